Context: an optimization exercise on an open-source flow, tuned for small area, a short achievable clock period and few clock cycles per item. The choices shown serve that exercise and are no tape-out recipe.
Only simulation tests tie the RTL to the original design; equivalence was not proved.
Runs are listed by start time; runs that overlapped did not see each other's results, and the first one shown may already differ from the original design.
Not every run is shown, and edits may drop behaviour that the tests do not exercise.
Power and IR drop assume default switching activity.

### flow/sine_rom.hex
0000
0019
0032
004b
0065
007e
0097
00b0
00c9
00e2
00fb
0114
012e
0147
0160
0179
0192
01ab
01c4
01dd
01f7
0210
0229
0242
025b
0274
028d
02a6
02c0
02d9
02f2
030b
0324
033d
0356
036f
0388
03a1
03bb
03d4
03ed
0406
041f
0438
0451
046a
0483
049c
04b5
04ce
04e7
0500
051a
0533
054c
0565
057e
0597
05b0
05c9
05e2
05fb
0614
062d
0646
065f
0678
0691
06aa
06c3
06dc
06f5
070e
0727
0740
0759
0772
078b
07a4
07bd
07d6
07ef
0807
0820
0839
0852
086b
0884
089d
08b6
08cf
08e8
0901
0919
0932
094b
0964
097d
0996
09af
09c7
09e0
09f9
0a12
0a2b
0a44
0a5c
0a75
0a8e
0aa7
0ac0
0ad8
0af1
0b0a
0b23
0b3b
0b54
0b6d
0b85
0b9e
0bb7
0bd0
0be8
0c01
0c1a
0c32
0c4b
0c64
0c7c
0c95
0cae
0cc6
0cdf
0cf8
0d10
0d29
0d41
0d5a
0d72
0d8b
0da4
0dbc
0dd5
0ded
0e06
0e1e
0e37
0e4f
0e68
0e80
0e99
0eb1
0eca
0ee2
0efb
0f13
0f2b
0f44
0f5c
0f75
0f8d
0fa5
0fbe
0fd6
0fee
1007
101f
1037
1050
1068
1080
1099
10b1
10c9
10e1
10fa
1112
112a
1142
115a
1173
118b
11a3
11bb
11d3
11eb
1204
121c
1234
124c
1264
127c
1294
12ac
12c4
12dc
12f4
130c
1324
133c
1354
136c
1384
139c
13b4
13cc
13e4
13fb
1413
142b
1443
145b
1473
148b
14a2
14ba
14d2
14ea
1501
1519
1531
1549
1560
1578
1590
15a7
15bf
15d7
15ee
1606
161d
1635
164c
1664
167c
1693
16ab
16c2
16da
16f1
1709
1720
1737
174f
1766
177e
1795
17ac
17c4
17db
17f2
180a
1821
1838
184f
1867
187e
1895
18ac
18c3
18db
18f2
1909
1920
1937
194e
1965
197c
1993
19aa
19c1
19d8
19ef
1a06
1a1d
1a34
1a4b
1a62
1a79
1a90
1aa7
1abe
1ad4
1aeb
1b02
1b19
1b30
1b46
1b5d
1b74
1b8a
1ba1
1bb8
1bce
1be5
1bfc
1c12
1c29
1c3f
1c56
1c6c
1c83
1c99
1cb0
1cc6
1cdd
1cf3
1d0a
1d20
1d36
1d4d
1d63
1d79
1d90
1da6
1dbc
1dd3
1de9
1dff
1e15
1e2b
1e42
1e58
1e6e
1e84
1e9a
1eb0
1ec6
1edc
1ef2
1f08
1f1e
1f34
1f4a
1f60
1f76
1f8c
1fa2
1fb7
1fcd
1fe3
1ff9
200f
2024
203a
2050
2065
207b
2091
20a6
20bc
20d1
20e7
20fd
2112
2128
213d
2153
2168
217d
2193
21a8
21be
21d3
21e8
21fe
2213
2228
223d
2253
2268
227d
2292
22a7
22bc
22d2
22e7
22fc
2311
2326
233b
2350
2365
237a
238e
23a3
23b8
23cd
23e2
23f7
240b
2420
2435
244a
245e
2473
2488
249c
24b1
24c5
24da
24ef
2503
2518
252c
2541
2555
2569
257e
2592
25a6
25bb
25cf
25e3
25f8
260c
2620
2634
2648
265c
2671
2685
2699
26ad
26c1
26d5
26e9
26fd
2711
2724
2738
274c
2760
2774
2788
279b
27af
27c3
27d6
27ea
27fe
2811
2825
2838
284c
2860
2873
2886
289a
28ad
28c1
28d4
28e7
28fb
290e
2921
2935
2948
295b
296e
2981
2994
29a7
29bb
29ce
29e1
29f4
2a07
2a1a
2a2c
2a3f
2a52
2a65
2a78
2a8b
2a9d
2ab0
2ac3
2ad6
2ae8
2afb
2b0d
2b20
2b33
2b45
2b58
2b6a
2b7d
2b8f
2ba1
2bb4
2bc6
2bd8
2beb
2bfd
2c0f
2c21
2c34
2c46
2c58
2c6a
2c7c
2c8e
2ca0
2cb2
2cc4
2cd6
2ce8
2cfa
2d0c
2d1e
2d2f
2d41
2d53
2d65
2d76
2d88
2d9a
2dab
2dbd
2dcf
2de0
2df2
2e03
2e15
2e26
2e37
2e49
2e5a
2e6b
2e7d
2e8e
2e9f
2eb0
2ec2
2ed3
2ee4
2ef5
2f06
2f17
2f28
2f39
2f4a
2f5b
2f6c
2f7d
2f8d
2f9e
2faf
2fc0
2fd0
2fe1
2ff2
3002
3013
3024
3034
3045
3055
3066
3076
3087
3097
30a7
30b8
30c8
30d8
30e8
30f9
3109
3119
3129
3139
3149
3159
3169
3179
3189
3199
31a9
31b9
31c8
31d8
31e8
31f8
3207
3217
3227
3236
3246
3255
3265
3274
3284
3293
32a3
32b2
32c1
32d0
32e0
32ef
32fe
330d
331d
332c
333b
334a
3359
3368
3377
3386
3395
33a3
33b2
33c1
33d0
33df
33ed
33fc
340b
3419
3428
3436
3445
3453
3462
3470
347f
348d
349b
34aa
34b8
34c6
34d4
34e2
34f1
34ff
350d
351b
3529
3537
3545
3553
3561
356e
357c
358a
3598
35a5
35b3
35c1
35ce
35dc
35ea
35f7
3605
3612
3620
362d
363a
3648
3655
3662
366f
367d
368a
3697
36a4
36b1
36be
36cb
36d8
36e5
36f2
36ff
370c
3718
3725
3732
373f
374b
3758
3765
3771
377e
378a
3797
37a3
37b0
37bc
37c8
37d5
37e1
37ed
37f9
3805
3812
381e
382a
3836
3842
384e
385a
3866
3871
387d
3889
3895
38a1
38ac
38b8
38c3
38cf
38db
38e6
38f2
38fd
3909
3914
391f
392b
3936
3941
394c
3958
3963
396e
3979
3984
398f
399a
39a5
39b0
39bb
39c5
39d0
39db
39e6
39f0
39fb
3a06
3a10
3a1b
3a25
3a30
3a3a
3a45
3a4f
3a59
3a64
3a6e
3a78
3a82
3a8d
3a97
3aa1
3aab
3ab5
3abf
3ac9
3ad3
3add
3ae6
3af0
3afa
3b04
3b0e
3b17
3b21
3b2a
3b34
3b3e
3b47
3b50
3b5a
3b63
3b6d
3b76
3b7f
3b88
3b92
3b9b
3ba4
3bad
3bb6
3bbf
3bc8
3bd1
3bda
3be3
3bec
3bf5
3bfd
3c06
3c0f
3c17
3c20
3c29
3c31
3c3a
3c42
3c4b
3c53
3c5b
3c64
3c6c
3c74
3c7d
3c85
3c8d
3c95
3c9d
3ca5
3cad
3cb5
3cbd
3cc5
3ccd
3cd5
3cdd
3ce4
3cec
3cf4
3cfb
3d03
3d0b
3d12
3d1a
3d21
3d28
3d30
3d37
3d3f
3d46
3d4d
3d54
3d5b
3d63
3d6a
3d71
3d78
3d7f
3d86
3d8d
3d93
3d9a
3da1
3da8
3daf
3db5
3dbc
3dc2
3dc9
3dd0
3dd6
3ddd
3de3
3de9
3df0
3df6
3dfc
3e03
3e09
3e0f
3e15
3e1b
3e21
3e27
3e2d
3e33
3e39
3e3f
3e45
3e4a
3e50
3e56
3e5c
3e61
3e67
3e6c
3e72
3e77
3e7d
3e82
3e88
3e8d
3e92
3e98
3e9d
3ea2
3ea7
3eac
3eb1
3eb6
3ebb
3ec0
3ec5
3eca
3ecf
3ed4
3ed8
3edd
3ee2
3ee7
3eeb
3ef0
3ef4
3ef9
3efd
3f02
3f06
3f0a
3f0f
3f13
3f17
3f1c
3f20
3f24
3f28
3f2c
3f30
3f34
3f38
3f3c
3f40
3f43
3f47
3f4b
3f4f
3f52
3f56
3f5a
3f5d
3f61
3f64
3f68
3f6b
3f6e
3f72
3f75
3f78
3f7b
3f7f
3f82
3f85
3f88
3f8b
3f8e
3f91
3f94
3f97
3f99
3f9c
3f9f
3fa2
3fa4
3fa7
3faa
3fac
3faf
3fb1
3fb4
3fb6
3fb8
3fbb
3fbd
3fbf
3fc1
3fc4
3fc6
3fc8
3fca
3fcc
3fce
3fd0
3fd2
3fd4
3fd5
3fd7
3fd9
3fdb
3fdc
3fde
3fe0
3fe1
3fe3
3fe4
3fe6
3fe7
3fe8
3fea
3feb
3fec
3fed
3fef
3ff0
3ff1
3ff2
3ff3
3ff4
3ff5
3ff6
3ff7
3ff7
3ff8
3ff9
3ffa
3ffa
3ffb
3ffc
3ffc
3ffd
3ffd
3ffe
3ffe
3ffe
3fff
3fff
3fff
4000
4000
4000
4000
4000
4000
### flow/run.sh
#!/bin/bash
# synth_recipe.tcl (not shown) runs the flow's synth.tcl, then flattens the netlist and writes it again
# the make line also repeats each setting of config.mk as NAME=value (left out here)
make -C /OpenROAD-flow-scripts/flow DESIGN_CONFIG=/design/flow/config.mk WORK_HOME=/design/flow/orfs CLKGATE_MAP_FILE= SYNTH_SCRIPT=/design/flow/synth_recipe.tcl finish
### flow/config.mk
export PLATFORM = sky130hd
export DESIGN_NAME = sine_error_pid_velocity
export DESIGN_NICKNAME = sine_error_pid_velocity
export VERILOG_FILES = /design/flow/design.v
export SDC_FILE = /design/flow/constraint.sdc
export NUM_CORES = 4
export LEC_CHECK = 0
export CAP_MARGIN = 20
export CORE_MARGIN = 2
export CORE_UTILIZATION = 40
export SLEW_MARGIN = 20
export SYNTH_MEMORY_MAX_BITS = 32768
### flow/constraint.sdc
create_clock -name core_clock -period 10.0 [get_ports {clk}]
set_input_delay 2.0000 -clock core_clock [delete_from_list [all_inputs] [get_ports {clk}]]
set_output_delay 2.0000 -clock core_clock [all_outputs]
set_load 0.01 [all_outputs]
### flow/design.v
`default_nettype none
package sepv_pkg;
	localparam int unsigned REG_INDEX_W = 3;
	localparam int unsigned DATA_W      = 16;
	localparam logic [REG_INDEX_W-1:0] REG_KP     = 3'd0;
	localparam logic [REG_INDEX_W-1:0] REG_KI     = 3'd1;
	localparam logic [REG_INDEX_W-1:0] REG_KD     = 3'd2;
	localparam logic [REG_INDEX_W-1:0] REG_LIMIT  = 3'd3;
	localparam logic [REG_INDEX_W-1:0] REG_TARGET = 3'd4;
	localparam logic [63:0] INV_TWO_PI_Q32 = 64'd683565276;
	localparam logic [63:0] HALF_PI_Q30    = 64'd1686629713;
	localparam logic [19:0] US_PER_SECOND  = 20'd1000000;
	localparam logic signed [48:0] INTEGRAL_MAX = 49'sh0_7FFF_FFFF_FFFF;
	localparam logic [14:0] LIMIT_RESET = 15'd32767;
endpackage
`default_nettype wire
`default_nettype none
module sine_error_pid_velocity (
	input  wire                     clk,
	input  wire                     arst_n,
	input  wire                     item_valid,
	output logic                    item_stall,
	input  wire signed [14:0]       roll_angle,
	input  wire        [19:0]       elapsed_us,
	output logic                    result_valid,
	input  wire                     result_stall,
	output logic signed [15:0]      wheel_velocity,
	output logic                    limited,
	input  wire                     write_enable,
	input  wire [sepv_pkg::REG_INDEX_W-1:0] reg_index,
	input  wire [sepv_pkg::DATA_W-1:0]      write_data
);
	localparam int SINE_TABLE_BITS = 10;
	localparam int QUARTER = 1 << SINE_TABLE_BITS;
	localparam int AW = SINE_TABLE_BITS + 1;
	localparam logic [63:0] PHASE_RND = 64'd1 << (41 - SINE_TABLE_BITS);
	logic [14:0] SINE_ROM [0:QUARTER];
	initial $readmemh("sine_rom.hex", SINE_ROM);
	localparam logic [3:0] ST_IDLE  = 4'd0;
	localparam logic [3:0] ST_PHASE = 4'd1;
	localparam logic [3:0] ST_ROM   = 4'd2;
	localparam logic [3:0] ST_SINE  = 4'd3;
	localparam logic [3:0] ST_MP    = 4'd4;
	localparam logic [3:0] ST_ME    = 4'd5;
	localparam logic [3:0] ST_MI    = 4'd6;
	localparam logic [3:0] ST_DI    = 4'd7;
	localparam logic [3:0] ST_ADDI  = 4'd8;
	localparam logic [3:0] ST_MD1   = 4'd9;
	localparam logic [3:0] ST_MD2   = 4'd10;
	localparam logic [3:0] ST_DD    = 4'd11;
	localparam logic [3:0] ST_ADDD  = 4'd12;
	localparam logic [3:0] ST_FIN   = 4'd13;
	logic [3:0]  state_q;
	logic [5:0]  cnt_q;
	logic        result_valid_q;
	logic [15:0] kp_q, ki_q, kd_q;
	logic [14:0] limit_q;
	logic signed [15:0] target_q;
	logic signed [47:0] integral_q;
	logic signed [16:0] prev_q;
	logic        roll_neg_q;
	logic [19:0] dt_q;
	logic [AW-1:0] addr_q;
	logic        sin_neg_q;
	logic [14:0] rom_q;
	logic signed [16:0] err_q;
	logic signed [17:0] de_q;
	logic        ineg_q;
	logic [63:0] mul_a_q;
	logic [19:0] mul_b_q;
	logic [63:0] prod_q;
	logic [63:0] div_n_q;
	logic [19:0] div_d_q;
	logic [19:0] div_r_q;
	logic signed [55:0] sum_q;
	logic signed [15:0] vel_q;
	logic        lim_q;
	logic accept, mul_done, fire;
	logic [14:0] roll_mag;
	logic [63:0] phase_w;
	logic [SINE_TABLE_BITS-1:0] idx_w;
	logic [1:0] quad_w;
	logic signed [15:0] sin_w;
	logic signed [16:0] err_w;
	logic [16:0] err_w_mag;
	logic [16:0] err_mag;
	logic [17:0] de_mag;
	logic signed [48:0] acc_w, acc_sat;
	logic [47:0] acc_mag;
	logic [20:0] div_t;
	logic div_ge;
	logic [19:0] div_r_next;
	logic [54:0] sum_mag;
	logic [33:0] round_w;
	logic        over_w;
	logic [14:0] mag_w;
	assign accept   = item_valid && !item_stall;
	assign item_stall = state_q != ST_IDLE;
	assign mul_done = mul_b_q == '0;
	assign fire     = state_q == ST_FIN && (!result_valid_q || !result_stall);
	assign roll_mag = roll_angle[14] ? 15'(-roll_angle) : roll_angle;
	assign phase_w  = prod_q + PHASE_RND;
	assign idx_w    = phase_w[42-SINE_TABLE_BITS +: SINE_TABLE_BITS];
	assign quad_w   = phase_w[43:42];
	assign sin_w     = sin_neg_q ? -$signed({1'b0, rom_q}) : $signed({1'b0, rom_q});
	assign err_w     = 17'(target_q) - 17'(sin_w);
	assign err_w_mag = err_w[16] ? 17'(-err_w) : err_w;
	assign err_mag   = err_q[16] ? 17'(-err_q) : err_q;
	assign de_mag    = de_q[17] ? 18'(-de_q) : de_q;
	assign acc_w = 49'(integral_q) + (err_q[16] ? -$signed({12'd0, prod_q[36:0]})
		: $signed({12'd0, prod_q[36:0]}));
	always_comb begin
		priority if (acc_w > sepv_pkg::INTEGRAL_MAX)
			acc_sat = sepv_pkg::INTEGRAL_MAX;
		else if (acc_w < -sepv_pkg::INTEGRAL_MAX)
			acc_sat = -sepv_pkg::INTEGRAL_MAX;
		else
			acc_sat = acc_w;
	end
	assign acc_mag = acc_sat[48] ? 48'(-acc_sat) : acc_sat[47:0];
	assign div_t      = {div_r_q, div_n_q[63]};
	assign div_ge     = div_t >= {1'b0, div_d_q};
	assign div_r_next = div_ge ? 20'(div_t - {1'b0, div_d_q}) : div_t[19:0];
	assign sum_mag = sum_q[55] ? 55'(-sum_q) : sum_q[54:0];
	assign round_w = 34'((56'(sum_mag) + 56'd2097152) >> 22);
	assign over_w  = round_w > 34'(limit_q);
	assign mag_w   = over_w ? limit_q : round_w[14:0];
	always_ff @(posedge clk or negedge arst_n) begin
		if (!arst_n) begin
			state_q        <= ST_IDLE;
			cnt_q          <= '0;
			result_valid_q <= 1'b0;
			kp_q           <= '0;
			ki_q           <= '0;
			kd_q           <= '0;
			limit_q        <= sepv_pkg::LIMIT_RESET;
			target_q       <= '0;
			integral_q     <= '0;
			prev_q         <= '0;
		end else begin
			if (write_enable) begin
				unique case (reg_index)
					sepv_pkg::REG_KP:     kp_q <= write_data;
					sepv_pkg::REG_KI:     ki_q <= write_data;
					sepv_pkg::REG_KD:     kd_q <= write_data;
					sepv_pkg::REG_LIMIT:  limit_q <= write_data[14:0];
					sepv_pkg::REG_TARGET: target_q <= $signed(write_data);
					default: ;
				endcase
			end
			if (fire)
				result_valid_q <= 1'b1;
			else if (result_valid_q && !result_stall)
				result_valid_q <= 1'b0;
			unique case (state_q)
				ST_IDLE:  if (accept) state_q <= ST_PHASE;
				ST_PHASE: if (mul_done) state_q <= ST_ROM;
				ST_ROM:   state_q <= ST_SINE;
				ST_SINE: begin
					prev_q  <= err_w;
					state_q <= ST_MP;
				end
				ST_MP:    if (mul_done) state_q <= ST_ME;
				ST_ME: begin
					if (mul_done) begin
						integral_q <= acc_sat[47:0];
						state_q    <= ST_MI;
					end
				end
				ST_MI: begin
					cnt_q <= '0;
					if (mul_done) state_q <= ST_DI;
				end
				ST_DI: begin
					cnt_q <= cnt_q + 6'd1;
					if (cnt_q == 6'd63) state_q <= ST_ADDI;
				end
				ST_ADDI:  state_q <= ST_MD1;
				ST_MD1:   if (mul_done) state_q <= ST_MD2;
				ST_MD2: begin
					cnt_q <= '0;
					if (mul_done) state_q <= ST_DD;
				end
				ST_DD: begin
					cnt_q <= cnt_q + 6'd1;
					if (cnt_q == 6'd63) state_q <= ST_ADDD;
				end
				ST_ADDD:  state_q <= ST_FIN;
				ST_FIN:   if (fire) state_q <= ST_IDLE;
				default:  state_q <= ST_IDLE;
			endcase
		end
	end
	always_ff @(posedge clk)
		rom_q <= SINE_ROM[addr_q];
	always_ff @(posedge clk) begin
		if (mul_b_q != '0) begin
			if (mul_b_q[0])
				prod_q <= prod_q + mul_a_q;
			mul_a_q <= {mul_a_q[62:0], 1'b0};
			mul_b_q <= {1'b0, mul_b_q[19:1]};
		end
		if (state_q == ST_DI || state_q == ST_DD) begin
			div_r_q <= div_r_next;
			div_n_q <= {div_n_q[62:0], div_ge};
		end
		unique case (state_q)
			ST_IDLE: begin
				if (accept) begin
					roll_neg_q <= roll_angle[14];
					dt_q       <= (elapsed_us == '0) ? 20'd1 : elapsed_us;
					mul_a_q    <= sepv_pkg::INV_TWO_PI_Q32;
					mul_b_q    <= 20'(roll_mag);
					prod_q     <= '0;
				end
			end
			ST_PHASE: begin
				if (mul_done) begin
					addr_q    <= quad_w[0] ? AW'(QUARTER) - AW'(idx_w) : AW'(idx_w);
					sin_neg_q <= quad_w[1] ^ roll_neg_q;
				end
			end
			ST_SINE: begin
				err_q   <= err_w;
				de_q    <= 18'(err_w) - 18'(prev_q);
				mul_a_q <= 64'(err_w_mag);
				mul_b_q <= 20'(kp_q);
				prod_q  <= '0;
			end
			ST_MP: begin
				if (mul_done) begin
					sum_q   <= err_q[16] ? -$signed(56'(prod_q[32:0]))
						: $signed(56'(prod_q[32:0]));
					mul_a_q <= 64'(err_mag);
					mul_b_q <= dt_q;
					prod_q  <= '0;
				end
			end
			ST_ME: begin
				if (mul_done) begin
					ineg_q  <= acc_sat[48];
					mul_a_q <= 64'(acc_mag);
					mul_b_q <= 20'(ki_q);
					prod_q  <= '0;
				end
			end
			ST_MI: begin
				div_n_q <= prod_q;
				div_d_q <= sepv_pkg::US_PER_SECOND;
				div_r_q <= '0;
			end
			ST_ADDI: begin
				sum_q   <= sum_q + (ineg_q ? -$signed(56'(div_n_q[54:0]))
					: $signed(56'(div_n_q[54:0])));
				mul_a_q <= 64'(de_mag);
				mul_b_q <= 20'(kd_q);
				prod_q  <= '0;
			end
			ST_MD1: begin
				if (mul_done) begin
					mul_a_q <= prod_q;
					mul_b_q <= sepv_pkg::US_PER_SECOND;
					prod_q  <= '0;
				end
			end
			ST_MD2: begin
				div_n_q <= prod_q;
				div_d_q <= dt_q;
				div_r_q <= '0;
			end
			ST_ADDD: begin
				sum_q <= sum_q + (de_q[17] ? -$signed(56'(div_n_q[54:0]))
					: $signed(56'(div_n_q[54:0])));
			end
			ST_FIN: begin
				if (fire) begin
					vel_q <= (sum_q > 0) ? -$signed({1'b0, mag_w}) : $signed({1'b0, mag_w});
					lim_q <= over_w;
				end
			end
			default: ;
		endcase
	end
	assign result_valid   = result_valid_q;
	assign wheel_velocity = vel_q;
	assign limited        = lim_q;
endmodule
`default_nettype wire
==> results by group, run 1 <==
Placement
  – DP HPWL: 173000 um
  – Buffers on Ports: 77
  – Global placement routability congestion: 1.05

CTS
  – H-tree depth: 3
  – Num CTS Buffers: 72
  – Post CTS Setup Buffer Count: 0
  – Clock Tree Root: clkbuf_16
  – CTS max path bufs: 3
  – Worst-Skew Late Latency: 690 ps
  – CTS tree: built
  – CTS clk-pin slew, worst paths: 70 ps
  – TritonCTS sink count: 564

Floorplan
  – Initial Util: 0.402
  – Die span in y: 365 um
  – Die width: 365 um
  – Die area: 133000 um^2
  – Row count: 132
  – Core Footprint: 129000 um^2
  – Boundary Pins: 78

Global routing
  – Largest net degree at the start of global routing: 150
  – GR Overflow Total: 0
  – First-pass GRT wire length: 341000 um
  – GR Util All Layers: 0.341
  – Vias in the first global route: 50.7k
  – Initial antenna violation count: 21

Min path
  – Hold Crit Class: reg2reg

Job
  – Max cap viols: 0

STA
  – # setup viols final: 0
  – Tcrit/Tclk final: 0.933
  – Max Slew Vio Count: 0
  – Crit path time final: 9330 ps
  – Final Hold Fails: 0
  – Slew headroom: 0.155
  – Max Clock Skew: 23.5 ps
  – RSZ-0062 raised after global routing: false
  – Measured slew at the worst slew-check pin: 1260 ps
  – TNS Setup: 0 ps
  – Max Fclk: 107 MHz

Critical path
  – Crit path capture: mul_a_q[46]
  – CP max stage cell: nor4bb_1
  – Crit path launch type: flip-flop
  – Setup CP Type: reg2reg
  – Critical Path RT: 10540 ps
  – Slowest stage delay, CP: 920 ps
  – CP Launch Point: prod_q[1]
  – RR Startpoint: prod_q[1]
  – Crit-path max FO: 9
  – Cell repeated most along the worst path: nand2_1
  – R2r worst-path depth: 31
  – FF-to-FF End: mul_a_q[46]
  – Critical Path AT: 9870 ps
  – CP Capture Type: flip-flop
  – Reg-to-reg slack, setup: 670 ps

Route
  – Via count: 55.3k
  – Final WL: 235000 um
  – Wire per inst: 27.8 um
  – Initial drt markers: 7549
  – DRC: 0
  – Vias per inst: 6.54
  – Post-route ant nets: 0
  – Number of iterations in the first detailed-routing pass: 9

Logic synthesis
  – Synth warn: 1
  – Seq cells post-synth: 564
  – Register area share after synthesis: 0.276
  – Cell variety after synth: 97
  – Syn Inst Count: 6803
  – Mapped Area: 52000 um^2
  – Top_reg_cell synth: edfxtp_1
  – Asr flop ratio synth: 0.275
  – Number of flops mapped to enable cells by yosys: 226
  – Avg Inst Size Synth: 7.65 um^2

Power
  – Power per cell area: 327 nW/um^2
  – Total power: 18.7 mW
  – Worst ir drop on vdd: 0.343 mV
  – Lkg Pwr: 22.5 nW

Status
  – Status: timing/DRC/antenna clean

Finish
  – Share of cells above drive strength 1: 0.0732
  – Fin nets: 6984
  – Synth-to-Final Area Change: 9.72%
[layer usage]
metal / wire [um] / GRT usage / vias to the layer above
met5: 112 / 0 / -
li1: - / - / 24800
met2: 98600 / 0.506 / 3312
met4: 17300 / 0.217 / 16
met3: 23500 / 0.0731 / 842
met1: 95800 / 0.450 / 26300
[layout make-up]
type	count	area, um^2
fill	13100	72200
multi-input combinational	5536	35200
sequential	564	14400
tap	1742	2180
timing repair buffer	248	2090
clock buffer	98	2010
inverter	226	848
clock inverter	36	420
antenna	3	7.51
[what timing repair did]
| action | 4_1_cts | 5_1_grt |
|---|---|---|
| endpoints found under the setup margin | 0 | 7 |
| gates resized for setup | 0 | 2 |
| hold buffers | 0 | 0 |
[worst min path at each step]
stage,slack (ps),cells past startpoint,endpoint,from
6_report,480,2,prev_q[14],prev_q[14]
5_1_grt,500,2,prev_q[1],prev_q[1]
4_1_cts,480,2,prev_q[1],prev_q[1]
3_5_place_dp,470,2,mul_b_q[12],ki_q[12]
3_3_place_gp,460,2,prev_q[2],prev_q[2]
2_1_floorplan,440,1,mul_b_q[19],dt_q[19]
[through the flow]
step                 util  hold slack, ps  worst slack, ps  cell area [um^2]  std cells
floorplan               -             438             1520             52000       6803
global placement    0.422             465              823             54600       8315
detailed placement  0.422             471              714             54600       8315
CTS                 0.441             484              680             57000       8449
global route        0.441             498             41.6             57100       8450
finish              0.441             484              670             57100       8453
[flip-flops by register name (all words and copies together), names as in the netlist, 6 cells and up]
name and count:
div_n_q 64, mul_a_q 64, prod_q 64, sum_q 56, integral_q 48, div_d_q 20
div_r_q 20, dt_q 20, mul_b_q 20, de_q 18, err_q 17, prev_q 17
kd_q 16, ki_q 16, kp_q 16, target_q 16, vel_q 16, limit_q 15
rom_q 15, addr_q 11, cnt_q 6
[critical path: cells and delay by family, from the launching register on]
| family | cells | cell delay (ps) |
|---|---|---|
| buffers and inverters | 4 | 850 |
| AND/OR/NAND/NOR | 15 | 4770 |
| AO/OA/AOI/OAI | 7 | 1510 |
| XOR/XNOR | 2 | 660 |
| adder cells (fa/ha/maj) | 3 | 990 |
| flip-flops | 1 | 390 |
[cell usage in the layout, fill, tap and decap left out, types with 29 or more instances in the layout]
cell type	n
a21oi_1	615
nor2b_1	50
a21o_1	146
clkdlybuf4s50_1	76
a31oi_1	92
or4_1	33
a222oi_1	32
dfxtp_1	182
a211oi_1	96
o21ai_0	600
o21a_1	47
nor2_1	590
edfxtp_1	226
o31ai_1	83
a311oi_1	43
mux2i_1	86
and2_1	54
and3_1	40
a221oi_1	41
nand3_1	133
nand4_1	39
dfrtp_1	140
o211ai_1	94
o22ai_1	44
xor2_1	165
or2_2	30
o311ai_0	41
xnor2_1	269
mux2_2	84
or3_1	67
nor4_1	53
nand2b_1	64
ha_1	271
nor3_1	143
inv_1	213
o221ai_1	29
a22oi_1	35
clkbuf_16	73
buf_4	169
nand2_1	879
[power by group]
part	leakage (nW)	total, mW	switching [mW]	internal, mW
registers	5.53	3.69	0.604	3.08
clock network	1.19	2.71	1.14	1.56
logic	15.8	12.3	8.11	4.16
[logic make-up (layout without fill, tap and decap cells)]
family | count (synthesis) | count (layout) | synth area share
AOI/OAI and AO/OA | 2347 | 2347 | 0.290
and+or+nand+nor | 2279 | 2279 | 0.201
buffers and inverters | 703 | 608 | 0.0513
DFF | 564 | 564 | 0.276
xor gates and xnor gates | 436 | 436 | 0.0736
adders and majority gates | 296 | 296 | 0.0712
muxes | 178 | 178 | 0.0380
other | 0 | 3 | 0
[synthesized netlist by cell type, drive strengths merged (92+ instances only)]
library cell	count	area, um^2
a211oi	97	733
a21o	146	1100
a21oi	617	3090
a31oi	92	576
clkbuf	394	1480
dfrtp	140	3500
dfxtp	183	3660
edfxtp	226	6790
ha	271	3390
inv	219	822
nand2	882	3310
nand3	133	666
nor2	599	2250
nor3	149	746
o211ai	94	706
o21ai	613	3070
xnor2	271	2380
xor2	165	1450
Testbench counts, summed over its fixed seeds: cycles 348,903, items 1,600.
==> run 2: changes to the inputs <==
==> flow/design.v (replaced) <==
`default_nettype none
package sepv_pkg;
	localparam int unsigned REG_INDEX_W = 3;
	localparam int unsigned DATA_W      = 16;
	localparam logic [REG_INDEX_W-1:0] REG_KP     = 3'd0;
	localparam logic [REG_INDEX_W-1:0] REG_KI     = 3'd1;
	localparam logic [REG_INDEX_W-1:0] REG_KD     = 3'd2;
	localparam logic [REG_INDEX_W-1:0] REG_LIMIT  = 3'd3;
	localparam logic [REG_INDEX_W-1:0] REG_TARGET = 3'd4;
	localparam logic [63:0] INV_TWO_PI_Q32 = 64'd683565276;
	localparam logic [63:0] HALF_PI_Q30    = 64'd1686629713;
	localparam logic [19:0] US_PER_SECOND  = 20'd1000000;
	localparam logic signed [48:0] INTEGRAL_MAX = 49'sh0_7FFF_FFFF_FFFF;
	localparam logic [14:0] LIMIT_RESET = 15'd32767;
endpackage
`default_nettype wire
`default_nettype none
module sine_error_pid_velocity (
	input  wire                     clk,
	input  wire                     arst_n,
	input  wire                     item_valid,
	output logic                    item_stall,
	input  wire signed [14:0]       roll_angle,
	input  wire        [19:0]       elapsed_us,
	output logic                    result_valid,
	input  wire                     result_stall,
	output logic signed [15:0]      wheel_velocity,
	output logic                    limited,
	input  wire                     write_enable,
	input  wire [sepv_pkg::REG_INDEX_W-1:0] reg_index,
	input  wire [sepv_pkg::DATA_W-1:0]      write_data
);
	localparam int QUARTER = 1024;
	localparam int SPS  = 2;           
	localparam int NS   = 11;          
	localparam int LAT  = 24;          
	localparam int CAP  = LAT + 3;     
	localparam int FD   = CAP - 1;     
	localparam int PW   = 5;           
	logic [14:0] SINE_ROM [0:QUARTER];
	initial $readmemh("sine_rom.hex", SINE_ROM);
	logic [15:0] kp_q, ki_q, kd_q;
	logic [14:0] limit_q;
	logic signed [15:0] target_q;
	logic signed [47:0] integral_q;
	logic signed [16:0] prev_q;
	logic [PW-1:0] cnt_q;           
	logic          stall_q;
	logic          accept, handover;
	logic [PW-1:0] cnt_n;
	logic [LAT:0]  v_q;             
	assign accept     = item_valid && !stall_q;
	assign handover   = result_valid && !result_stall;
	assign cnt_n      = cnt_q + PW'(accept) - PW'(handover);
	assign item_stall = stall_q;
	logic [14:0] s0_m;
	logic        s0_rs;
	logic [19:0] s0_dt;
	logic [31:0] s1_ph;
	logic        s1_rs;
	logic [19:0] s1_dt;
	logic [11:0] s1_p;
	logic [10:0] s2_addr;
	logic        s2_neg;
	logic [19:0] s2_dt;
	assign s1_p = s1_ph[30:19];
	logic [14:0] s3_rom;
	logic        s3_neg;
	logic [19:0] s3_dt;
	logic signed [16:0] s3_err;
	logic signed [17:0] s3_de;
	assign s3_err = s3_neg ? 17'(target_q) + $signed({2'b0, s3_rom})
		: 17'(target_q) - $signed({2'b0, s3_rom});
	assign s3_de  = 18'(s3_err) - 18'(prev_q);
	logic [15:0] s4_ea;
	logic        s4_es, s4_ds;
	logic [16:0] s4_da;
	logic [19:0] s4_dt;
	logic [35:0] s5_E;
	logic [32:0] s5_N;
	logic        s5_es;
	logic [19:0] s5_dt;
	logic signed [48:0] s6_E;
	logic [46:0] s6_Nd;
	logic [19:0] s6_dt;
	logic signed [48:0] s6_acc;
	logic               s6_hi, s6_lo;
	logic signed [47:0] s6_sat;
	logic signed [47:0] s7_acc;
	assign s6_acc = 49'(integral_q) + s6_E;
	assign s6_hi  = !s6_acc[48] && s6_acc[47];
	assign s6_lo  = s6_acc[48] && (!s6_acc[47] || s6_acc[46:0] == '0);
	assign s6_sat = s6_hi ? 48'sh7FFF_FFFF_FFFF : s6_lo ? -48'sh7FFF_FFFF_FFFF : s6_acc[47:0];
	logic [46:0] s8_A;
	logic [31:0] s9_X0, s9_X1;
	logic [30:0] s9_X2;
	logic [62:0] s9_X;
	assign s9_X = 63'(s9_X0) + (63'(s9_X1) << 16) + (63'(s9_X2) << 32);
	logic [21:5]        es_q;       
	logic [21:5][15:0]  ea_q;       
	logic [21:5]        ds_q;       
	logic [21:8]        as_q;       
	logic [NS:0]        dv_ovf;
	logic [NS:0][19:0]  dv_r;
	logic [NS:0][43:0]  dv_w;       
	logic [NS:0][19:0]  dv_d;
	logic [NS:0][21:0]  dv_d3;
	logic [NS-1:0][19:0] dn_r;
	logic [NS-1:0][43:0] dn_w;
	logic [43:0] qd19, qd20, qd21;
	logic [NS:0][13:0]  iv_r;
	logic [NS:0][43:0]  iv_w;
	logic [NS-1:0][13:0] in_r;
	logic [NS-1:0][43:0] in_w;
	always_comb begin
		logic [19:0] rd;
		logic [43:0] wd;
		logic [21:0] td;
		logic [22:0] d1, d2, d3;
		logic [13:0] ri;
		logic [43:0] wi;
		logic [15:0] ti;
		int j;
		td = '0;
		d1 = '0;
		d2 = '0;
		d3 = '0;
		ti = '0;
		for (int k = 0; k < NS; k++) begin
			rd = dv_r[k];
			wd = dv_w[k];
			ri = iv_r[k];
			wi = iv_w[k];
			for (int t = 0; t < SPS; t++) begin
				j = 42 - 2 * (k * SPS + t);
				td = {rd, wd[j+1], wd[j]};
				d1 = {1'b0, td} - {3'b0, dv_d[k]};
				d2 = {1'b0, td} - {2'b0, dv_d[k], 1'b0};
				d3 = {1'b0, td} - {1'b0, dv_d3[k]};
				if (!d3[22]) begin
					rd = d3[19:0];
					wd[j+1] = 1'b1;
					wd[j] = 1'b1;
				end else if (!d2[22]) begin
					rd = d2[19:0];
					wd[j+1] = 1'b1;
					wd[j] = 1'b0;
				end else if (!d1[22]) begin
					rd = d1[19:0];
					wd[j+1] = 1'b0;
					wd[j] = 1'b1;
				end else begin
					rd = td[19:0];
					wd[j+1] = 1'b0;
					wd[j] = 1'b0;
				end
				ti = {ri, wi[j+1], wi[j]};
				if (ti >= 16'd46875) begin
					ri = 14'(ti - 16'd46875);
					wi[j+1] = 1'b1;
					wi[j] = 1'b1;
				end else if (ti >= 16'd31250) begin
					ri = 14'(ti - 16'd31250);
					wi[j+1] = 1'b1;
					wi[j] = 1'b0;
				end else if (ti >= 16'd15625) begin
					ri = 14'(ti - 16'd15625);
					wi[j+1] = 1'b0;
					wi[j] = 1'b1;
				end else begin
					ri = ti[13:0];
					wi[j+1] = 1'b0;
					wi[j] = 1'b0;
				end
			end
			dn_r[k] = rd;
			dn_w[k] = wd;
			in_r[k] = ri;
			in_w[k] = wi;
		end
	end
	logic signed [32:0] s21_P;
	logic [43:0] s21_qD;
	logic signed [46:0] s22_sum;
	logic [43:0] s21_qI;
	assign s21_qI = iv_w[NS];
	logic [45:0] s22_mag;
	logic [23:0] s23_r;
	logic        s23_neg;
	assign s22_mag = s22_sum[46] ? 46'(-s22_sum) : s22_sum[45:0];
	logic        s23_over;
	logic [14:0] s23_lim;
	logic [16:0] s24_d;
	assign s23_over = s23_r > 24'(limit_q);
	assign s23_lim  = s23_over ? limit_q : s23_r[14:0];
	logic [FD-1:0][16:0] fifo_q;
	logic [PW-1:0] wptr_q, rptr_q;
	logic [PW:0]   fcnt_q;
	logic          out_v_q;
	logic [16:0]   out_d_q;
	logic          in_v, load, from_fifo, to_fifo;
	assign in_v      = v_q[LAT];
	assign load      = !out_v_q || !result_stall;
	assign from_fifo = load && fcnt_q != '0;
	assign to_fifo   = in_v && !(load && fcnt_q == '0);
	assign result_valid   = out_v_q;
	assign wheel_velocity = out_d_q[16:1];
	assign limited        = out_d_q[0];
	always_ff @(posedge clk or negedge arst_n) begin
		if (!arst_n) begin
			kp_q       <= '0;
			ki_q       <= '0;
			kd_q       <= '0;
			limit_q    <= sepv_pkg::LIMIT_RESET;
			target_q   <= '0;
			integral_q <= '0;
			prev_q     <= '0;
			cnt_q      <= '0;
			stall_q    <= 1'b0;
			v_q        <= '0;
			wptr_q     <= '0;
			rptr_q     <= '0;
			fcnt_q     <= '0;
			out_v_q    <= 1'b0;
		end else begin
			if (write_enable) begin
				unique case (reg_index)
					sepv_pkg::REG_KP:     kp_q <= write_data;
					sepv_pkg::REG_KI:     ki_q <= write_data;
					sepv_pkg::REG_KD:     kd_q <= write_data;
					sepv_pkg::REG_LIMIT:  limit_q <= write_data[14:0];
					sepv_pkg::REG_TARGET: target_q <= $signed(write_data);
					default: ;
				endcase
			end
			cnt_q   <= cnt_n;
			stall_q <= cnt_n == PW'(CAP);
			v_q     <= {v_q[LAT-1:0], accept};
			if (v_q[3])
				prev_q <= s3_err;
			if (v_q[6])
				integral_q <= s6_sat;
			if (to_fifo)
				wptr_q <= (wptr_q == PW'(FD - 1)) ? '0 : wptr_q + 1'b1;
			if (from_fifo)
				rptr_q <= (rptr_q == PW'(FD - 1)) ? '0 : rptr_q + 1'b1;
			fcnt_q <= fcnt_q + (PW+1)'(to_fifo) - (PW+1)'(from_fifo);
			if (load)
				out_v_q <= from_fifo || in_v;
		end
	end
	always_ff @(posedge clk) begin
		s0_m  <= roll_angle[14] ? 15'(-roll_angle) : roll_angle;
		s0_rs <= roll_angle[14];
		s0_dt <= (elapsed_us == '0) ? 20'd1 : elapsed_us;
		s1_ph <= 32'(s0_m) * 32'd83443 + 32'd262656;
		s1_rs <= s0_rs;
		s1_dt <= s0_dt;
		s2_addr <= s1_p[10] ? 11'(QUARTER) - 11'(s1_p[9:0]) : 11'(s1_p[9:0]);
		s2_neg  <= s1_p[11] ^ s1_rs;
		s2_dt   <= s1_dt;
		s3_rom <= SINE_ROM[s2_addr];
		s3_neg <= s2_neg;
		s3_dt  <= s2_dt;
		s4_es <= s3_err[16];
		s4_ea <= s3_err[16] ? 16'(-s3_err) : 16'(s3_err);
		s4_ds <= s3_de[17];
		s4_da <= s3_de[17] ? 17'(-s3_de) : 17'(s3_de);
		s4_dt <= s3_dt;
		s5_E  <= 36'(s4_ea) * 36'(s4_dt);
		s5_N  <= 33'(s4_da) * 33'(kd_q);
		s5_es <= s4_es;
		s5_dt <= s4_dt;
		s6_E  <= s5_es ? -$signed(49'(s5_E)) : $signed(49'(s5_E));
		s6_Nd <= 47'(s5_N) * 47'd15625;
		s6_dt <= s5_dt;
		s7_acc <= s6_sat;
		s8_A <= s7_acc[47] ? 47'(-s7_acc) : s7_acc[46:0];
		s9_X0 <= 32'(s8_A[15:0]) * 32'(ki_q);
		s9_X1 <= 32'(s8_A[31:16]) * 32'(ki_q);
		s9_X2 <= 31'(s8_A[46:32]) * 31'(ki_q);
		es_q[5] <= s4_es;
		ea_q[5] <= s4_ea;
		ds_q[5] <= s4_ds;
		as_q[8] <= s7_acc[47];
		for (int s = 6; s <= 21; s++) begin
			es_q[s] <= es_q[s-1];
			ea_q[s] <= ea_q[s-1];
			ds_q[s] <= ds_q[s-1];
		end
		for (int s = 9; s <= 21; s++)
			as_q[s] <= as_q[s-1];
		dv_ovf[0] <= s6_Nd[46:38] >= s6_dt;
		dv_r[0]   <= 20'(s6_Nd[46:38]);
		dv_w[0]   <= {s6_Nd[37:0], 6'd0};
		dv_d[0]   <= s6_dt;
		dv_d3[0]  <= 22'(s6_dt) * 22'd3;
		for (int k = 0; k < NS; k++) begin
			dv_ovf[k+1] <= dv_ovf[k];
			dv_r[k+1]   <= dn_r[k];
			dv_w[k+1]   <= dn_w[k];
			dv_d[k+1]   <= dv_d[k];
			dv_d3[k+1]  <= dv_d3[k];
		end
		qd19 <= dv_ovf[NS] ? '1 : dv_w[NS];
		qd20 <= qd19;
		qd21 <= qd20;
		iv_r[0] <= 14'(s9_X[62:50]);
		iv_w[0] <= s9_X[49:6];
		for (int k = 0; k < NS; k++) begin
			iv_r[k+1] <= in_r[k];
			iv_w[k+1] <= in_w[k];
		end
		s21_P  <= es_q[20] ? -$signed(33'(32'(ea_q[20]) * 32'(kp_q)))
			: $signed(33'(32'(ea_q[20]) * 32'(kp_q)));
		s22_sum <= 47'(s21_P)
			+ (as_q[21] ? -$signed(47'(s21_qI)) : $signed(47'(s21_qI)))
			+ (ds_q[21] ? -$signed(47'(qd21)) : $signed(47'(qd21)));
		s23_r   <= 24'((47'(s22_mag) + 47'd2097152) >> 22);
		s23_neg <= s22_sum > 0;
		s24_d <= {s23_neg ? -$signed({1'b0, s23_lim}) : $signed({1'b0, s23_lim}), s23_over};
		for (int i = 0; i < FD; i++)
			if (to_fifo && wptr_q == PW'(i))
				fifo_q[i] <= s24_d;
		if (load)
			out_d_q <= from_fifo ? fifo_q[rptr_q] : s24_d;
	end
endmodule
`default_nettype wire
==> run 2 against run 1 <==
Compared with the run above:
- flip-flop and latch count rose by 3042
- clock skew grew 50 ps
- die area rose to 4.9 times the previous value
- register-to-register slack better by 870 ps
- highest routed layer unchanged
==> results by group, run 2 <==
STA
  – Final Hold Fails: 0 (unchanged)
  – Crit path time final: 8460 ps (-875 ps)
  – # setup viols final: 0 (unchanged)
  – Tcrit/Tclk final: 0.846 (-0.0875)
  – TNS Setup: 0 ps (unchanged)
  – Max Fclk: 118 MHz (+10%)
  – Measured slew at the worst slew-check pin: 1200 ps (-59.4 ps)
  – Max Clock Skew: 73.8 ps (+50.3 ps)
  – Slew headroom: 0.192 (+0.0366)
  – Max Slew Vio Count: 0 (unchanged)
  – RSZ-0062 raised after global routing: false

Route
  – Via count: 204k (+270%)
  – Final WL: 755000 um (+220%)
  – Vias per inst: 5.51 (-16%)
  – Post-route ant nets: 0 (unchanged)
  – DRC: 0 (unchanged)
  – Wire per inst: 20.3 um (-27%)
  – Initial drt markers: 15.8k (+110%)
  – Number of iterations in the first detailed-routing pass: 7 (-2)

Logic synthesis
  – Avg Inst Size Synth: 9.14 um^2 (+20%)
  – Simple-gate share of the synthesized area: 0.136 (-0.0643)
  – Seq cells post-synth: 3606 (+540%)
  – XOR/XNOR share of the synthesized area: 0.0614 (-0.0122)
  – Mux cell area share after synthesis: 0.0252 (-0.0127)
  – Most frequent cell after synthesis: inv_1
  – Cell variety after synth: 106 (+9.3%)
  – Main combinational cell family by area after synthesis: adder cells
  – Adder-Cell Fraction of Synth Area: 0.247 (+0.176)
  – Register area share after synthesis: 0.299 (+0.0236)
  – Number of flops mapped to enable cells by yosys: 459 (+100%)
  – Syn Inst Count: 28.4k (+320%)
  – Main area contributors after synthesis: dfxtp_1, ha_1, fa_1
  – Post-synth top cells: inv_1, dfxtp_1, ha_1, nand2_1, a21oi_1
  – Mapped Area: 260000 um^2 (+400%)
  – Synth warn: 1 (unchanged)
  – Post-synth top area share: 0.228 (+0.0973)
  – Compound-Gate Fraction of Synth Area: 0.173 (-0.117)
  – Asr flop ratio synth: 0.0532 (-0.222)
  – Top cell type by total area after synthesis: dfxtp_1
  – Top_reg_cell synth: dfxtp_1

CTS
  – Num CTS Buffers: 384 (+430%)
  – CTS clk-pin slew, worst paths: 60 ps (about the same)
  – CTS tree: built
  – Clock Tree Root: clkbuf_16
  – CTS max path bufs: 4 (+1)
  – Hold bufs inserted after CTS: 0 (unchanged)
  – H-tree depth: 5 (+2)
  – TritonCTS sink count: 3606 (+540%)
  – Post CTS Setup Buffer Count: 0 (unchanged)
  – # resized after CTS: 0 (unchanged)
  – Worst-Skew Late Latency: 1030 ps (+340 ps)

Global routing
  – GR Overflow Total: 0 (unchanged)
  – Met3 Use GR: 0.0248 (-0.0483)
  – Initial antenna violation count: 58 (+180%)
  – GR Util All Layers: 0.223 (-0.119)
  – Met2 GRT Util: 0.368 (-0.138)
  – First-pass GRT wire length: 1170000 um (+240%)
  – Vias in the first global route: 202k (+300%)
  – Most Used Layer, Global Route: met2
  – Largest net degree at the start of global routing: 184 (+23%)
  – Met1 usage: 0.302 (-0.148)

Floorplan
  – Core Footprint: 646000 um^2 (+400%)
  – Boundary Pins: 78 (unchanged)
  – Row count: 295 (+120%)
  – Die span in y: 810 um (+120%)
  – Initial Util: 0.402 (about the same)
  – Die area: 656000 um^2 (+390%)
  – Die width: 810 um (+120%)

Finish
  – Max reg flops: 528
  – Largest regs: iv_w: 528 flops, dv_w: 464 flops, fifo_q: 442 flops
  – Synth-to-Final Area Change: 9.08%
  – FILL cells: 62.5k (+380%)
  – Share of cells above drive strength 1: 0.0542 (-0.0190)
  – Commonest cells after routing, fill and taps aside: inv_1, dfxtp_1, ha_1
  – Reg with most FFs: iv_w
  – Commonest non-fill, non-tap cell in the layout: inv_1
  – Fin nets: 32.3k (+360%)

Job
  – Max cap viols: 0 (unchanged)

Critical path
  – Crit-path max FO: 30 (+21)
  – CP Launch Point: dv_d3[22]
  – Critical Path AT: 9270 ps (-600 ps)
  – RR Startpoint: dv_d3[22]
  – Reg-to-reg slack, setup: 1540 ps (+870 ps)
  – CP Capture Type: flip-flop
  – R2r worst-path depth: 28 (-9.7%)
  – Crit path capture: dv_r[41]
  – FF-to-FF End: dv_r[41]
  – Critical Path RT: 10810 ps (+270 ps)
  – Cell repeated most along the worst path: nand2_1
  – CP max stage cell: a2111oi_0
  – Crit path launch type: flip-flop
  – Setup CP Type: reg2reg
  – Slowest stage delay, CP: 770 ps (-150 ps)

Placement
  – Global placement routability congestion: 0.948 (-10%)
  – DP HPWL: 586000 um (+240%)
  – Buffers on Ports: 77 (unchanged)

Min path
  – Hold Crit Class: reg2reg

Status
  – Status: timing/DRC/antenna clean
## run 2: changes by cell type in the layout (fill, tap and decap cells not counted), sizes merged, moves of 1042 or more
| cell | delta |
|---|---|
| fa | +1547 |
| nand2 | +1628 |
| a21oi | +1160 |
| ha | +2341 |
| dfxtp | +2772 |
| inv | +2791 |
| nor2 | +1042 |
## run 2: worst min path at each step
stage	from	end	cells past startpoint
6_report	s4_ds	ds_q[5]	0
2_1_floorplan	as_q[9]	as_q[10]	0
4_1_cts	s4_ds	ds_q[5]	0
3_3_place_gp	s5_dt[17]	s6_dt[17]	0
5_1_grt	s4_ds	ds_q[5]	0
3_5_place_dp	as_q[20]	as_q[21]	0
## run 2: kinds of logic after synthesis
family                   Yosys count
AND/OR/NAND/NOR                 7414
adder cells (fa/ha/maj)         4204
XOR/XNOR                        1819
AO/OA/AOI/OAI                   6882
flip-flops                      3606
buffers and inverters           3993
multiplexers                     478
## run 2: critical path, delay by kind of cell (launching register included)
| kind | cells | cell delay, ps |
|---|---|---|
| buf+inv | 3 | 650 |
| fa+ha+maj | 3 | 1050 |
| compound gates | 14 | 4130 |
| simple gates | 8 | 1970 |
| flops | 1 | 480 |
## run 2: per-stage QoR
| step | std cells | hold slack, ps | cell area (um^2) | worst slack [ps] | util |
|---|---|---|---|---|---|
| after CTS | 37100 | 266 | 283000 | 1370 | 0.438 |
| after detailed placement | 36400 | 312 | 270000 | 1420 | 0.418 |
| after global routing | 37100 | 256 | 283000 | 834 | 0.438 |
| after global placement | 36400 | 310 | 270000 | 1510 | 0.418 |
| after floorplan | 28400 | 310 | 260000 | 2680 | - |
| final | 37100 | 282 | 283000 | 1540 | 0.438 |
## run 2: layer usage
metal | part of all wire | vias to the layer above
met4 | 0.040 | 12
met5 | 0.00063 | -
met1 | 0.44 | 99200
met2 | 0.46 | 5908
li1 | - | 97900
met3 | 0.057 | 1362
## run 2: final cells by class
cell class              count  area [um^2]  share of cell area
diodes                     32         80.1            0.000283
clock buffers             531        11000              0.0390
clock inverters           180         2380             0.00841
inverters                2984        11200              0.0395
multi-input cells       20800       167000               0.590
flip-flops and latches   3606        77800               0.275
well taps                8613        10800              0.0380
repair buffers            352         2850              0.0101
Testbench counts for the RTL of run 2, summed over its fixed seeds: cycles 2,016, items 1,600.
Power of run 2 is not shown: default switching activity piles up to over one toggle a cycle in this logic, so the estimate is an artifact.
==> run 3: changes to the inputs <==
--- a/flow/design.v
+++ b/flow/design.v
@@ -34,5 +34,5 @@
 	localparam int SPS  = 2;           
 	localparam int NS   = 11;          
-	localparam int LAT  = 24;          
+	localparam int LAT  = 20;          
 	localparam int CAP  = LAT + 3;     
 	localparam int FD   = CAP - 1;     
@@ -43,11 +43,11 @@
 	logic [14:0] limit_q;
 	logic signed [15:0] target_q;
-	logic signed [47:0] integral_q;
+	logic signed [47:0] integral_q;     
 	logic signed [16:0] prev_q;
-	logic [PW-1:0] cnt_q;           
+	logic [PW-1:0] cnt_q;               
 	logic          stall_q;
 	logic          accept, handover;
 	logic [PW-1:0] cnt_n;
-	logic [LAT:0]  v_q;             
+	logic [LAT:0]  v_q;                 
 	assign accept     = item_valid && !stall_q;
 	assign handover   = result_valid && !result_stall;
@@ -61,44 +61,42 @@
 	logic [19:0] s1_dt;
 	logic [11:0] s1_p;
-	logic [10:0] s2_addr;
+	logic [10:0] s1_addr;
+	logic [14:0] s2_rom;
 	logic        s2_neg;
 	logic [19:0] s2_dt;
-	assign s1_p = s1_ph[30:19];
-	logic [14:0] s3_rom;
-	logic        s3_neg;
-	logic [19:0] s3_dt;
+	assign s1_p    = s1_ph[30:19];
+	assign s1_addr = s1_p[10] ? 11'(QUARTER) - 11'(s1_p[9:0]) : 11'(s1_p[9:0]);
+	logic signed [16:0] s2_err;
+	logic signed [17:0] s2_de;
 	logic signed [16:0] s3_err;
-	logic signed [17:0] s3_de;
-	assign s3_err = s3_neg ? 17'(target_q) + $signed({2'b0, s3_rom})
-		: 17'(target_q) - $signed({2'b0, s3_rom});
-	assign s3_de  = 18'(s3_err) - 18'(prev_q);
-	logic [15:0] s4_ea;
-	logic        s4_es, s4_ds;
-	logic [16:0] s4_da;
+	logic        s3_ds;
+	logic [16:0] s3_da;
+	logic [19:0] s3_dt;
+	assign s2_err = s2_neg ? 17'(target_q) + $signed({2'b0, s2_rom})
+		: 17'(target_q) - $signed({2'b0, s2_rom});
+	assign s2_de  = 18'(s2_err) - 18'(prev_q);
+	logic signed [37:0] s4_E;
+	logic [32:0] s4_N;
 	logic [19:0] s4_dt;
-	logic [35:0] s5_E;
-	logic [32:0] s5_N;
-	logic        s5_es;
+	logic signed [48:0] s4_acc;
+	logic               s4_hi, s4_lo;
+	logic signed [47:0] s4_sat;
+	logic [46:0] s5_Nd;
 	logic [19:0] s5_dt;
-	logic signed [48:0] s6_E;
-	logic [46:0] s6_Nd;
-	logic [19:0] s6_dt;
-	logic signed [48:0] s6_acc;
-	logic               s6_hi, s6_lo;
-	logic signed [47:0] s6_sat;
-	logic signed [47:0] s7_acc;
-	assign s6_acc = 49'(integral_q) + s6_E;
-	assign s6_hi  = !s6_acc[48] && s6_acc[47];
-	assign s6_lo  = s6_acc[48] && (!s6_acc[47] || s6_acc[46:0] == '0);
-	assign s6_sat = s6_hi ? 48'sh7FFF_FFFF_FFFF : s6_lo ? -48'sh7FFF_FFFF_FFFF : s6_acc[47:0];
-	logic [46:0] s8_A;
-	logic [31:0] s9_X0, s9_X1;
-	logic [30:0] s9_X2;
-	logic [62:0] s9_X;
-	assign s9_X = 63'(s9_X0) + (63'(s9_X1) << 16) + (63'(s9_X2) << 32);
-	logic [21:5]        es_q;       
-	logic [21:5][15:0]  ea_q;       
-	logic [21:5]        ds_q;       
-	logic [21:8]        as_q;       
+	assign s4_acc = 49'(integral_q) + 49'(s4_E);
+	assign s4_hi  = !s4_acc[48] && s4_acc[47];
+	assign s4_lo  = s4_acc[48] && (!s4_acc[47] || s4_acc[46:0] == '0);
+	assign s4_sat = s4_hi ? 48'sh7FFF_FFFF_FFFF : s4_lo ? -48'sh7FFF_FFFF_FFFF : s4_acc[47:0];
+	logic [46:0] s5_u;
+	logic [27:0] s6_X0, s6_X1, s6_X2;
+	logic [26:0] s6_X3;
+	logic        s6_as;
+	logic [62:0] s6_X;
+	assign s5_u = integral_q[46:0] ^ {47{integral_q[47]}};
+	assign s6_X = 63'(s6_X0) + (63'(s6_X1) << 12) + (63'(s6_X2) << 24) + (63'(s6_X3) << 36)
+		+ (s6_as ? 63'(ki_q) : 63'd0);
+	logic [17:4][16:0] err_q;       
+	logic [18:4]       ds_q;        
+	logic [18:7]       as_q;        
 	logic [NS:0]        dv_ovf;
 	logic [NS:0][19:0]  dv_r;
@@ -108,5 +106,5 @@
 	logic [NS-1:0][19:0] dn_r;
 	logic [NS-1:0][43:0] dn_w;
-	logic [43:0] qd19, qd20, qd21;
+	logic [43:0] qd18;
 	logic [NS:0][13:0]  iv_r;
 	logic [NS:0][43:0]  iv_w;
@@ -180,18 +178,19 @@
 		end
 	end
-	logic signed [32:0] s21_P;
-	logic [43:0] s21_qD;
-	logic signed [46:0] s22_sum;
-	logic [43:0] s21_qI;
-	assign s21_qI = iv_w[NS];
-	logic [45:0] s22_mag;
-	logic [23:0] s23_r;
-	logic        s23_neg;
-	assign s22_mag = s22_sum[46] ? 46'(-s22_sum) : s22_sum[45:0];
-	logic        s23_over;
-	logic [14:0] s23_lim;
-	logic [16:0] s24_d;
-	assign s23_over = s23_r > 24'(limit_q);
-	assign s23_lim  = s23_over ? limit_q : s23_r[14:0];
+	logic signed [32:0] s18_P;
+	logic [43:0] s18_qI;
+	logic signed [46:0] s19_sum;
+	assign s18_qI = iv_w[NS];
+	logic        s19_s;
+	logic [45:0] s19_x;
+	logic [23:0] s19_r;
+	logic        s19_over;
+	logic [14:0] s19_lim;
+	logic [16:0] s20_d;
+	assign s19_s    = s19_sum[46];
+	assign s19_x    = s19_sum[45:0] ^ {46{s19_s}};
+	assign s19_r    = 24'((47'(s19_x) + (s19_s ? 47'd2097153 : 47'd2097152)) >> 22);
+	assign s19_over = s19_r > 24'(limit_q);
+	assign s19_lim  = s19_over ? limit_q : s19_r[14:0];
 	logic [FD-1:0][16:0] fifo_q;
 	logic [PW-1:0] wptr_q, rptr_q;
@@ -237,8 +236,8 @@
 			stall_q <= cnt_n == PW'(CAP);
 			v_q     <= {v_q[LAT-1:0], accept};
-			if (v_q[3])
-				prev_q <= s3_err;
-			if (v_q[6])
-				integral_q <= s6_sat;
+			if (v_q[2])
+				prev_q <= s2_err;
+			if (v_q[4])
+				integral_q <= s4_sat;
 			if (to_fifo)
 				wptr_q <= (wptr_q == PW'(FD - 1)) ? '0 : wptr_q + 1'b1;
@@ -257,43 +256,35 @@
 		s1_rs <= s0_rs;
 		s1_dt <= s0_dt;
-		s2_addr <= s1_p[10] ? 11'(QUARTER) - 11'(s1_p[9:0]) : 11'(s1_p[9:0]);
-		s2_neg  <= s1_p[11] ^ s1_rs;
-		s2_dt   <= s1_dt;
-		s3_rom <= SINE_ROM[s2_addr];
-		s3_neg <= s2_neg;
+		s2_rom <= SINE_ROM[s1_addr];
+		s2_neg <= s1_p[11] ^ s1_rs;
+		s2_dt  <= s1_dt;
+		s3_err <= s2_err;
+		s3_ds  <= s2_de[17];
+		s3_da  <= s2_de[17] ? 17'(-s2_de) : 17'(s2_de);
 		s3_dt  <= s2_dt;
-		s4_es <= s3_err[16];
-		s4_ea <= s3_err[16] ? 16'(-s3_err) : 16'(s3_err);
-		s4_ds <= s3_de[17];
-		s4_da <= s3_de[17] ? 17'(-s3_de) : 17'(s3_de);
+		s4_E  <= 38'(s3_err) * $signed({18'd0, s3_dt});
+		s4_N  <= 33'(s3_da) * 33'(kd_q);
 		s4_dt <= s3_dt;
-		s5_E  <= 36'(s4_ea) * 36'(s4_dt);
-		s5_N  <= 33'(s4_da) * 33'(kd_q);
-		s5_es <= s4_es;
+		s5_Nd <= 47'(s4_N) * 47'd15625;
 		s5_dt <= s4_dt;
-		s6_E  <= s5_es ? -$signed(49'(s5_E)) : $signed(49'(s5_E));
-		s6_Nd <= 47'(s5_N) * 47'd15625;
-		s6_dt <= s5_dt;
-		s7_acc <= s6_sat;
-		s8_A <= s7_acc[47] ? 47'(-s7_acc) : s7_acc[46:0];
-		s9_X0 <= 32'(s8_A[15:0]) * 32'(ki_q);
-		s9_X1 <= 32'(s8_A[31:16]) * 32'(ki_q);
-		s9_X2 <= 31'(s8_A[46:32]) * 31'(ki_q);
-		es_q[5] <= s4_es;
-		ea_q[5] <= s4_ea;
-		ds_q[5] <= s4_ds;
-		as_q[8] <= s7_acc[47];
-		for (int s = 6; s <= 21; s++) begin
-			es_q[s] <= es_q[s-1];
-			ea_q[s] <= ea_q[s-1];
+		s6_X0 <= 28'(s5_u[11:0]) * 28'(ki_q);
+		s6_X1 <= 28'(s5_u[23:12]) * 28'(ki_q);
+		s6_X2 <= 28'(s5_u[35:24]) * 28'(ki_q);
+		s6_X3 <= 27'(s5_u[46:36]) * 27'(ki_q);
+		s6_as <= integral_q[47];
+		err_q[4] <= s3_err;
+		ds_q[4]  <= s3_ds;
+		as_q[7]  <= s6_as;
+		for (int s = 5; s <= 17; s++)
+			err_q[s] <= err_q[s-1];
+		for (int s = 5; s <= 18; s++)
 			ds_q[s] <= ds_q[s-1];
-		end
-		for (int s = 9; s <= 21; s++)
+		for (int s = 8; s <= 18; s++)
 			as_q[s] <= as_q[s-1];
-		dv_ovf[0] <= s6_Nd[46:38] >= s6_dt;
-		dv_r[0]   <= 20'(s6_Nd[46:38]);
-		dv_w[0]   <= {s6_Nd[37:0], 6'd0};
-		dv_d[0]   <= s6_dt;
-		dv_d3[0]  <= 22'(s6_dt) * 22'd3;
+		dv_ovf[0] <= 20'(s5_Nd[46:38]) >= s5_dt;
+		dv_r[0]   <= 20'(s5_Nd[46:38]);
+		dv_w[0]   <= {s5_Nd[37:0], 6'd0};
+		dv_d[0]   <= s5_dt;
+		dv_d3[0]  <= 22'(s5_dt) * 22'd3;
 		for (int k = 0; k < NS; k++) begin
 			dv_ovf[k+1] <= dv_ovf[k];
@@ -303,26 +294,22 @@
 			dv_d3[k+1]  <= dv_d3[k];
 		end
-		qd19 <= dv_ovf[NS] ? '1 : dv_w[NS];
-		qd20 <= qd19;
-		qd21 <= qd20;
-		iv_r[0] <= 14'(s9_X[62:50]);
-		iv_w[0] <= s9_X[49:6];
+		qd18 <= dv_ovf[NS] ? '1 : dv_w[NS];
+		iv_r[0] <= 14'(s6_X[62:50]);
+		iv_w[0] <= s6_X[49:6];
 		for (int k = 0; k < NS; k++) begin
 			iv_r[k+1] <= in_r[k];
 			iv_w[k+1] <= in_w[k];
 		end
-		s21_P  <= es_q[20] ? -$signed(33'(32'(ea_q[20]) * 32'(kp_q)))
-			: $signed(33'(32'(ea_q[20]) * 32'(kp_q)));
-		s22_sum <= 47'(s21_P)
-			+ (as_q[21] ? -$signed(47'(s21_qI)) : $signed(47'(s21_qI)))
-			+ (ds_q[21] ? -$signed(47'(qd21)) : $signed(47'(qd21)));
-		s23_r   <= 24'((47'(s22_mag) + 47'd2097152) >> 22);
-		s23_neg <= s22_sum > 0;
-		s24_d <= {s23_neg ? -$signed({1'b0, s23_lim}) : $signed({1'b0, s23_lim}), s23_over};
+		s18_P <= 33'($signed(err_q[17])) * $signed({17'd0, kp_q});
+		s19_sum <= 47'(s18_P)
+			+ $signed(47'(s18_qI) ^ {47{as_q[18]}})
+			+ $signed(47'(qd18) ^ {47{ds_q[18]}})
+			+ 47'(as_q[18]) + 47'(ds_q[18]);
+		s20_d <= {(s19_sum > 0) ? -$signed({1'b0, s19_lim}) : $signed({1'b0, s19_lim}), s19_over};
 		for (int i = 0; i < FD; i++)
 			if (to_fifo && wptr_q == PW'(i))
-				fifo_q[i] <= s24_d;
+				fifo_q[i] <= s20_d;
 		if (load)
-			out_d_q <= from_fifo ? fifo_q[rptr_q] : s24_d;
+			out_d_q <= from_fifo ? fifo_q[rptr_q] : s20_d;
 	end
 endmodule
--- a/flow/config.mk
+++ b/flow/config.mk
@@ -8,5 +8,6 @@
 export CAP_MARGIN = 20
 export CORE_MARGIN = 2
-export CORE_UTILIZATION = 40
+export CORE_UTILIZATION = 50
+export SETUP_SLACK_MARGIN = 2.5
 export SLEW_MARGIN = 20
 export SYNTH_MEMORY_MAX_BITS = 32768
==> run 3 against run 2 <==
Compared with the run above:
- clock-buffer cell count down 73
- area after synthesis down 4.1%
- register-to-register slack better by 1200 ps
- flip-flop and latch count down 374
- non-clock buffer count up 145
==> results by group, run 3 <==
Logic synthesis
  – Avg Inst Size Synth: 9.11 um^2 (-0.34%)
  – Main combinational cell family by area after synthesis: adder cells
  – XOR/XNOR share of the synthesized area: 0.0593 (-0.00208)
  – Most frequent cell after synthesis: inv_1
  – Top_reg_cell synth: dfxtp_1
  – Post-synth top area share: 0.213 (-0.0145)
  – Post-synth top cells: inv_1, dfxtp_1, ha_1, nand2_1, fa_1
  – Asr flop ratio synth: 0.0582 (+0.00492)
  – Main area contributors after synthesis: dfxtp_1, ha_1, fa_1
  – Register area share after synthesis: 0.279 (-0.0200)
  – Simple-gate share of the synthesized area: 0.138 (+0.00198)
  – Seq cells post-synth: 3232 (-10%)
  – Top cell type by total area after synthesis: dfxtp_1
  – Synth warn: 1 (unchanged)
  – Adder-Cell Fraction of Synth Area: 0.264 (+0.0169)
  – Syn Inst Count: 27.3k (-3.8%)
  – Cell variety after synth: 144 (+36%)
  – Mapped Area: 249000 um^2 (-4.1%)
  – Compound-Gate Fraction of Synth Area: 0.171 (-0.00186)
  – Number of flops mapped to enable cells by yosys: 391 (-15%)
  – Mux cell area share after synthesis: 0.0273 (+0.00211)

Finish
  – Fin nets: 31.6k (-2.4%)
  – Largest regs: iv_w: 528 flops, dv_w: 464 flops, fifo_q: 374 flops
  – Reg with most FFs: iv_w
  – Max reg flops: 528 (unchanged)
  – Commonest non-fill, non-tap cell in the layout: inv_1
  – Share of cells above drive strength 1: 0.0734 (+0.0192)
  – Commonest cells after routing, fill and taps aside: inv_1, ha_1, dfxtp_1
  – Synth-to-Final Area Change: 9.47%
  – Core Util, Final: 0.549 (+0.110)
  – FILL cells: 45.1k (-28%)

Job
  – Max cap viols: 0 (unchanged)

Critical path
  – Slowest stage delay, CP: 850 ps (+80 ps)
  – CP Capture Type: flip-flop
  – Crit-path max FO: 16 (-47%)
  – Critical Path AT: 8160 ps (-1110 ps)
  – Crit. path cell count: 22 (-21%)
  – R2r worst-path depth: 22 (-21%)
  – CP bufs+invs: 5 (+2)
  – Critical Path RT: 10920 ps (+110 ps)
  – Setup CP Type: reg2reg
  – CP max stage cell: xor2_2
  – RR Startpoint: integral_q[47]
  – Cell repeated most along the worst path: fa_1
  – Reg-to-reg slack, setup: 2760 ps (+1210 ps)
  – Largest delay share family, worst path: adder cells
  – Crit path launch type: flip-flop
  – CP Launch Point: integral_q[47]
  – Cell Chain, Critical Path: buf_12 -> buf_4 -> xor2_2 -> nand2_1 -> fa_1 -> fa_1 -> inv_1 -> fa_1 -> inv_1 -> fa_1 -> inv_1 -> fa_1 -> ha_1 -> nand2_1 -> o21ai_0 -> o41ai_1 -> o211ai_1 -> a31oi_1 -> a21oi_1 -> a21o_1 -> a21oi_1 -> xnor2_1

Route
  – Post-route ant nets: 0 (unchanged)
  – DRC: 0 (unchanged)
  – Final WL: 712000 um (-5.7%)
  – Initial drt markers: 14.9k (-5.6%)
  – Number of iterations in the first detailed-routing pass: 9 (+2)
  – Via count: 197k (-3.8%)
  – Wire per inst: 20.7 um (+1.9%)
  – Vias per inst: 5.73 (+4.0%)

Placement
  – DP HPWL: 547000 um (-6.5%)
  – Buffers on Ports: 77 (unchanged)
  – Global placement routability congestion: 0.995 (+5.0%)

Global routing
  – Vias in the first global route: 194k (-3.8%)
  – Initial antenna violation count: 53 (-8.6%)
  – GR Util All Layers: 0.276 (+0.0531)
  – First-pass GRT wire length: 1110000 um (-5.0%)
  – Largest net degree at the start of global routing: 114 (-38%)
  – GR Overflow Total: 0 (unchanged)

STA
  – Measured slew at the worst slew-check pin: 1180 ps (-21.5 ps)
  – Crit path time final: 7240 ps (-1210 ps)
  – # setup viols final: 0 (unchanged)
  – Final Hold Fails: 0 (unchanged)
  – Max Slew Vio Count: 0 (unchanged)
  – RSZ-0062 raised after global routing: false
  – Max Clock Skew: 50.4 ps (-23.4 ps)
  – Slew headroom: 0.210 (+0.0176)
  – TNS Setup: 0 ps (unchanged)
  – Tcrit/Tclk final: 0.724 (-0.121)
  – Max Fclk: 138 MHz (+17%)

Floorplan
  – Die span in y: 710 um (-12%)
  – Boundary Pins: 78 (unchanged)
  – Row count: 259 (-12%)
  – Die area: 504000 um^2 (-23%)
  – Initial Util: 0.501 (+0.0992)
  – Core Footprint: 497000 um^2 (-23%)
  – Die width: 710 um (-12%)

CTS
  – H-tree depth: 5 (unchanged)
  – CTS max path bufs: 4 (unchanged)
  – Num CTS Buffers: 355 (-7.6%)
  – Clock Tree Root: clkbuf_16
  – Worst-Skew Late Latency: 1010 ps (-20 ps)
  – TritonCTS sink count: 3232 (-10%)
  – CTS tree: built
  – Hold bufs inserted after CTS: 0 (unchanged)
  – CTS clk-pin slew, worst paths: 70 ps (about the same)

Status
  – Status: timing/DRC/antenna clean

Min path
  – Min-delay src: iv_w[278]
  – Hold depth: 0 (unchanged)
  – Hold Crit Class: reg2reg
-- run 3: per-stage QoR --
step                cell area [um^2]  hold WS (ps)  worst slack [ps]  instances
global placement              257000           310              1200      33400
finish                        273000           292              2760      34300
floorplan                     249000           310              2880      27300
global route                  273000           287              2400      34300
CTS                           270000           293              2390      34100
detailed placement            257000           312              1150      33400
-- run 3: cell families (layout without fill, tap and decap cells) --
| kind of cell | count (synthesis) | count (layout) |
|---|---|---|
| other | 0 | 135 |
| buffers and inverters | 3982 | 4194 |
| and+or+nand+nor | 7189 | 7190 |
| AOI/OAI and AO/OA | 6442 | 6442 |
| DFF | 3232 | 3232 |
| xor gates and xnor gates | 1680 | 1680 |
| adders and majority gates | 4269 | 4269 |
| muxes | 526 | 526 |
-- run 3: metal layers --
metal	GRT usage	share of wire	vias up
met5	0	0.00012	-
met1	0.372	0.44	95300
met2	0.451	0.46	5688
li1	-	-	94300
met3	0.0293	0.054	1382
met4	0.116	0.046	12
-- run 3: worst paths after layout --
path / endpoint
max: s6_X0[27]
min: iv_w[322]
max reg2reg: s6_X0[27]
min reg2reg: iv_w[322]
max in group asynchronous: kd_q[1]
min in group asynchronous: out_v_q
-- run 3: layout make-up --
type                       instances  area (um^2)  share of cell area
timing repair buffer             497         4260              0.0156
clock inverter                   199         2630             0.00965
inverter                        3039        11400              0.0420
multi-input combinational      20100       166000               0.609
tap                             6655         8330              0.0306
sequential                      3232        69700               0.256
clock buffer                     458         9890              0.0363
antenna                          135          338             0.00124
timing repair inverter             1         7.51           0.0000275
-- run 3: what timing repair did --
action                                  4_1_cts  5_1_grt
setup buffers                                31       70
pin swaps                                    18       54
endpoints found under the setup margin      229      247
resized for setup                           153      330
gates cloned                                  2        5
Testbench counts for the RTL of run 3, summed over its fixed seeds: cycles 1,952, items 1,600.
Power of run 3 is left out for the same reason.
==> run 4: changes to the inputs <==
==> flow/design.v (replaced) <==
`default_nettype none
package sepv_pkg;
	localparam int unsigned REG_INDEX_W = 3;
	localparam int unsigned DATA_W      = 16;
	localparam logic [REG_INDEX_W-1:0] REG_KP     = 3'd0;
	localparam logic [REG_INDEX_W-1:0] REG_KI     = 3'd1;
	localparam logic [REG_INDEX_W-1:0] REG_KD     = 3'd2;
	localparam logic [REG_INDEX_W-1:0] REG_LIMIT  = 3'd3;
	localparam logic [REG_INDEX_W-1:0] REG_TARGET = 3'd4;
	localparam logic [63:0] INV_TWO_PI_Q32 = 64'd683565276;
	localparam logic [63:0] HALF_PI_Q30    = 64'd1686629713;
	localparam logic [19:0] US_PER_SECOND  = 20'd1000000;
	localparam logic signed [48:0] INTEGRAL_MAX = 49'sh0_7FFF_FFFF_FFFF;
	localparam logic [14:0] LIMIT_RESET = 15'd32767;
endpackage
`default_nettype wire
`default_nettype none
module sine_error_pid_velocity (
	input  wire                     clk,
	input  wire                     arst_n,
	input  wire                     item_valid,
	output logic                    item_stall,
	input  wire signed [14:0]       roll_angle,
	input  wire        [19:0]       elapsed_us,
	output logic                    result_valid,
	input  wire                     result_stall,
	output logic signed [15:0]      wheel_velocity,
	output logic                    limited,
	input  wire                     write_enable,
	input  wire [sepv_pkg::REG_INDEX_W-1:0] reg_index,
	input  wire [sepv_pkg::DATA_W-1:0]      write_data
);
	localparam int QUARTER = 1024;
	localparam int DSPS = 2;           
	localparam int DNS  = 11;          
	localparam int ISPS = 3;           
	localparam int INS  = 8;           
	localparam int LAT  = 16;          
	localparam int CAP  = LAT + 3;     
	localparam int FD   = CAP - 1;     
	localparam int PW   = 5;           
	logic [14:0] SINE_ROM [0:QUARTER];
	initial $readmemh("sine_rom.hex", SINE_ROM);
	logic [15:0] kp_q, ki_q, kd_q;
	logic [14:0] limit_q;
	logic signed [15:0] target_q;
	logic signed [47:0] integral_q;     
	logic signed [16:0] prev_q;
	logic [29:0] kd15_q;                
	logic [PW-1:0] cnt_q;               
	logic          stall_q;
	logic          accept, handover;
	logic [PW-1:0] cnt_n;
	logic [LAT:0]  v_q;                 
	assign accept     = item_valid && !stall_q;
	assign handover   = result_valid && !result_stall;
	assign cnt_n      = cnt_q + PW'(accept) - PW'(handover);
	assign item_stall = stall_q;
	logic [14:0] s0_m;
	logic        s0_rs;
	logic [19:0] s0_dt;
	logic [31:0] s1_ph, s0_ph;
	sepv_phase u_phase (.m(s0_m), .ph(s0_ph));
	logic        s1_rs;
	logic [19:0] s1_dt;
	logic [11:0] s1_p;
	logic [10:0] s1_addr;
	logic [14:0] s2_rom;
	logic        s2_neg;
	logic [19:0] s2_dt;
	assign s1_p    = s1_ph[30:19];
	assign s1_addr = s1_p[10] ? 11'(QUARTER) - 11'(s1_p[9:0]) : 11'(s1_p[9:0]);
	logic signed [16:0] s2_err;
	logic signed [17:0] s2_de;
	logic signed [16:0] s3_err;
	logic        s3_ds;
	logic [16:0] s3_da;
	logic [19:0] s3_dt;
	assign s2_err = s2_neg ? 17'(target_q) + $signed({2'b0, s2_rom})
		: 17'(target_q) - $signed({2'b0, s2_rom});
	assign s2_de  = 18'(s2_err) - 18'(prev_q);
	logic signed [27:0] s4_E0, s4_E1;   
	logic signed [27:0] s3_E0, s3_E1;
	sepv_smul #(.WA(17), .WB(10)) u_e0 (.a(s3_err), .b(s3_dt[9:0]), .p(s3_E0));
	sepv_smul #(.WA(17), .WB(10)) u_e1 (.a(s3_err), .b(s3_dt[19:10]), .p(s3_E1));
	logic [46:0] s3_Nd;               
	sepv_umul #(.WA(17), .WB(30)) u_nd (.a(s3_da), .b(kd15_q), .p(s3_Nd));
	logic signed [48:0] s4_acc;
	logic               s4_hi, s4_lo;
	logic signed [47:0] s4_sat;
	assign s4_acc = 49'(integral_q) + 49'(s4_E0) + (49'(s4_E1) <<< 10);
	assign s4_hi  = !s4_acc[48] && s4_acc[47];
	assign s4_lo  = s4_acc[48] && (!s4_acc[47] || s4_acc[46:0] == '0);
	assign s4_sat = s4_hi ? 48'sh7FFF_FFFF_FFFF : s4_lo ? -48'sh7FFF_FFFF_FFFF : s4_acc[47:0];
	logic [46:0] s5_u;
	logic        s5_as;
	logic [27:0] s6_X0, s6_X1, s6_X2;
	logic [26:0] s6_X3;
	logic        s6_as;
	logic [62:0] s6_X;
	logic [27:0] s5_X0, s5_X1, s5_X2;
	logic [26:0] s5_X3;
	sepv_umul #(.WA(12), .WB(16)) u_x0 (.a(s5_u[11:0]), .b(ki_q), .p(s5_X0));
	sepv_umul #(.WA(12), .WB(16)) u_x1 (.a(s5_u[23:12]), .b(ki_q), .p(s5_X1));
	sepv_umul #(.WA(12), .WB(16)) u_x2 (.a(s5_u[35:24]), .b(ki_q), .p(s5_X2));
	sepv_umul #(.WA(11), .WB(16)) u_x3 (.a(s5_u[46:36]), .b(ki_q), .p(s5_X3));
	assign s6_X = 63'(s6_X0) + (63'(s6_X1) << 12) + (63'(s6_X2) << 24) + (63'(s6_X3) << 36)
		+ (s6_as ? 63'(ki_q) : 63'd0);
	logic [13:4][16:0] err_q;       
	logic [15:4]       ds_q;        
	logic [15:7]       as_q;        
	logic [DNS:1]        dv_ovf;    
	logic [DNS:0][19:0]  dv_r;
	logic [DNS:0][43:0]  dv_w;      
	logic [DNS:0][19:0]  dv_d;
	logic [DNS:0][21:0]  dv_d3;
	logic [DNS-1:0][19:0] dn_r;
	logic [DNS-1:0][43:0] dn_w;
	logic [INS:0][13:0]  iv_r;
	logic [INS:0][43:0]  iv_w;
	logic [INS-1:0][13:0] in_r;
	logic [INS-1:0][43:0] in_w;
	for (genvar k = 0; k < DNS; k++) begin : g_dstage
		logic [19:0] r1;
		logic [1:0]  q0, q1;
		sepv_div4_step u_step0 (.r(dv_r[k]), .b(dv_w[k][43-4*k -: 2]), .d(dv_d[k]), .d3(dv_d3[k]),
			.r_n(r1), .q(q0));
		sepv_div4_step u_step1 (.r(r1), .b(dv_w[k][41-4*k -: 2]), .d(dv_d[k]), .d3(dv_d3[k]),
			.r_n(dn_r[k]), .q(q1));
		if (k == 0) begin : g_first
			assign dn_w[k] = {q0, q1, dv_w[k][39:0]};
		end else if (k == DNS - 1) begin : g_last
			assign dn_w[k] = {dv_w[k][43:4], q0, q1};
		end else begin : g_mid
			assign dn_w[k] = {dv_w[k][43:44-4*k], q0, q1, dv_w[k][39-4*k:0]};
		end
	end
	for (genvar k = 0; k < INS; k++) begin : g_istage
		logic [13:0] r1, r2;
		logic [1:0]  q0, q1, q2;
		sepv_idiv4_step u_step0 (.r(iv_r[k]), .b(iv_w[k][43-6*k -: 2]), .r_n(r1), .q(q0));
		if (k < INS - 1) begin : g_full
			sepv_idiv4_step u_step1 (.r(r1), .b(iv_w[k][41-6*k -: 2]), .r_n(r2), .q(q1));
			sepv_idiv4_step u_step2 (.r(r2), .b(iv_w[k][39-6*k -: 2]), .r_n(in_r[k]), .q(q2));
			if (k == 0) begin : g_first
				assign in_w[k] = {q0, q1, q2, iv_w[k][37:0]};
			end else begin : g_mid
				assign in_w[k] = {iv_w[k][43:44-6*k], q0, q1, q2, iv_w[k][37-6*k:0]};
			end
		end else begin : g_last
			assign in_r[k] = r1;
			assign in_w[k] = {iv_w[k][43:2], q0};
		end
	end
	logic signed [32:0] s15_P;
	logic signed [25:0] s13_P0, s13_P1, s14_P0, s14_P1;    
	sepv_smul #(.WA(17), .WB(8)) u_p0 (.a($signed(err_q[13])), .b(kp_q[7:0]), .p(s13_P0));
	sepv_smul #(.WA(17), .WB(8)) u_p1 (.a($signed(err_q[13])), .b(kp_q[15:8]), .p(s13_P1));
	logic [43:0] s15_qD, s15_qI;
	logic signed [46:0] s16_sum;
	assign s15_qD = dv_ovf[DNS] ? '1 : dv_w[DNS];
	assign s15_qI = iv_w[INS];
	logic [16:0] s16_d;
	sepv_round u_round (.sum(s16_sum), .limit(limit_q), .d(s16_d));
	logic [FD-1:0][16:0] fifo_q;
	logic [PW-1:0] wptr_q, rptr_q;
	logic [PW:0]   fcnt_q;
	logic          out_v_q;
	logic [16:0]   out_d_q;
	logic          in_v, load, from_fifo, to_fifo;
	assign in_v      = v_q[LAT];
	assign load      = !out_v_q || !result_stall;
	assign from_fifo = load && fcnt_q != '0;
	assign to_fifo   = in_v && !(load && fcnt_q == '0);
	assign result_valid   = out_v_q;
	assign wheel_velocity = out_d_q[16:1];
	assign limited        = out_d_q[0];
	always_ff @(posedge clk or negedge arst_n) begin
		if (!arst_n) begin
			kp_q       <= '0;
			ki_q       <= '0;
			kd_q       <= '0;
			limit_q    <= sepv_pkg::LIMIT_RESET;
			target_q   <= '0;
			integral_q <= '0;
			prev_q     <= '0;
			cnt_q      <= '0;
			stall_q    <= 1'b0;
			v_q        <= '0;
			wptr_q     <= '0;
			rptr_q     <= '0;
			fcnt_q     <= '0;
			out_v_q    <= 1'b0;
		end else begin
			if (write_enable) begin
				unique case (reg_index)
					sepv_pkg::REG_KP:     kp_q <= write_data;
					sepv_pkg::REG_KI:     ki_q <= write_data;
					sepv_pkg::REG_KD:     kd_q <= write_data;
					sepv_pkg::REG_LIMIT:  limit_q <= write_data[14:0];
					sepv_pkg::REG_TARGET: target_q <= $signed(write_data);
					default: ;
				endcase
			end
			cnt_q   <= cnt_n;
			stall_q <= cnt_n == PW'(CAP);
			v_q     <= {v_q[LAT-1:0], accept};
			if (v_q[2])
				prev_q <= s2_err;
			if (v_q[4])
				integral_q <= s4_sat;
			if (to_fifo)
				wptr_q <= (wptr_q == PW'(FD - 1)) ? '0 : wptr_q + 1'b1;
			if (from_fifo)
				rptr_q <= (rptr_q == PW'(FD - 1)) ? '0 : rptr_q + 1'b1;
			fcnt_q <= fcnt_q + (PW+1)'(to_fifo) - (PW+1)'(from_fifo);
			if (load)
				out_v_q <= from_fifo || in_v;
		end
	end
	always_ff @(posedge clk) begin
		kd15_q <= 30'(kd_q) * 30'd15625;
		s0_m  <= roll_angle[14] ? 15'(-roll_angle) : roll_angle;
		s0_rs <= roll_angle[14];
		s0_dt <= (elapsed_us == '0) ? 20'd1 : elapsed_us;
		s1_ph <= s0_ph;
		s1_rs <= s0_rs;
		s1_dt <= s0_dt;
		s2_rom <= SINE_ROM[s1_addr];
		s2_neg <= s1_p[11] ^ s1_rs;
		s2_dt  <= s1_dt;
		s3_err <= s2_err;
		s3_ds  <= s2_de[17];
		s3_da  <= s2_de[17] ? 17'(-s2_de) : 17'(s2_de);
		s3_dt  <= s2_dt;
		s4_E0 <= s3_E0;
		s4_E1 <= s3_E1;
		s5_u  <= s4_sat[46:0] ^ {47{s4_sat[47]}};
		s5_as <= s4_sat[47];
		s6_X0 <= s5_X0;
		s6_X1 <= s5_X1;
		s6_X2 <= s5_X2;
		s6_X3 <= s5_X3;
		s6_as <= s5_as;
		err_q[4] <= s3_err;
		ds_q[4]  <= s3_ds;
		as_q[7]  <= s6_as;
		for (int s = 5; s <= 13; s++)
			err_q[s] <= err_q[s-1];
		for (int s = 5; s <= 15; s++)
			ds_q[s] <= ds_q[s-1];
		for (int s = 8; s <= 15; s++)
			as_q[s] <= as_q[s-1];
		dv_r[0]   <= 20'(s3_Nd[46:38]);
		dv_w[0]   <= {s3_Nd[37:0], 6'd0};
		dv_d[0]   <= s3_dt;
		dv_d3[0]  <= 22'(s3_dt) * 22'd3;
		dv_ovf[1] <= dv_r[0] >= dv_d[0];
		for (int k = 0; k < DNS; k++) begin
			dv_r[k+1]   <= dn_r[k];
			dv_w[k+1]   <= dn_w[k];
			dv_d[k+1]   <= dv_d[k];
			dv_d3[k+1]  <= dv_d3[k];
		end
		for (int k = 1; k < DNS; k++)
			dv_ovf[k+1] <= dv_ovf[k];
		iv_r[0] <= 14'(s6_X[62:50]);
		iv_w[0] <= s6_X[49:6];
		for (int k = 0; k < INS; k++) begin
			iv_r[k+1] <= in_r[k];
			iv_w[k+1] <= in_w[k];
		end
		s14_P0 <= s13_P0;
		s14_P1 <= s13_P1;
		s15_P  <= 33'(s14_P0) + (33'(s14_P1) <<< 8);
		s16_sum <= 47'(s15_P)
			+ $signed(47'(s15_qI) ^ {47{as_q[15]}})
			+ $signed(47'(s15_qD) ^ {47{ds_q[15]}})
			+ 47'(as_q[15]) + 47'(ds_q[15]);
		for (int i = 0; i < FD; i++)
			if (to_fifo && wptr_q == PW'(i))
				fifo_q[i] <= s16_d;
		if (load)
			out_d_q <= from_fifo ? fifo_q[rptr_q] : s16_d;
	end
endmodule
module sepv_div4_step (
	input  wire [19:0] r,
	input  wire [1:0]  b,
	input  wire [19:0] d,
	input  wire [21:0] d3,
	output logic [19:0] r_n,
	output logic [1:0]  q
);
	logic [21:0] t;
	logic [22:0] d1, d2, dd3;
	assign t   = {r, b};
	assign d1  = {1'b0, t} - {3'b0, d};
	assign d2  = {1'b0, t} - {2'b0, d, 1'b0};
	assign dd3 = {1'b0, t} - {1'b0, d3};
	always_comb begin
		if (!dd3[22]) begin
			r_n = dd3[19:0];
			q   = 2'd3;
		end else if (!d2[22]) begin
			r_n = d2[19:0];
			q   = 2'd2;
		end else if (!d1[22]) begin
			r_n = d1[19:0];
			q   = 2'd1;
		end else begin
			r_n = t[19:0];
			q   = 2'd0;
		end
	end
endmodule
module sepv_idiv4_step (
	input  wire [13:0] r,
	input  wire [1:0]  b,
	output logic [13:0] r_n,
	output logic [1:0]  q
);
	logic [15:0] t;
	assign t = {r, b};
	always_comb begin
		if (t >= 16'd46875) begin
			r_n = 14'(t - 16'd46875);
			q   = 2'd3;
		end else if (t >= 16'd31250) begin
			r_n = 14'(t - 16'd31250);
			q   = 2'd2;
		end else if (t >= 16'd15625) begin
			r_n = 14'(t - 16'd15625);
			q   = 2'd1;
		end else begin
			r_n = t[13:0];
			q   = 2'd0;
		end
	end
endmodule
module sepv_round (
	input  wire signed [46:0] sum,
	input  wire [14:0]        limit,
	output logic [16:0]       d
);
	logic        sg;
	logic [45:0] x;
	logic [23:0] r;
	logic        over;
	logic [14:0] lim;
	assign sg   = sum[46];
	assign x    = sum[45:0] ^ {46{sg}};
	assign r    = 24'((47'(x) + (sg ? 47'd2097153 : 47'd2097152)) >> 22);
	assign over = r > 24'(limit);
	assign lim  = over ? limit : r[14:0];
	assign d    = {(sum > 0) ? -$signed({1'b0, lim}) : $signed({1'b0, lim}), over};
endmodule
module sepv_phase (
	input  wire [14:0]  m,
	output logic [31:0] ph
);
	assign ph = 32'(m) * 32'd83443 + 32'd262656;
endmodule
module sepv_umul #(
	parameter int WA = 16,
	parameter int WB = 16
) (
	input  wire [WA-1:0]     a,
	input  wire [WB-1:0]     b,
	output logic [WA+WB-1:0] p
);
	assign p = (WA+WB)'(a) * (WA+WB)'(b);
endmodule
module sepv_smul #(
	parameter int WA = 16,
	parameter int WB = 16
) (
	input  wire signed [WA-1:0]    a,
	input  wire [WB-1:0]           b,
	output logic signed [WA+WB:0]  p
);
	assign p = (WA+WB+1)'(a) * $signed({1'b0, b});
endmodule
`default_nettype wire
--- a/flow/config.mk
+++ b/flow/config.mk
@@ -9,5 +9,6 @@
 export CORE_MARGIN = 2
 export CORE_UTILIZATION = 50
-export SETUP_SLACK_MARGIN = 2.5
+export SETUP_SLACK_MARGIN = 3.5
 export SLEW_MARGIN = 20
+export SYNTH_HIERARCHICAL = 1
 export SYNTH_MEMORY_MAX_BITS = 32768
==> run 4 against run 3 <==
Compared with the run above:
- register-to-register slack better by 920 ps
- critical path depth down 2
- worst setup slack better by 920 ps
- clock-buffer cell count down 37
- utilization down 0.73 points
- critical path type unchanged
- critical endpoint is now dv_r[8]
- largest cell class unchanged
- highest routed layer unchanged
==> results by group, run 4 <==
Route
  – Final WL: 799000 um (+12%)
  – Via count: 217k (+10%)
  – Wire per inst: 21.5 um (+3.8%)
  – Vias per inst: 5.84 (+1.9%)
  – Post-route ant nets: 0 (unchanged)
  – DRC: 0 (unchanged)
  – Number of iterations in the first detailed-routing pass: 8 (-1)
  – Initial drt markers: 17.2k (+15%)

Finish
  – Reg with most FFs: dv_w
  – Fin nets: 34.4k (+9.0%)
  – Final instance area: 284000 um^2 (+4.1%)
  – Synth-to-Final Area Change: 7.95%
  – Commonest cells after routing, fill and taps aside: inv_1, ha_1, nand2_1
  – Largest regs: dv_w: 464 flops, iv_w: 396 flops, fifo_q: 306 flops
  – Share of cells above drive strength 1: 0.0747 (+0.00132)
  – FILL cells: 48.8k (+8.0%)
  – Commonest non-fill, non-tap cell in the layout: inv_1
  – Max reg flops: 464 (-12%)

Critical path
  – Critical Path AT: 7220 ps (-940 ps)
  – Slowest stage delay, CP: 590 ps (-260 ps)
  – CP max stage cell: fa_1
  – Crit path launch type: flip-flop
  – Cell repeated most along the worst path: fa_1
  – CP Capture Type: flip-flop
  – CP bufs+invs: 5 (unchanged)
  – Critical Path RT: 10890 ps (-30 ps)
  – Setup CP Type: reg2reg
  – Cell Chain, Critical Path: and2_1 -> fa_1 -> inv_1 -> fa_1 -> fa_1 -> inv_1 -> fa_1 -> fa_1 -> inv_1 -> fa_1 -> inv_1 -> ha_2 -> a21oi_1 -> o21ai_1 -> o211ai_1 -> buf_4 -> o311ai_4 -> a31oi_4 -> o31ai_2 -> xnor2_1
  – Crit-path max FO: 17 (+1)
  – Largest delay share family, worst path: adder cells

Floorplan
  – Die span in y: 729 um (+2.7%)
  – Core Footprint: 524000 um^2 (+5.5%)
  – Die width: 729 um (+2.7%)
  – Boundary Pins: 78 (unchanged)
  – Row count: 266 (+2.7%)
  – Initial Util: 0.501 (about the same)
  – Die area: 532000 um^2 (+5.5%)

STA
  – Final setup margin: 3670 ps (+916 ps)
  – Tcrit/Tclk final: 0.633 (-0.0916)
  – Max Slew Vio Count: 0 (unchanged)
  – RSZ-0062 raised after global routing: true
  – Measured slew at the worst slew-check pin: 1300 ps (+115 ps)
  – Crit path time final: 6330 ps (-916 ps)
  – Max Clock Skew: 84.0 ps (+33.5 ps)
  – Hold Slack: 250 ps (-42.2 ps)
  – # setup viols final: 0 (unchanged)
  – Final Hold Fails: 0 (unchanged)
  – Max Fclk: 158 MHz (+14%)
  – Slew headroom: 0.127 (-0.0829)
  – TNS Setup: 0 ps (unchanged)

Global routing
  – First-pass GRT wire length: 1240000 um (+12%)
  – Met3 Use GR: 0.0361 (+0.00680)
  – Vias in the first global route: 215k (+11%)
  – GR Overflow Total: 0 (unchanged)
  – Most Used Layer, Global Route: met2
  – Met2 GRT Util: 0.481 (+0.0293)
  – Largest net degree at the start of global routing: 136 (+19%)
  – Met1 usage: 0.398 (+0.0257)
  – GR Util All Layers: 0.293 (+0.0171)
  – Initial antenna violation count: 50 (-5.7%)

Logic synthesis
  – Syn Inst Count: 30.1k (+10%)
  – Avg Inst Size Synth: 8.72 um^2 (-4.3%)
  – Synth warn: 9 (+8)
  – Mapped Area: 263000 um^2 (+5.6%)

Placement
  – Area after DPL: 270000 um^2 (+4.8%)
  – Buffers on Ports: 77 (unchanged)
  – DP HPWL: 616000 um (+13%)
  – Global placement routability congestion: 0.981 (-1.4%)
  – Setup slack at placement: 2390 ps (+1240 ps)

CTS
  – Clock Tree Root: clkbuf_16
  – CTS clk-pin slew, worst paths: 70 ps (about the same)
  – Hold bufs inserted after CTS: 0 (unchanged)
  – CTS max path bufs: 4 (unchanged)
  – CTS tree: built
  – H-tree depth: 5 (unchanged)
  – Num CTS Buffers: 323 (-9.0%)
  – Worst-Skew Late Latency: 1000 ps (about the same)
  – TritonCTS sink count: 2877 (-11%)

Job
  – Max cap viols: 0 (unchanged)

Status
  – Status: timing/DRC/antenna clean

Min path
  – Hold Crit Class: reg2reg
[run 4: routing by layer]
layer	wire length (um)	vias to the layer above	part of all wire
met4	33400	2	0.042
met3	47000	1516	0.059
met2	364000	6557	0.46
met5	13	-	0.000016
met1	354000	105000	0.44
li1	-	103000	-
[run 4: worst reg2reg max path: stages (launching register included)]
cell and delay [ps]:
dfxtp_2 480, and2_1 270, fa_1 530, inv_1 50
fa_1 510, fa_1 520, inv_1 50, fa_1 480
fa_1 560, inv_1 60, fa_1 590, inv_1 60
ha_2 450, a21oi_1 110, o21ai_1 240, o211ai_1 160
buf_4 170, o311ai_4 360, a31oi_4 180, o31ai_2 300
xnor2_1 140
[run 4: worst paths after layout]
path                            start     endpoint  slack [ps]  depth (start not counted)
max                        kd15_q[16]      dv_r[8]        3670                         20
min                         dv_w[472]    dv_w[516]         250                          0
max reg2reg                kd15_q[16]      dv_r[8]        3670                         20
min reg2reg                 dv_w[472]    dv_w[516]         250                          0
max in group asynchronous      arst_n       v_q[4]        7500                          2
min in group asynchronous      arst_n  target_q[7]        1020                          1
[run 4: layout make-up]
| class | count | area, um^2 | share of cell area |
|---|---|---|---|
| Clock buffer | 421 | 9030 | 0.0318 |
| Sequential cell | 2877 | 61900 | 0.218 |
| Inverter | 3950 | 14900 | 0.0525 |
| Antenna cell | 31 | 77.6 | 0.000273 |
| Tap cell | 6968 | 8720 | 0.0307 |
| Clock inverter | 172 | 2090 | 0.00736 |
| Timing Repair Buffer | 467 | 4000 | 0.0141 |
| Multi-Input combinational cell | 22200 | 183000 | 0.645 |
[run 4: metrics by stage]
stage                     std cells  utilization
after detailed placement      36400        0.514
after CTS                     37000        0.537
final                         37100        0.541
after floorplan               30200            -
after global placement        36400        0.514
after global routing          37100        0.541
[run 4: repair_timing]
action / 4_1_cts / 5_1_grt
gates cloned: 4 / 13
setup endpoints to repair: 234 / 408
resized for setup: 102 / 259
setup buffers: 5 / 103
pin swaps: 6 / 41
hold endpoints to repair: 0 / 0
Testbench counts for the RTL of run 4, summed over its fixed seeds: cycles 1,888, items 1,600.
Power of run 4 is left out for the same reason.
==> run 5: changes to the inputs <==
--- a/flow/config.mk
+++ b/flow/config.mk
@@ -8,6 +8,6 @@
 export CAP_MARGIN = 20
 export CORE_MARGIN = 2
-export CORE_UTILIZATION = 50
-export SETUP_SLACK_MARGIN = 3.5
+export CORE_UTILIZATION = 60
+export SETUP_SLACK_MARGIN = 4.0
 export SLEW_MARGIN = 20
 export SYNTH_HIERARCHICAL = 1
==> run 5 against run 4 <==
Compared with the run above:
- synthesized cell count stayed put
- highest routed layer unchanged
- clock-buffer cell count fell by 17
- still clean on timing, DRC and antenna
- via count grew 2.3%
- maximum frequency grew 4.1%
- critical path depth increased by 1
- first-iteration DRC count is 7.1% higher
- clock skew is 1.4 ps lower
- flip-flop and latch count did not move
- worst setup slack better by 250 ps
- critical endpoint is now out_d_q[15]
- register-to-register slack better by 250 ps
==> results by group, run 5 <==
Status
  – Status: timing/DRC/antenna clean

CTS
  – Clock Tree Root: clkbuf_16
  – CTS max path bufs: 4 (unchanged)
  – H-tree depth: 5 (unchanged)
  – CTS clk-pin slew, worst paths: 60 ps (about the same)
  – Hold bufs inserted after CTS: 0 (unchanged)
  – CTS tree: built
  – TritonCTS sink count: 2877 (unchanged)
  – Num CTS Buffers: 319 (-1.2%)
  – Worst-Skew Late Latency: 970 ps (-30 ps)

STA
  – Tcrit/Tclk final: 0.608 (-0.0251)
  – Crit path time final: 6080 ps (-251 ps)
  – TNS Setup: 0 ps (unchanged)
  – Final Hold Fails: 0 (unchanged)
  – Measured slew at the worst slew-check pin: 1350 ps (+55.8 ps)
  – # setup viols final: 0 (unchanged)
  – Max Slew Vio Count: 0 (unchanged)
  – RSZ-0062 raised after global routing: true
  – Max Fclk: 165 MHz (+4.1%)
  – Final setup margin: 3920 ps (+251 ps)
  – Max Clock Skew: 82.6 ps (-1.39 ps)
  – Slew headroom: 0.0891 (-0.0376)

Placement
  – Buffers on Ports: 77 (unchanged)
  – Setup slack at placement: 2420 ps (+36.0 ps)
  – Placed insts: 35.1k (-3.3%)
  – DP HPWL: 588000 um (-4.5%)
  – Global placement routability congestion: 1.02 (+3.6%)

Floorplan
  – Core Footprint: 437000 um^2 (-17%)
  – Row count: 243 (-8.6%)
  – Die span in y: 666 um (-8.7%)
  – Die area: 443000 um^2 (-17%)
  – Boundary Pins: 78 (unchanged)
  – Initial Util: 0.601 (+0.0998)
  – Die width: 666 um (-8.7%)

Route
  – DRC: 0 (unchanged)
  – Via count: 222k (+2.3%)
  – Initial drt markers: 18.4k (+7.1%)
  – Post-route ant nets: 0 (unchanged)
  – Number of iterations in the first detailed-routing pass: 9 (+1)
  – Vias per inst: 6.10 (+4.4%)
  – Wire per inst: 21.7 um (+0.82%)
  – Final WL: 789000 um (-1.2%)

Finish
  – Synth-to-Final Area Change: 10.6%
  – Largest regs: dv_w: 464 flops, iv_w: 396 flops, fifo_q: 306 flops
  – Finished Layout Cells: 36.4k (-2.0%)
  – Commonest cells after routing, fill and taps aside: inv_1, ha_1, nand2_1
  – Max reg flops: 464 (unchanged)
  – Share of cells above drive strength 1: 0.108 (+0.0329)
  – Core Util, Final: 0.665 (+0.123)
  – Fin nets: 34.9k (+1.3%)
  – Reg with most FFs: dv_w
  – Commonest non-fill, non-tap cell in the layout: inv_1

Critical path
  – Setup CP Type: reg2reg
  – Reg-to-reg slack, setup: 3920 ps (+250 ps)
  – CP bufs+invs: 2 (-3)
  – CP Capture Type: flip-flop
  – R2r worst-path depth: 21 (+5.0%)
  – Slowest stage delay, CP: 570 ps (-20 ps)
  – Crit-path max FO: 5 (-12)
  – Critical Path RT: 10740 ps (-150 ps)
  – RR Startpoint: s16_sum[3]
  – Critical Path AT: 6810 ps (-410 ps)
  – Crit path launch type: flip-flop
  – Largest delay share family, worst path: compound AO/OA/AOI/OAI gates
  – Cell Chain, Critical Path: or4_4 -> o22a_1 -> a211o_4 -> a211oi_4 -> xnor2_2 -> ha_1 -> nand4_1 -> or4_1 -> o21ai_1 -> a31oi_1 -> or3_4 -> a2111oi_4 -> clkbuf_16 -> mux2i_4 -> ha_4 -> clkinvlp_4 -> nor3_2 -> nand4b_1 -> a21o_1 -> a31o_4 -> o21a_1
  – FF-to-FF End: out_d_q[15]
  – CP max stage cell: or4_1

Logic synthesis
  – Mapped Area: 263000 um^2 (unchanged)
  – Synth warn: 9 (unchanged)
  – Syn Inst Count: 30.1k (unchanged)
  – Avg Inst Size Synth: 8.72 um^2 (unchanged)

Min path
  – Hold depth: 0 (unchanged)
  – Min-delay src: iv_w[264]
  – Hold Crit Class: reg2reg
  – Worst hold endpoint: iv_w[308]

Global routing
  – GR Util All Layers: 0.343 (+0.0494)
  – First-pass GRT wire length: 1220000 um (-2.0%)
  – Largest net degree at the start of global routing: 127 (-6.6%)
  – GR Overflow Total: 0 (unchanged)
  – Vias in the first global route: 217k (+1.3%)
  – Initial antenna violation count: 44 (-12%)

Job
  – Max cap viols: 0 (unchanged)
[run 5: per-stage QoR]
| step | hold WS, ps | area [um^2] |
|---|---|---|
| global route | 296 | 291000 |
| CTS | 284 | 283000 |
| finish | 284 | 291000 |
| global placement | 310 | 268000 |
| detailed placement | 312 | 268000 |
| floorplan | 310 | 263000 |
[run 5: cell type report]
cell class / instances / area [um^2]
fill: 36300 / 147000
timing repair buffer: 924 / 8260
sequential: 2877 / 62100
antenna: 31 / 77.6
clock buffer: 404 / 8790
multi-input combinational: 22200 / 187000
clock inverter: 187 / 2560
inverter: 3950 / 15000
tap: 5757 / 7200
[run 5: what timing repair did]
item / 4_1_cts / 5_1_grt
resized for setup: 425 / 920
pin swaps: 65 / 364
setup buffers: 118 / 432
endpoints found under the setup margin: 480 / 569
gates cloned: 22 / 21
[run 5: worst reg2reg max path, cell delays in order, from the launching register on]
cell	delay, ps
dfxtp_2	320
or4_4	530
o22a_1	270
a211o_4	330
a211oi_4	310
xnor2_2	160
ha_1	320
nand4_1	150
or4_1	570
o21ai_1	100
a31oi_1	80
or3_4	400
a2111oi_4	360
clkbuf_16	230
mux2i_4	250
ha_4	210
clkinvlp_4	160
nor3_2	210
nand4b_1	170
a21o_1	250
a31o_4	270
o21a_1	190
[run 5: worst max path at each step]
stage | start | endpoint | depth (start not counted)
global placement | iv_r[46] | iv_r[63] | 20
global route | s16_sum[13] | out_d_q[15] | 21
CTS | s3_da[10] | dv_r[4] | 21
finish | s16_sum[3] | out_d_q[15] | 21
detailed placement | iv_r[46] | iv_r[66] | 19
floorplan | s16_sum[3] | out_d_q[7] | 26
[run 5: metal layers]
metal  GRT usage  vias up  part of all wire
li1            -   104000                 -
met4       0.161       14             0.055
met1       0.445   107000              0.42
met2       0.564     8189              0.46
met3      0.0488     2013             0.070
met5           0        -           0.00011
Power of run 5 is left out for the same reason.

-- separate check: timing with driven ports --
In the flow no input, the clock included, has a driving cell. The finished layouts below were timed again as built, in two steps.
Step 1 assumes that a clkbuf_16 drives the clock port and a buf_2 every other input.
Step 2 adds t to the input delays and takes it off the output delays; t is the mean of the earliest and latest rising clock arrival at the registers after step 1. Input paths then give back, and output paths get back, about the clock's delay inside the block.
Three values: no drivers, after step 1, after step 2; two values: the first two.
run | t, ns | setup slack, ns | clock arrival spread, ns | slew at the worst register clock pin (ns) | worst slew at a driven data input, ns
run 1 | 0.759 | 0.670 / 0.670 / 0.670 | 0.024 / 0.024 | 0.07 / 0.07 | 0.10
run 2 | 1.135 | 1.544 / 1.544 / 1.544 | 0.102 / 0.102 | 0.07 / 0.07 | 0.12
run 3 | 1.111 | 2.757 / 2.757 / 2.757 | 0.073 / 0.073 | 0.07 / 0.07 | 0.21
run 4 | 1.106 | 3.673 / 3.673 / 3.673 | 0.096 / 0.096 | 0.07 / 0.07 | 0.12
run 5 | 1.077 | 3.925 / 3.925 / 3.925 | 0.110 / 0.110 | 0.07 / 0.07 | 0.13
After both steps setup and hold are still met in every run listed.
